From an optimization exercise on the open Yosys and OpenROAD flow, aimed at small area; shortcuts taken in it are not production practice.
The RTL was checked by simulation tests, not by an equivalence proof against the original design.
Runs are listed by start time; runs that overlapped did not see each other's results, and the first one shown may already differ from the original design.
The series may have gaps, and a smaller design here may also do less where the tests do not look.
Power and IR drop assume default switching activity.

`flow/config.mk`:
```
export PLATFORM = sky130hd
export DESIGN_NAME = branch_predictor
export DESIGN_NICKNAME = branch_predictor
export VERILOG_FILES = /design/flow/design.v
export SDC_FILE = /design/flow/constraint.sdc
export NUM_CORES = 4
export LEC_CHECK = 0
export CAP_MARGIN = 20
export CORE_MARGIN = 2
export CORE_UTILIZATION = 30
export PLACE_DENSITY = 0.45
export SLEW_MARGIN = 20
```
`flow/constraint.sdc`:
```
create_clock -name core_clock -period 12.0 [get_ports {clk}]
set_input_delay 2.4000 -clock core_clock [delete_from_list [all_inputs] [get_ports {clk}]]
set_output_delay 2.4000 -clock core_clock [all_outputs]
set_load 0.01 [all_outputs]
```
`flow/design.v`:
```
`default_nettype none
package bp_pkg;
	typedef logic [32-1:0] word_t;
	typedef logic [2-1:0] tbl_idx_t;
	typedef logic [$clog2(32)-1:0] reg_idx_t;
	typedef logic [3-1:0] conf_t;
	typedef struct packed {
		logic [6:0] imm_hi;  
		reg_idx_t rs2;
		reg_idx_t rs1;
		logic [2:0] funct3;  
		logic [4:0] imm_lo;  
		logic [6:0] opcode;
	} b_fields_t;
	typedef union packed {
		word_t raw;
		b_fields_t b;
	} inst_u;
	typedef struct packed {
		word_t tag;  
		conf_t conf;  
		inst_u inst;
	} tbl_entry_t;
	typedef struct packed {
		logic we_full;  
		logic we_conf;  
		tbl_idx_t idx;
		tbl_entry_t entry;
	} tbl_wr_t;
	typedef struct packed {
		logic valid;
		word_t pc;
		inst_u inst;
	} retire_t;
	typedef struct packed {
		logic valid;
		reg_idx_t rd;
		word_t data;
	} wb_t;
	function automatic tbl_idx_t bp_index(input word_t pc);
		tbl_idx_t idx;
		idx = '0;
		for (int i = 0; i < 16 / 2; i++) begin
			idx = idx ^ pc[i*2 +: 2];
		end
		bp_index = idx;
	endfunction
endpackage
`default_nettype wire
`default_nettype none
`timescale 1ns/10ps
module retire_update (
	input  logic               clk,
	input  logic               arst_n,
	input  bp_pkg::retire_t    retire,
	input  bp_pkg::tbl_entry_t entry_at_retire,  
	output bp_pkg::tbl_idx_t   retire_idx,
	output bp_pkg::tbl_wr_t    tbl_wr
);
	logic is_branch;
	logic tag_match;
	assign retire_idx = bp_pkg::bp_index(retire.pc);
	assign is_branch = retire.valid && (retire.inst.b.opcode == 7'b1100011);
	assign tag_match = (entry_at_retire.tag == retire.pc);
	always_comb begin
		tbl_wr = '0;
		tbl_wr.idx = retire_idx;
		tbl_wr.entry = entry_at_retire;  
		if (is_branch) begin
			if (entry_at_retire.conf == '0) begin
				tbl_wr.we_full = 1'b1;
				tbl_wr.entry.tag = retire.pc;
				tbl_wr.entry.inst.raw = retire.inst.raw;
				tbl_wr.entry.conf = bp_pkg::conf_t'(7);
			end else if (tag_match) begin
				tbl_wr.we_conf = 1'b1;
				if (entry_at_retire.conf != bp_pkg::conf_t'(7)) begin
					tbl_wr.entry.conf = entry_at_retire.conf + 1'b1;  
				end
			end else begin
				tbl_wr.we_conf = 1'b1;  
				tbl_wr.entry.conf = entry_at_retire.conf - 1'b1;
			end
		end
	end
endmodule
`default_nettype wire
`default_nettype none
`timescale 1ns/10ps
module branch_table (
	input  logic               clk,
	input  logic               arst_n,
	input  bp_pkg::tbl_idx_t   retire_idx,
	output bp_pkg::tbl_entry_t entry_at_retire,
	input  bp_pkg::tbl_wr_t    tbl_wr,
	input  logic               fetch_valid,
	input  bp_pkg::word_t      fetch_pc,
	output bp_pkg::tbl_entry_t rd_entry,
	output logic               rd_valid
);
	bp_pkg::word_t tag_q  [4];
	bp_pkg::conf_t conf_q [4];
	bp_pkg::word_t inst_q [4];
	bp_pkg::tbl_idx_t   fetch_idx;
	assign fetch_idx = bp_pkg::bp_index(fetch_pc);
	assign entry_at_retire.tag      = tag_q[retire_idx];
	assign entry_at_retire.conf     = conf_q[retire_idx];
	assign entry_at_retire.inst.raw = inst_q[retire_idx];
	always_ff @(posedge clk or negedge arst_n) begin
		if (!arst_n) begin
			for (int i = 0; i < 4; i++) begin
				tag_q[i]  <= '0;
				conf_q[i] <= '0;
				inst_q[i] <= '0;
			end
		end else begin
			for (int i = 0; i < 4; i++) begin
				if (tbl_wr.idx == bp_pkg::tbl_idx_t'(i)) begin
					if (tbl_wr.we_full) begin
						tag_q[i]  <= tbl_wr.entry.tag;
						conf_q[i] <= tbl_wr.entry.conf;
						inst_q[i] <= tbl_wr.entry.inst.raw;
					end else if (tbl_wr.we_conf) begin
						conf_q[i] <= tbl_wr.entry.conf;  
					end
				end
			end
		end
	end
	always_ff @(posedge clk) begin
		rd_entry.tag      <= tag_q[fetch_idx];
		rd_entry.conf     <= conf_q[fetch_idx];
		rd_entry.inst.raw <= inst_q[fetch_idx];
	end
	always_ff @(posedge clk or negedge arst_n) begin
		if (!arst_n) begin
			rd_valid <= 1'b0;
		end else begin
			rd_valid <= fetch_valid;  
		end
	end
endmodule
`default_nettype wire
`default_nettype none
`timescale 1ns/10ps
module branch_lookup (
	input  logic               clk,
	input  logic               arst_n,
	input  bp_pkg::word_t      fetch_pc,
	input  bp_pkg::tbl_entry_t rd_entry,
	input  logic               rd_valid,
	output bp_pkg::reg_idx_t   rs1_idx,
	output bp_pkg::reg_idx_t   rs2_idx,
	input  bp_pkg::word_t      rs1_val,
	input  bp_pkg::word_t      rs2_val,
	output logic               hit,
	output logic               prediction
);
	bp_pkg::word_t pc_q;  
	logic          taken;
	always_ff @(posedge clk or negedge arst_n) begin
		if (!arst_n) begin
			pc_q <= '0;
		end else begin
			pc_q <= fetch_pc;  
		end
	end
	assign rs1_idx = rd_entry.inst.b.rs1;
	assign rs2_idx = rd_entry.inst.b.rs2;
	always_comb begin
		case (rd_entry.inst.b.funct3)
			3'b000: taken = (rs1_val == rs2_val);  
			3'b001: taken = (rs1_val != rs2_val);  
			3'b100: taken = ($signed(rs1_val) < $signed(rs2_val));  
			3'b101: taken = ($signed(rs1_val) >= $signed(rs2_val));  
			3'b110: taken = (rs1_val < rs2_val);  
			3'b111: taken = (rs1_val >= rs2_val);  
			default: taken = 1'b0;  
		endcase
	end
	assign hit = rd_valid && (rd_entry.conf != '0) && (rd_entry.tag == pc_q);
	assign prediction = hit && taken;
endmodule
`default_nettype wire
`default_nettype none
`timescale 1ns/10ps
module shadow_regfile (
	input  logic             clk,
	input  logic             arst_n,
	input  bp_pkg::wb_t      wb,
	input  bp_pkg::reg_idx_t rs1_idx,
	input  bp_pkg::reg_idx_t rs2_idx,
	output bp_pkg::word_t    rs1_val,
	output bp_pkg::word_t    rs2_val
);
	bp_pkg::word_t regs [32];
	always_ff @(posedge clk or negedge arst_n) begin
		if (!arst_n) begin
			for (int i = 0; i < 32; i++) begin
				regs[i] <= '0;
			end
		end else if (wb.valid && (wb.rd != '0)) begin
			regs[wb.rd] <= wb.data;
		end
	end
	assign rs1_val = regs[rs1_idx];
	assign rs2_val = regs[rs2_idx];
endmodule
`default_nettype wire
`default_nettype none
`timescale 1ns/10ps
module branch_predictor (
	input  logic        clk,
	input  logic        arst_n,
	input  logic        retire_valid,
	input  logic [31:0] retire_pc,
	input  logic [31:0] retire_inst,
	input  logic        wb_valid,
	input  logic [4:0]  wb_rd,
	input  logic [31:0] wb_data,
	input  logic        fetch_valid,
	input  logic [31:0] fetch_pc,
	output logic        hit,
	output logic        prediction
);
	bp_pkg::retire_t retire;
	bp_pkg::wb_t     wb;
	assign retire.valid    = retire_valid;
	assign retire.pc       = retire_pc;
	assign retire.inst.raw = retire_inst;
	assign wb.valid        = wb_valid;
	assign wb.rd           = wb_rd;
	assign wb.data         = wb_data;
	bp_pkg::tbl_idx_t   retire_idx;
	bp_pkg::tbl_entry_t entry_at_retire;
	bp_pkg::tbl_wr_t    tbl_wr;
	bp_pkg::tbl_entry_t rd_entry;
	logic               rd_valid;
	bp_pkg::reg_idx_t   rs1_idx;
	bp_pkg::reg_idx_t   rs2_idx;
	bp_pkg::word_t      rs1_val;
	bp_pkg::word_t      rs2_val;
	retire_update i_retire_update (
		.clk             (clk),
		.arst_n          (arst_n),
		.retire          (retire),
		.entry_at_retire (entry_at_retire),
		.retire_idx      (retire_idx),
		.tbl_wr          (tbl_wr)
	);
	branch_table i_branch_table (
		.clk             (clk),
		.arst_n          (arst_n),
		.retire_idx      (retire_idx),
		.entry_at_retire (entry_at_retire),
		.tbl_wr          (tbl_wr),
		.fetch_valid     (fetch_valid),
		.fetch_pc        (fetch_pc),
		.rd_entry        (rd_entry),
		.rd_valid        (rd_valid)
	);
	branch_lookup i_branch_lookup (
		.clk        (clk),
		.arst_n     (arst_n),
		.fetch_pc   (fetch_pc),
		.rd_entry   (rd_entry),
		.rd_valid   (rd_valid),
		.rs1_idx    (rs1_idx),
		.rs2_idx    (rs2_idx),
		.rs1_val    (rs1_val),
		.rs2_val    (rs2_val),
		.hit        (hit),
		.prediction (prediction)
	);
	shadow_regfile i_shadow_regfile (
		.clk     (clk),
		.arst_n  (arst_n),
		.wb      (wb),
		.rs1_idx (rs1_idx),
		.rs2_idx (rs2_idx),
		.rs1_val (rs1_val),
		.rs2_val (rs2_val)
	);
endmodule
`default_nettype wire
```
`flow/run.sh`:
```
#!/bin/bash
# synth_recipe.tcl (not shown) runs the flow's synth.tcl, then flattens the netlist and writes it again
# the make line also repeats each setting of config.mk as NAME=value (left out here)
make -C /OpenROAD-flow-scripts/flow DESIGN_CONFIG=/design/flow/config.mk WORK_HOME=/design/flow/orfs CLKGATE_MAP_FILE= SYNTH_SCRIPT=/design/flow/synth_recipe.tcl finish
```
==> flow_summary_export.csv, run 1 <==
group,metric,value,unit
sta,maxSlewHeadroom,0.160,
worst_setup_path,slowest_delay,1.02,ns
floorplan,core_region_area,205000,sq um
sta,setup_viol,0,
synth,ys_async_sr_fraction,0.963,
run_status,status,"no timing/DRC/antenna violations",
sta,period_minus_slack,11.19,ns
sta,post-route-period-util,0.932,
worst_setup_path,worstPathRequired,9.60,ns
synth,ys.flop_type,"dfrtp_1",
sta,rsz0062_at_grt,"no",
floorplan,rows,166,
synth,ys_ff_latch,1297,
drt,wirelength,296000,microns
worst_setup_path,crit_arrival,8.79,ns
synth,synth_cell_types,49,
drt,viasPerCell,6.42,
synth,synth_area_leaders,"dfrtp_1, mux2_2, a22oi_1",
place,port_buffers,127,
global_route,grt-ovfl-total,0,
clocking,hold_buffers,0,
floorplan,die_area,210000,sq um
clocking,cts-root-buf,"clkbuf_16",
worst_setup_path,path_cells,"nand2_1 -> nor2_4 -> buf_4 -> a22o_1 -> a221oi_1 -> nand3_1 -> nor3_1 -> a31oi_1 -> ha_1 -> nand4_1 -> nor4_2 -> nand2_1 -> a211oi_1 -> a2111oi_2 -> and2_1 -> mux2i_1 -> nor4_1 -> clkdlybuf4s50_1",
drt,drtIter0Drc,6733,
power,power.leakage,30.6,nW
place,dp_cells,7324,
power,p_sw,3.88,mW
clocking,ctsResizeCount,0,
floorplan,initial_utilization,0.302,
floorplan,ios,140,
power,power_density,177,nW/um^2
worst_setup_path,path_class,"register to output pin",
drt,dr_total_vias,48900,
cells_and_area,regArea,32200,sq um
clocking,cts_sinks,1297,
sta,hold_viol_final,0,
synth,synth_area_leader_cell,"dfrtp_1",
power,p_seq_frac,0.451,
drt,first_pass_iters,10,
floorplan,die_y,458,microns
clocking,post_cts_buffers,0,
cells_and_area,drive_above_1_share,0.364,
synth,synth.net_count,4983,
synth,synth_warnings,8,
clocking,cts_buffers,153,
clocking,worstSkewPairLatency,0.83,ns
sta,max_freq,89.4,MHz
power,finalPower,12.8,mW
synth,synth_top_area_share,0.506,
cells_and_area,multi_input_area,28500,sq um
clocking,cts_buffer_depth,3,
cells_and_area,layout.cells.non_filler,7606,
worst_setup_path,cp-end-kind,"output pin",
worst_setup_path,crit_fanout,16,
clocking,h-tree-depth,4,
clocking,clk_pin_slew,0.06,ns
worst_setup_path,crit_top_cell,"nand2_1",
power,comb_power_share,0.171,
sta,slew_violations,0,
place,dp.final_hpwl,167000,microns
synth,synth_edf_count,0,
global_route,grt_pass1_wl,407000,microns
sta,setup_tns,0,ns
power,p_int,8.90,mW
cells_and_area,fin_nets,4966,
synth,syn_area,61800,sq um
power,p_sw_frac,0.304,
place,gp_congestion,0.871,
synth,yosysSeqAreaShare,0.521,
global_route,grt_max_degree,168,
power,clkPwrFrac,0.378,
worst_setup_path,cpMaxStageDelayCell,"nor2_4",
global_route,grt_pass1_vias,48300,
sta,clock_skew,0.0215,ns
clocking,cts_tree,"built",
cells_and_area,fill_cells,20000,
drt,drc_errors,0,
synth,syn_avg_cell_area,12.8,sq um
power,ir_worst_vdd,132,uV
job,maxCapViolCount,0,
floorplan,die_w,458,microns
global_route,track_usage,0.277,
sta,tightest_slew,1.26,ns
drt,wire_per_inst,39.0,microns
worst_setup_path,start_kind,"register",
worst_hold_path,hp-class,"register to register",
synth,synthCells,4810,
cells_and_area,area_growth,16.8,%
global_route,antenna_found_initial,15,
drt,ant_nets,0,
## cell usage after synthesis (48+ instances only)
cell type	count
nand2_1	99
nor2_1	130
clkbuf_1	403
nand3_1	96
buf_1	67
nor3_1	77
nand4_1	157
a22oi_1	402
a221oi_1	189
a222oi_1	120
dfrtp_1	1249
mux4_2	79
xnor2_1	57
mux2_2	1173
a22o_1	185
dfxtp_1	48
## metal layers
metal,wire length (microns),GRT usage,part of all wire,vias up
met5,42,0,0.00014,-
met1,120000,0.362,0.40,25900
met2,130000,0.418,0.44,3200
met4,17700,0.143,0.060,6
met3,29300,0.0758,0.099,959
li1,-,-,-,18800
## power by group through the flow
stage                     Sequential (mW)  Clock, mW  Combinational (mW)
final                                5.76       4.83                2.18
after global routing                 5.84       5.08                2.32
after CTS                            5.74       4.91                2.15
after detailed placement             5.81          0                2.14
after global placement               5.80          0                2.11
after floorplan                      5.54          0                1.38
## placed cells by master, fill, tap and decap left out, types with 8 or more instances in the layout
| cell | netlist | final |
|---|---|---|
| clkbuf_8 | 0 | 35 |
| buf_12 | 0 | 21 |
| nand2b_1 | 11 | 10 |
| nor2_4 | 0 | 70 |
| clkbuf_1 | 403 | 28 |
| clkbuf_16 | 0 | 157 |
| diode_2 | 0 | 9 |
| mux4_2 | 79 | 79 |
| mux2_2 | 1173 | 1173 |
| a221oi_1 | 189 | 189 |
| o21ai_0 | 39 | 38 |
| dfxtp_1 | 48 | 48 |
| clkdlybuf4s50_1 | 0 | 121 |
| nand3_1 | 96 | 96 |
| nor3_1 | 77 | 74 |
| a222oi_1 | 120 | 120 |
| xor2_1 | 35 | 35 |
| clkinv_2 | 0 | 26 |
| a22oi_1 | 402 | 402 |
| a21o_1 | 13 | 13 |
| dfrtp_1 | 1249 | 1249 |
| nor4_1 | 18 | 14 |
| nor2b_1 | 9 | 9 |
| buf_4 | 1 | 151 |
| xnor2_1 | 57 | 53 |
| ha_1 | 35 | 35 |
| bufinv_16 | 0 | 9 |
| a22o_1 | 185 | 185 |
| a21oi_1 | 18 | 18 |
| mux2i_1 | 16 | 16 |
| a31oi_1 | 29 | 29 |
| nand2_1 | 99 | 87 |
| nand2_4 | 0 | 8 |
| nor2_1 | 130 | 60 |
| nand4_1 | 157 | 157 |
## worst paths after layout
check | start | endpoint | slack [ns] | cells after the start
max in group asynchronous | arst_n | i_shadow_regfile.regs[5][24]$_DFFE_PN0P_ | 8.18 | 3
min in group asynchronous | arst_n | i_shadow_regfile.regs[24][14]$_DFFE_PN0P_ | 1.51 | 1
setup / recovery | i_branch_table.rd_entry[19]$_DFF_P_ | prediction | 0.81 | 18
hold reg to reg | i_shadow_regfile.regs[0][22]$_DFFE_PN0P_ | i_shadow_regfile.regs[0][22]$_DFFE_PN0P_ | 0.39 | 0
setup reg to reg | i_branch_table.tag_q[1][3]$_DFFE_PN0P_ | i_branch_table.conf_q[1][0]$_DFFE_PN0P_ | 8.79 | 8
hold / removal | i_shadow_regfile.regs[0][22]$_DFFE_PN0P_ | i_shadow_regfile.regs[0][22]$_DFFE_PN0P_ | 0.39 | 0
## layout make-up
cell class | count | share of cell area
repair buffers | 304 | 0.0406
well taps | 2688 | 0.0466
inverters | 5 | 0.000260
multi-input cells | 3032 | 0.395
clock inverters | 51 | 0.00879
flip-flops and latches | 1297 | 0.446
clock buffers | 220 | 0.0626
diodes | 9 | 0.000312
## stage by stage
step | utilization | cell area (sq um) | setup WS, ns | hold WS (ns)
2_1_floorplan | - | 61800 | 4.75 | 0.446
3_3_place_gp | 0.327 | 66800 | 1.82 | 0.381
3_5_place_dp | 0.327 | 66900 | 1.87 | 0.383
4_1_cts | 0.352 | 72100 | 0.935 | 0.396
5_1_grt | 0.353 | 72200 | 0.900 | 0.408
6_report | 0.353 | 72200 | 0.811 | 0.393
## cell families after synthesis
kind of cell               share of synthesized area
and+or+nand+nor                               0.0520
muxes                                          0.245
AOI/OAI and AO/OA                              0.132
xor gates and xnor gates                      0.0130
DFF                                            0.521
buffers and inverters                         0.0294
adders and majority gates                    0.00709
## registers in the layout (all words and copies together), names as in the netlist
signal / flops
i_branch_lookup.pc_q: 32
i_branch_table.conf_q: 12
i_branch_table.inst_q: 52
i_branch_table.rd_entry: 48
i_branch_table.rd_valid: 1
i_branch_table.tag_q: 128
i_shadow_regfile.regs: 1024
## critical path, delay by kind of cell, from the launching register on
kind	cells	cell delay [ns]
AO/OA/AOI/OAI	5	1.40
adder cells (fa/ha/maj)	1	0.37
buffers and inverters	2	1.20
flip-flops	1	0.70
multiplexers	1	0.12
AND/OR/NAND/NOR	9	4.13
==> run 2, diff against run 1 <==
==> flow/design.v (replaced) <==
`default_nettype none
package bp_pkg;
	typedef logic [32-1:0] word_t;
	typedef logic [2-1:0] tbl_idx_t;
	typedef logic [$clog2(32)-1:0] reg_idx_t;
	typedef logic [3-1:0] conf_t;
	function automatic tbl_idx_t bp_index(input word_t pc);
		tbl_idx_t idx;
		idx = '0;
		for (int i = 0; i < 16 / 2; i++) begin
			idx = idx ^ pc[i*2 +: 2];
		end
		bp_index = idx;
	endfunction
endpackage
`default_nettype wire
`default_nettype none
`timescale 1ns/10ps
module branch_predictor (
	input  logic        clk,
	input  logic        arst_n,
	input  logic        retire_valid,
	input  logic [31:0] retire_pc,
	input  logic [31:0] retire_inst,
	input  logic        wb_valid,
	input  logic [4:0]  wb_rd,
	input  logic [31:0] wb_data,
	input  logic        fetch_valid,
	input  logic [31:0] fetch_pc,
	output logic        hit,
	output logic        prediction
);
	localparam int NE = 4;
	localparam int NR = 32;
	logic [31:2] tag_q    [NE];
	logic [2:0]  conf_q   [NE];
	logic [4:0]  rs1_q    [NE];
	logic [4:0]  rs2_q    [NE];
	logic [2:0]  f3_q     [NE];
	logic [1:0]  ridx;
	logic        is_branch;
	logic [31:2] rtag;
	logic        rmatch;
	assign ridx      = bp_pkg::bp_index(retire_pc);
	assign is_branch = retire_valid && (retire_inst[6:0] == 7'b1100011);
	assign rtag      = tag_q[ridx];
	assign rmatch    = (rtag == retire_pc[31:2]);
	always_ff @(posedge clk or negedge arst_n) begin
		if (!arst_n) begin
			for (int i = 0; i < NE; i++) conf_q[i] <= '0;
		end else begin
			for (int i = 0; i < NE; i++) begin
				if (is_branch && ridx == 2'(i)) begin
					if (conf_q[i] == 3'd0) conf_q[i] <= 3'(7);
					else if (rmatch) begin
						if (conf_q[i] != 3'd7) conf_q[i] <= conf_q[i] + 3'd1;
					end else conf_q[i] <= conf_q[i] - 3'd1;
				end
			end
		end
	end
	always_ff @(posedge clk) begin
		for (int i = 0; i < NE; i++) begin
			if (is_branch && ridx == 2'(i) && conf_q[i] == 3'd0) begin
				tag_q[i] <= retire_pc[31:2];
				rs1_q[i] <= retire_inst[19:15];
				rs2_q[i] <= retire_inst[24:20];
				f3_q[i]  <= retire_inst[14:12];
			end
		end
	end
	logic [1:0] fidx;
	logic       hit_d;
	logic       hit_q;
	logic [1:0] idx_q;
	assign fidx  = bp_pkg::bp_index(fetch_pc);
	assign hit_d = fetch_valid && (conf_q[fidx] != 3'd0) && (tag_q[fidx] == fetch_pc[31:2]);
	always_ff @(posedge clk or negedge arst_n) begin
		if (!arst_n) hit_q <= 1'b0;
		else         hit_q <= hit_d;
	end
	always_ff @(posedge clk) idx_q <= fidx;
	logic [31:0] regs  [1:NR-1];
	logic [NR-1:1] rvalid;
	always_ff @(posedge clk) begin
		for (int i = 1; i < NR; i++) begin
			if (wb_valid && wb_rd == 5'(i)) regs[i] <= wb_data;
		end
	end
	always_ff @(posedge clk or negedge arst_n) begin
		if (!arst_n) rvalid <= '0;
		else begin
			for (int i = 1; i < NR; i++) begin
				if (wb_valid && wb_rd == 5'(i)) rvalid[i] <= 1'b1;
			end
		end
	end
	logic [4:0]  rs1, rs2;
	logic [2:0]  f3;
	logic [31:0] a, b;
	logic        taken;
	assign rs1 = rs1_q[idx_q];
	assign rs2 = rs2_q[idx_q];
	assign f3  = f3_q[idx_q];
	always_comb begin
		a = '0;
		b = '0;
		for (int i = 1; i < NR; i++) begin
			a = a | ({32{rvalid[i] && rs1 == 5'(i)}} & regs[i]);
			b = b | ({32{rvalid[i] && rs2 == 5'(i)}} & regs[i]);
		end
	end
	always_comb begin
		case (f3)
			3'b000: taken = (a == b);  
			3'b001: taken = (a != b);  
			3'b100: taken = ($signed(a) < $signed(b));  
			3'b101: taken = ($signed(a) >= $signed(b));  
			3'b110: taken = (a < b);  
			3'b111: taken = (a >= b);  
			default: taken = 1'b0;  
		endcase
	end
	assign hit        = hit_q;
	assign prediction = hit_q && taken;
endmodule
`default_nettype wire
--- a/flow/config.mk
+++ b/flow/config.mk
@@ -6,4 +6,5 @@
 export NUM_CORES = 4
 export LEC_CHECK = 0
+export ABC_AREA = 1
 export CAP_MARGIN = 20
 export CORE_MARGIN = 2
==> run 2 against run 1 <==
Effect of this change:
- sequential share of layout area up 10 points
- critical path depth up 11
- clock skew down 0.0026 ns
- register-to-register slack better by 0.30 ns
- combinational power up 76%
- worst setup slack worse by 0.35 ns
- area after synthesis down 10%
- total power up 1.6%
- clock power down 8.7%
- synthesized cell count up 8.0%
- critical endpoint unchanged
- largest cell class unchanged
==> flow_summary_export.csv, run 2 <==
group,metric,value,unit
synth,yosys.area_share.adder,0.00865,
drt,viasPerCell,5.96,
clocking,cts-root-buf,"clkbuf_16",
drt,first_pass_iters,6,
clocking,post_cts_buffers,0,
global_route,antenna_found_initial,44,
clocking,hold_buffers,0,
sta,setup_tns,0,ns
sta,maxSlewHeadroom,0.144,
global_route,grt_pass1_wl,388000,microns
worst_setup_path,start_kind,"register",
place,placed_area,60800,sq um
worst_setup_path,crit_fanout,17,
global_route,grt-ovfl-total,0,
synth,yosys.area_share.simple,0.171,
power,finalPower,13.0,mW
cells_and_area,layout_common_cells,"nand2_1, edfxtp_1, inv_1",
run_status,status,"no timing/DRC/antenna violations",
synth,yosysSeqAreaShare,0.650,
sta,period_minus_slack,11.54,ns
sta,worst_slack,0.459,ns
floorplan,die_y,434,microns
synth,synth_compound_area_frac,0.103,
worst_setup_path,path_class,"register to output pin",
cells_and_area,largest_reg_flops,992,
synth,synthCells,5196,
synth,syn_avg_cell_area,10.7,sq um
sta,tightest_slew,1.28,ns
power,ir_worst_vdd,144,uV
drt,wire_per_inst,36.5,microns
place,port_buffers,127,
synth,synth_edf_count,1164,
worst_setup_path,cp-end-kind,"output pin",
synth,synth_xor_area_frac,0.00534,
synth,synth_mux_area_frac,0,
synth,syn_area,55500,sq um
global_route,track_usage,0.307,
worst_setup_path,reg2reg_slack,9.09,ns
clocking,clk_pin_slew,0.06,ns
synth,ys.flop_type,"edfxtp_1",
place,dp.final_hpwl,169000,microns
cells_and_area,final_common_cell,"nand2_1",
cells_and_area,final_area,65500,sq um
worst_setup_path,crit_top_cell,"nand2_1",
sta,clock_skew,0.0189,ns
cells_and_area,largest-register,"regs",
sta,post-route-period-util,0.962,
synth,synth_common_cells,"nand2_1, edfxtp_1, inv_1",
synth,synth_top_area_share,0.630,
cells_and_area,fill_cells,18300,
sta,hold_slack,0.492,ns
synth,ys_ff_latch,1210,
synth,synth.net_count,5370,
synth,synth_warnings,7,
cells_and_area,drive_above_1_share,0.102,
cells_and_area,fin_nets,5644,
clocking,cts_buffer_depth,3,
clocking,cts_buffers,140,
worst_setup_path,crit_arrival,9.14,ns
drt,drtIter0Drc,9095,
floorplan,initial_utilization,0.303,
sta,max_freq,86.6,MHz
clocking,cts_tree,"built",
drt,wirelength,295000,microns
worst_setup_path,slowest_delay,0.99,ns
sta,rsz0062_at_grt,"no",
drt,ant_nets,0,
sta,hold_viol_final,0,
worst_hold_path,hp-class,"register to register",
floorplan,rows,157,
job,maxCapViolCount,0,
synth,synth_cell_types,54,
global_route,grt_max_degree,63,
clocking,ctsResizeCount,0,
synth,synth_most_common_cell,"nand2_1",
floorplan,die_area,189000,sq um
clocking,worstSkewPairLatency,0.81,ns
floorplan,die_w,434,microns
clocking,cts_sinks,1210,
power,power_density,198,nW/um^2
power,power.leakage,24.0,nW
cells_and_area,largestRegisters,"regs x992, tag_q x120, rvalid x31",
synth,synth_area_leaders,"edfxtp_1, nand2_1, inv_1",
clocking,h-tree-depth,4,
cells_and_area,area_growth,18.0,%
place,gp_congestion,0.959,
worst_setup_path,cpMaxStageDelayCell,"clkinv_1",
global_route,grt_pass1_vias,44200,
synth,ys_async_sr_fraction,0.0364,
place,pre_cts_ws,1.99,ns
floorplan,core_region_area,183000,sq um
sta,slew_violations,0,
synth,synth_comb_area_leader,"simple AND/OR/NAND/NOR gates",
worst_setup_path,worstPathRequired,9.60,ns
drt,drc_errors,0,
drt,dr_total_vias,48100,
sta,setup_viol,0,
synth,synth_area_leader_cell,"edfxtp_1",
floorplan,ios,140,
[run 2: worst paths after layout]
check | startpoint | to | cells after the start
setup / recovery | idx_q[1]$_DFF_P_ | prediction | 29
hold reg to reg | rvalid[16]$_DFFE_PN0P_ | rvalid[16]$_DFFE_PN0P_ | 2
min in group asynchronous | arst_n | conf_q[0][1]$_DFFE_PN0P_ | 2
setup reg to reg | tag_q[2][26]$_DFFE_PP_ | conf_q[1][1]$_DFFE_PN0P_ | 14
hold / removal | rvalid[16]$_DFFE_PN0P_ | rvalid[16]$_DFFE_PN0P_ | 2
max in group asynchronous | arst_n | rvalid[10]$_DFFE_PN0P_ | 2
[run 2: layer usage]
| metal | GRT usage | up-vias | routed length [microns] | part of all wire |
|---|---|---|---|---|
| li1 | - | 19000 | - | - |
| met1 | 0.385 | 23800 | 108000 | 0.37 |
| met2 | 0.457 | 4164 | 126000 | 0.43 |
| met3 | 0.0907 | 1098 | 37400 | 0.13 |
| met4 | 0.204 | 20 | 23100 | 0.079 |
| met5 | 0.00234 | - | 184 | 0.00062 |
[run 2: stage by stage]
step                cells  utilization
floorplan            5196            -
global placement     7791        0.331
detailed placement   7792        0.331
CTS                  8050        0.357
global route         8054        0.357
finish               8072        0.357
[run 2: area by class of cell]
class | count | area [sq um] | share of cell area
Clock buffer | 172 | 3690 | 0.0563
Multi-Input combinational cell | 3111 | 16300 | 0.249
Inverter | 699 | 2620 | 0.0401
Tap cell | 2464 | 3080 | 0.0471
Timing Repair Buffer | 308 | 2690 | 0.0410
Clock inverter | 86 | 978 | 0.0149
Sequential cell | 1210 | 36100 | 0.551
Antenna cell | 22 | 55.1 | 0.000840
[run 2: cell families after synthesis]
family,after synthesis
simple gates,2209
flops,1210
buf+inv,875
fa+ha+maj,36
xor+xnor,33
compound gates,833
[run 2: worst max-delay path: cells and delay by family, from the launching register on]
family                     cells  cell delay [ns]
AOI/OAI and AO/OA              3             1.22
buffers and inverters          6             2.78
and+or+nand+nor               19             3.47
adders and majority gates      1             0.39
DFF                            1             0.42
[run 2: power by group]
group / switching (mW) / internal, mW / leakage, nW
registers: 0.0435 / 4.70 / 11.0
logic: 2.82 / 1.01 / 10.7
clock network: 1.91 / 2.50 / 2.23
==> run 3, diff against run 2 <==
==> flow/design.v (replaced) <==
`default_nettype none
package bp_pkg;
	typedef logic [32-1:0] word_t;
	typedef logic [2-1:0] tbl_idx_t;
	typedef logic [$clog2(32)-1:0] reg_idx_t;
	typedef logic [3-1:0] conf_t;
	function automatic tbl_idx_t bp_index(input word_t pc);
		tbl_idx_t idx;
		idx = '0;
		for (int i = 0; i < 16 / 2; i++) begin
			idx = idx ^ pc[i*2 +: 2];
		end
		bp_index = idx;
	endfunction
endpackage
`default_nettype wire
`default_nettype none
`timescale 1ns/10ps
module bp_oai22 (
	input  logic a1,
	input  logic a2,
	input  logic b1,
	input  logic b2,
	output logic y
);
	assign y = ~((a1 | a2) & (b1 | b2));
endmodule
module bp_nor2 (
	input  logic a,
	input  logic b,
	output logic y
);
	assign y = ~(a | b);
endmodule
module bp_nor4 (
	input  logic a,
	input  logic b,
	input  logic c,
	input  logic d,
	output logic y
);
	assign y = ~(a | b | c | d);
endmodule
module bp_nand4 (
	input  logic a,
	input  logic b,
	input  logic c,
	input  logic d,
	output logic y
);
	assign y = ~(a & b & c & d);
endmodule
module bp_mux4oh (
	input  logic [3:0] d,
	input  logic [3:0] sel_n,
	output logic       y
);
	logic p0, p1;
	bp_oai22 u_p0 (.a1(d[0]), .a2(sel_n[0]), .b1(d[1]), .b2(sel_n[1]), .y(p0));
	bp_oai22 u_p1 (.a1(d[2]), .a2(sel_n[2]), .b1(d[3]), .b2(sel_n[3]), .y(p1));
	bp_nor2  u_y  (.a(p0), .b(p1), .y(y));
endmodule
module bp_aoi222 (
	input  logic a1,
	input  logic a2,
	input  logic b1,
	input  logic b2,
	input  logic c1,
	input  logic c2,
	output logic y
);
	assign y = ~((a1 & a2) | (b1 & b2) | (c1 & c2));
endmodule
module bp_nand2 (
	input  logic a,
	input  logic b,
	output logic y
);
	assign y = ~(a & b);
endmodule
module bp_nand3 (
	input  logic a,
	input  logic b,
	input  logic c,
	output logic y
);
	assign y = ~(a & b & c);
endmodule
module bp_or3 (
	input  logic a,
	input  logic b,
	input  logic c,
	output logic y
);
	assign y = a | b | c;
endmodule
module bp_nor3 (
	input  logic a,
	input  logic b,
	input  logic c,
	output logic y
);
	assign y = ~(a | b | c);
endmodule
module bp_xor2 (
	input  logic a,
	input  logic b,
	output logic y
);
	assign y = a ^ b;
endmodule
module bp_a21oi (
	input  logic a1,
	input  logic a2,
	input  logic b1,
	output logic y
);
	assign y = ~((a1 & a2) | b1);
endmodule
module bp_o21ai (
	input  logic a1,
	input  logic a2,
	input  logic b1,
	output logic y
);
	assign y = ~((a1 | a2) & b1);
endmodule
module bp_rdbit #(
	parameter bit INV = 1'b0
) (
	input  logic [31:0] d,
	input  logic [31:0] sel,
	output logic        y
);
	logic [11:0] r;  
	logic [2:0]  q;
	for (genvar k = 0; k < 10; k++) begin : g_grp
		bp_aoi222 u_grp (
			.a1 (d[3*k]),   .a2 (sel[3*k]),
			.b1 (d[3*k+1]), .b2 (sel[3*k+1]),
			.c1 (d[3*k+2]), .c2 (sel[3*k+2]),
			.y  (r[k])
		);
	end
	bp_nand2 u_l0 (.a(d[30]), .b(sel[30]), .y(r[10]));
	bp_nand2 u_l1 (.a(d[31]), .b(sel[31]), .y(r[11]));
	for (genvar k = 0; k < 3; k++) begin : g_q
		bp_nand4 u_q (.a(r[4*k]), .b(r[4*k+1]), .c(r[4*k+2]), .d(r[4*k+3]), .y(q[k]));
	end
	if (INV) begin : g_n
		bp_nor3 u_y (.a(q[0]), .b(q[1]), .c(q[2]), .y(y));
	end else begin : g_p
		bp_or3  u_y (.a(q[0]), .b(q[1]), .c(q[2]), .y(y));
	end
endmodule
module bp_cmpnode #(
	parameter bit POS = 1'b1
) (
	input  logic g_hi,
	input  logic e_hi,
	input  logic g_lo,
	input  logic e_lo,
	output logic g,
	output logic e
);
	if (POS) begin : g_p
		bp_a21oi u_g (.a1(e_hi), .a2(g_lo), .b1(g_hi), .y(g));
		bp_nand2 u_e (.a(e_hi), .b(e_lo), .y(e));
	end else begin : g_n
		bp_o21ai u_g (.a1(e_hi), .a2(g_lo), .b1(g_hi), .y(g));
		bp_nor2  u_e (.a(e_hi), .b(e_lo), .y(e));
	end
endmodule
module bp_cond (
	input  logic [31:0] qa,
	input  logic [31:0] qb_n,
	input  logic        ph,
	input  logic [2:0]  f3,
	output logic        taken
);
	logic [31:0] g0, e0;
	logic [15:0] g1, e1;  
	logic [7:0]  g2, e2;
	logic [3:0]  g3, e3;  
	logic [1:0]  g4, e4;
	logic        g5, e5;  
	logic        eq, gb, ltu, lts;
	for (genvar j = 0; j < 32; j++) begin : g_l0
		bp_xor2 u_e (.a(qa[j]), .b(qb_n[j]), .y(e0[j]));
		bp_nor2 u_g (.a(qa[j]), .b(qb_n[j]), .y(g0[j]));
	end
	for (genvar k = 0; k < 16; k++) begin : g_l1
		bp_cmpnode #(.POS(1'b1)) u_n (.g_hi(g0[2*k+1]), .e_hi(e0[2*k+1]), .g_lo(g0[2*k]), .e_lo(e0[2*k]), .g(g1[k]), .e(e1[k]));
	end
	for (genvar k = 0; k < 8; k++) begin : g_l2
		bp_cmpnode #(.POS(1'b0)) u_n (.g_hi(g1[2*k+1]), .e_hi(e1[2*k+1]), .g_lo(g1[2*k]), .e_lo(e1[2*k]), .g(g2[k]), .e(e2[k]));
	end
	for (genvar k = 0; k < 4; k++) begin : g_l3
		bp_cmpnode #(.POS(1'b1)) u_n (.g_hi(g2[2*k+1]), .e_hi(e2[2*k+1]), .g_lo(g2[2*k]), .e_lo(e2[2*k]), .g(g3[k]), .e(e3[k]));
	end
	for (genvar k = 0; k < 2; k++) begin : g_l4
		bp_cmpnode #(.POS(1'b0)) u_n (.g_hi(g3[2*k+1]), .e_hi(e3[2*k+1]), .g_lo(g3[2*k]), .e_lo(e3[2*k]), .g(g4[k]), .e(e4[k]));
	end
	bp_cmpnode #(.POS(1'b1)) u_l5 (.g_hi(g4[1]), .e_hi(e4[1]), .g_lo(g4[0]), .e_lo(e4[0]), .g(g5), .e(e5));
	assign eq  = ~e5;
	assign gb  = ~g5 ^ ph;
	assign ltu = e5 & gb;
	assign lts = ltu ^ qa[31] ^ ~qb_n[31];
	always_comb begin
		case (f3)
			3'b000: taken = eq;  
			3'b001: taken = !eq;  
			3'b100: taken = lts;  
			3'b101: taken = !lts;  
			3'b110: taken = ltu;  
			3'b111: taken = !ltu;  
			default: taken = 1'b0;  
		endcase
	end
endmodule
`default_nettype wire
`default_nettype none
`timescale 1ns/10ps
module branch_predictor (
	input  logic        clk,
	input  logic        arst_n,
	input  logic        retire_valid,
	input  logic [31:0] retire_pc,
	input  logic [31:0] retire_inst,
	input  logic        wb_valid,
	input  logic [4:0]  wb_rd,
	input  logic [31:0] wb_data,
	input  logic        fetch_valid,
	input  logic [31:0] fetch_pc,
	output logic        hit,
	output logic        prediction
);
	localparam int NE = 4;
	localparam int NR = 32;
	logic [31:2] tag_q    [NE];
	logic [2:0]  conf_q   [NE];
	logic [4:0]  rs1_q    [NE];
	logic [4:0]  rs2_q    [NE];
	logic [2:0]  f3_q     [NE];
	logic [1:0]  ridx;
	logic [3:0]  rsel_n;
	logic        is_branch;
	logic [31:2] rtag;
	logic        rmatch;
	assign ridx      = bp_pkg::bp_index(retire_pc);
	assign is_branch = retire_valid && (retire_inst[6:0] == 7'b1100011);
	always_comb begin
		for (int e = 0; e < NE; e++) rsel_n[e] = (ridx != 2'(e));
	end
	for (genvar j = 2; j < 32; j++) begin : g_rtag
		bp_mux4oh u_m (
			.d     ({tag_q[3][j], tag_q[2][j], tag_q[1][j], tag_q[0][j]}),
			.sel_n (rsel_n),
			.y     (rtag[j])
		);
	end
	assign rmatch = (rtag == retire_pc[31:2]);
	always_ff @(posedge clk or negedge arst_n) begin
		if (!arst_n) begin
			for (int i = 0; i < NE; i++) conf_q[i] <= '0;
		end else begin
			for (int i = 0; i < NE; i++) begin
				if (is_branch && ridx == 2'(i)) begin
					if (conf_q[i] == 3'd0) conf_q[i] <= 3'(7);
					else if (rmatch) begin
						if (conf_q[i] != 3'd7) conf_q[i] <= conf_q[i] + 3'd1;
					end else conf_q[i] <= conf_q[i] - 3'd1;
				end
			end
		end
	end
	always_ff @(posedge clk) begin
		for (int i = 0; i < NE; i++) begin
			if (is_branch && ridx == 2'(i) && conf_q[i] == 3'd0) begin
				tag_q[i] <= retire_pc[31:2];
				rs1_q[i] <= retire_inst[19:15];
				rs2_q[i] <= retire_inst[24:20];
				f3_q[i]  <= retire_inst[14:12];
			end
		end
	end
	logic [1:0]  fidx;
	logic [3:0]  fsel_n;
	logic [31:2] ftag;
	logic        hit_d;
	logic        hit_q;
	logic [1:0]  idx_q;
	assign fidx = bp_pkg::bp_index(fetch_pc);
	always_comb begin
		for (int e = 0; e < NE; e++) fsel_n[e] = (fidx != 2'(e));
	end
	for (genvar j = 2; j < 32; j++) begin : g_ftag
		bp_mux4oh u_m (
			.d     ({tag_q[3][j], tag_q[2][j], tag_q[1][j], tag_q[0][j]}),
			.sel_n (fsel_n),
			.y     (ftag[j])
		);
	end
	assign hit_d = fetch_valid && (conf_q[fidx] != 3'd0) && (ftag == fetch_pc[31:2]);
	always_ff @(posedge clk or negedge arst_n) begin
		if (!arst_n) hit_q <= 1'b0;
		else         hit_q <= hit_d;
	end
	always_ff @(posedge clk) idx_q <= fidx;
	logic [3:0]  isel_n;
	logic [12:0] fld [NE];
	logic [12:0] ifld;
	logic [4:0]  rs1, rs2;
	logic [2:0]  f3;
	always_comb begin
		for (int e = 0; e < NE; e++) begin
			isel_n[e] = (idx_q != 2'(e));
			fld[e]    = {f3_q[e], rs2_q[e], rs1_q[e]};
		end
	end
	for (genvar j = 0; j < 13; j++) begin : g_ifld
		bp_mux4oh u_m (
			.d     ({fld[3][j], fld[2][j], fld[1][j], fld[0][j]}),
			.sel_n (isel_n),
			.y     (ifld[j])
		);
	end
	assign rs1 = ifld[4:0];
	assign rs2 = ifld[9:5];
	assign f3  = ifld[12:10];
	logic [31:0]   regs   [1:NR-1];
	logic [31:0]   regs_d [1:NR-1];
	logic          ph;
	logic [NR-1:1] rvalid;
	logic [NR-1:1] we;
	logic [NR-1:1] we_n;
	logic [31:0]   wd_n;
	always_ff @(posedge clk or negedge arst_n) begin
		if (!arst_n) ph <= 1'b0;
		else         ph <= !ph;
	end
	assign wd_n = wb_data ^ {32{ph}};
	for (genvar i = 1; i < NR; i++) begin : g_reg
		assign we[i]   = wb_valid && wb_rd == 5'(i);
		assign we_n[i] = ~we[i];
		for (genvar j = 0; j < 32; j++) begin : g_bit
			bp_oai22 u_d (
				.a1 (regs[i][j]),
				.a2 (we[i]),
				.b1 (we_n[i]),
				.b2 (wd_n[j]),
				.y  (regs_d[i][j])
			);
		end
	end
	always_ff @(posedge clk) begin
		for (int i = 1; i < NR; i++) regs[i] <= regs_d[i];
	end
	always_ff @(posedge clk or negedge arst_n) begin
		if (!arst_n) rvalid <= '0;
		else         rvalid <= rvalid | we;
	end
	logic [31:0] s1, s2;
	logic [31:0] qa, qb_n;
	logic        taken;
	always_comb begin
		for (int i = 1; i < NR; i++) begin
			s1[i-1] = rvalid[i] && rs1 == 5'(i);
			s2[i-1] = rvalid[i] && rs2 == 5'(i);
		end
		s1[31] = ~|s1[30:0];
		s2[31] = ~|s2[30:0];
	end
	for (genvar j = 0; j < 32; j++) begin : g_rd
		logic [31:0] col;
		for (genvar i = 1; i < NR; i++) begin : g_col
			assign col[i-1] = regs[i][j];
		end
		assign col[31] = ph;
		bp_rdbit #(.INV(1'b0)) u_a (.d(col), .sel(s1), .y(qa[j]));
		bp_rdbit #(.INV(1'b1)) u_b (.d(col), .sel(s2), .y(qb_n[j]));
	end
	bp_cond i_cond (.qa(qa), .qb_n(qb_n), .ph(ph), .f3(f3), .taken(taken));
	assign hit        = hit_q;
	assign prediction = hit_q && taken;
endmodule
`default_nettype wire
--- a/flow/config.mk
+++ b/flow/config.mk
@@ -6,5 +6,4 @@
 export NUM_CORES = 4
 export LEC_CHECK = 0
-export ABC_AREA = 1
 export CAP_MARGIN = 20
 export CORE_MARGIN = 2
@@ -12,2 +11,3 @@
 export PLACE_DENSITY = 0.45
 export SLEW_MARGIN = 20
+export SYNTH_HIERARCHICAL = 1
==> run 3 against run 2 <==
Effect of this change:
- sequential power grew 18%
- clock power shrank 2%
- area after synthesis shrank 16%
- critical path depth shrank 5
- clock-buffer cell count grew 40
- cell area shrank 13%
- first-iteration DRC count shrank 8.1%
- utilization grew 1.2 points
==> flow_summary_export.csv, run 3 <==
group,metric,value,unit
run_status,status,"no timing/DRC/antenna violations",
clocking,cts_tree,"built",
worst_setup_path,path_class,"register to output pin",
worst_setup_path,crit_fanout,33,
global_route,gr-usage-met1,0.372,
place,gp_congestion,0.863,
place,dp.final_hpwl,128000,microns
drt,viasPerCell,6.87,
drt,first_pass_iters,14,
synth,syn_avg_cell_area,11.3,sq um
cells_and_area,final_common_cell,"o22ai_1",
global_route,grt-ovfl-total,0,
clocking,clk_pin_slew,0.06,ns
worst_setup_path,path_cells,"nand2b_1 -> o22ai_1 -> nor2_1 -> nor2b_1 -> and3_2 -> nor4_1 -> nand4_1 -> or4_1 -> nor3_4 -> buf_12 -> nand2_1 -> nand4_1 -> nor3_2 -> xor2_1 -> nand2_1 -> nor2_1 -> nand2_1 -> o21ai_1 -> a21oi_2 -> xnor2_1 -> o21ai_0 -> o32ai_2 -> and2_1 -> clkdlybuf4s50_1",
clocking,hold_buffers,0,
job,maxCapViolCount,0,
sta,setup_viol,0,
global_route,met3_usage,0.0684,
sta,setup_tns,0,ns
place,port_buffers,127,
place,pre_cts_ws,1.75,ns
sta,worst_slack,0.937,ns
synth,synth_area_leader_cell,"dfxtp_1",
synth,synth_top_area_share,0.427,
global_route,grtUsageMet2,0.404,
worst_hold_path,whs_path_depth,1,
global_route,busiest_layer,"met2",
clocking,ctsResizeCount,0,
cells_and_area,fin_nets,4666,
clocking,cts_buffers,138,
cells_and_area,largest-register,"regs",
worst_setup_path,worstPathRequired,9.60,ns
floorplan,die_area,159000,sq um
place,dp_cells,6423,
sta,tightest_slew,1.21,ns
synth,synth_edf_count,172,
global_route,antenna_found_initial,11,
drt,drc_errors,0,
floorplan,ios,140,
cells_and_area,layout.cells.non_filler,6678,
synth,synth_area_leaders,"dfxtp_1, o22ai_1, a222oi_1",
clocking,cts-root-buf,"clkbuf_16",
worst_setup_path,reg2regPathDepth,12,
sta,clock_skew,0.0169,ns
global_route,track_usage,0.276,
worst_hold_path,worstHoldStart,"regs[31][4]$_DFF_P_",
sta,max_freq,90.4,MHz
worst_setup_path,critical_path_buf_inv_count,2,
cells_and_area,drive_above_1_share,0.122,
floorplan,rows,144,
worst_setup_path,crit_arrival,8.66,ns
worst_setup_path,cp_top_family,"simple AND/OR/NAND/NOR gates",
synth,synth_common_cells,"o22ai_1, dfxtp_1, a222oi_1",
floorplan,initial_utilization,0.302,
sta,hold_viol_final,0,
synth,ys_ff_latch,1211,
worst_setup_path,reg2reg_slack,8.19,ns
cells_and_area,regArea,26200,sq um
cells_and_area,fill_cells,15400,
clocking,worstSkewPairLatency,0.79,ns
clocking,post_cts_buffers,0,
power,ir_worst_vdd,140,uV
sta,maxSlewHeadroom,0.190,
synth,synthCells,4131,
worst_hold_path,hp-class,"register to register",
synth,synth_cell_types,64,
synth,synth_warnings,23,
synth,yosysSeqAreaShare,0.562,
power,power.leakage,19.9,nW
sta,slew_violations,0,
worst_setup_path,crit_top_cell,"nand2_1",
power,power_density,260,nW/um^2
cells_and_area,layout_common_cells,"o22ai_1, dfxtp_1, a222oi_1",
clocking,h-tree-depth,4,
worst_setup_path,r2r-end,"conf_q[2][2]$_DFFE_PN0P_",
drt,wire_per_inst,34.1,microns
worst_setup_path,start_kind,"register",
synth,syn_area,46600,sq um
cells_and_area,area_growth,22.2,%
cells_and_area,largest_reg_flops,992,
cells_and_area,final_core_util,0.370,
clocking,cts_sinks,1211,
global_route,grt_pass1_vias,44000,
worst_setup_path,cp-end-kind,"output pin",
floorplan,die_y,398,microns
drt,wirelength,228000,microns
global_route,grt_max_degree,49,
worst_setup_path,r2r_start,"tag_q[0][11]$_DFFE_PP_",
synth,synth.net_count,4273,
sta,period_minus_slack,11.06,ns
sta,rsz0062_at_grt,"no",
synth,ys_async_sr_fraction,0.0372,
synth,synth_most_common_cell,"o22ai_1",
drt,drtIter0Drc,8360,
worst_hold_path,whs_endpoint,"regs[31][4]$_DFF_P_",
drt,ant_nets,0,
worst_setup_path,slowest_delay,0.68,ns
synth,ys.flop_type,"dfxtp_1",
sta,post-route-period-util,0.922,
clocking,cts_buffer_depth,3,
global_route,grt_pass1_wl,321000,microns
floorplan,die_w,398,microns
floorplan,core_region_area,154000,sq um
cells_and_area,largestRegisters,"regs x992, tag_q x120, rvalid x31",
drt,dr_total_vias,45900,
worst_setup_path,cpMaxStageDelayCell,"nor4_1",
cells_and_area,multi_input_area,21000,sq um
[run 3: how the worst max path moves through the flow]
stage | startpoint | end | slack [ns] | cells past startpoint
floorplan | idx_q[0]$_DFF_P_ | prediction | 3.77 | 24
global placement | idx_q[1]$_DFF_P_ | prediction | 1.81 | 24
detailed placement | idx_q[1]$_DFF_P_ | prediction | 1.75 | 24
CTS | idx_q[1]$_DFF_P_ | prediction | 0.90 | 24
global route | idx_q[1]$_DFF_P_ | prediction | 0.58 | 24
finish | idx_q[1]$_DFF_P_ | prediction | 0.94 | 24
[run 3: per-stage QoR]
step                      hold WS [ns]  power, mW  area (sq um)
after floorplan                  0.440       8.66         46600
after global placement           0.451       10.4         52200
after detailed placement         0.459       10.4         52200
after CTS                        0.470       14.8         56900
after global routing             0.482       15.5         57000
final                            0.469       14.8         57000
[run 3: routing by layer]
layer | vias to the layer above | wire [microns]
met5 | - | 87
met4 | 12 | 11900
met3 | 591 | 24600
met2 | 2995 | 97400
met1 | 23000 | 93900
li1 | 19300 | -
[run 3: cell type report]
cell class / count / share of cell area
multi-input cells: 2852 / 0.368
diodes: 3 / 0.000132
clock inverters: 35 / 0.00613
clock buffers: 212 / 0.0746
inverters: 43 / 0.00283
repair buffers: 278 / 0.0442
flip-flops and latches: 1211 / 0.460
well taps: 2044 / 0.0449
[run 3: cells by family (layout without fill, tap and decap cells)]
kind of cell / count (synthesis) / count (layout) / synth area share
AO/OA/AOI/OAI: 1865 / 1865 / 0.304
multiplexers: 14 / 14 / 0.00311
other: 0 / 3 / 0
adder cells (fa/ha/maj): 4 / 4 / 0.00172
AND/OR/NAND/NOR: 812 / 812 / 0.0935
buffers and inverters: 68 / 568 / 0.00590
XOR/XNOR: 157 / 157 / 0.0305
flip-flops: 1211 / 1211 / 0.562
[run 3: modules after synthesis, one instance, submodules excluded, excerpt]
module	cell area (sq um)	times used
bp_a21oi	8.76	21
bp_nand4	6.26	192
bp_nor2	3.75	115
bp_xor2	8.76	32
bp_nor3	10.0	32
bp_o21ai	5.00	10
bp_aoi222	10.0	640
bp_nand2	3.75	149
bp_cond	82.6	1
[run 3: where the power goes]
group	internal [mW]	total (mW)	switching, mW
Combinational	1.73	4.91	3.17
Clock	2.55	4.31	1.77
Sequential	4.95	5.60	0.647
Total	9.24	14.8	5.59
==> run 4, diff against run 3 <==
--- a/flow/config.mk
+++ b/flow/config.mk
@@ -6,8 +6,11 @@
 export NUM_CORES = 4
 export LEC_CHECK = 0
-export CAP_MARGIN = 20
+export CAP_MARGIN = 5
 export CORE_MARGIN = 2
-export CORE_UTILIZATION = 30
-export PLACE_DENSITY = 0.45
-export SLEW_MARGIN = 20
+export CORE_UTILIZATION = 45
+export CTS_BUF_LIST = sky130_fd_sc_hd__clkbuf_8
+export CTS_CLUSTER_DIAMETER = 50
+export CTS_CLUSTER_SIZE = 16
+export PLACE_DENSITY = 0.6
+export SLEW_MARGIN = 5
 export SYNTH_HIERARCHICAL = 1
==> run 4 against run 3 <==
Effect of this change:
- cell count decreased by 10%
- sequential cell count is the same
- worst setup slack got worse by 0.30 ns
- clock-buffer cell count down 65
- die area fell by 33%
- worst hold slack better by 0.0033 ns
- critical path type unchanged
- largest power group unchanged
==> flow_summary_export.csv, run 4 <==
group,metric,value,unit
power,ir_worst_vdd,187,uV
floorplan,die_y,326,microns
synth,syn_avg_cell_area,11.3,sq um
worst_setup_path,reg2reg_slack,8.16,ns
sta,maxSlewHeadroom,0.0486,
synth,synth_most_common_cell,"o22ai_1",
sta,hold_viol_final,0,
worst_setup_path,worstPathRequired,9.60,ns
clocking,post_cts_buffers,0,
cells_and_area,area_growth,16.3,%
cells_and_area,drive_above_1_share,0.118,
worst_hold_path,whs_endpoint,"regs[31][25]$_DFF_P_",
cells_and_area,largestRegisters,"regs x992, tag_q x120, rvalid x31",
sta,setup_tns,0,ns
synth,ys.flop_type,"dfxtp_1",
synth,ys_async_sr_fraction,0.0372,
clocking,ctsResizeCount,0,
worst_setup_path,critical_path_buf_inv_count,2,
sta,max_freq,88.0,MHz
sta,tightest_slew,1.43,ns
synth,synth_edf_count,172,
sta,slew_violations,0,
global_route,grt_pass1_wl,291000,microns
synth,synth_warnings,23,
sta,worst_slack,0.635,ns
global_route,grt-ovfl-total,0,
synth,synth.net_count,4273,
power,p_int,8.17,mW
floorplan,die_w,326,microns
power,finalPower,13.5,mW
cells_and_area,fill_cells,9263,
place,dp.final_hpwl,111000,microns
worst_setup_path,cp_top_family,"simple AND/OR/NAND/NOR gates",
synth,syn_area,46600,sq um
clocking,cts_sinks,1211,
global_route,grt_max_degree,68,
drt,first_pass_iters,15,
power,p_sw,5.31,mW
sta,period_minus_slack,11.36,ns
drt,wirelength,203000,microns
worst_setup_path,start_kind,"register",
worst_setup_path,r2r-end,"regs[22][19]$_DFF_P_",
drt,dr_total_vias,46300,
clocking,cts_tree,"built",
place,port_buffers,127,
synth,synth_cell_types,64,
power,clkPwrFrac,0.234,
worst_setup_path,path_cells,"nand2b_1 -> o22ai_1 -> nor2_1 -> nor3b_1 -> and3_2 -> nor4_1 -> nand4_1 -> or4_1 -> nor3_4 -> buf_4 -> nand2_1 -> nand4_1 -> nor3_2 -> xor2_1 -> nand2_1 -> nor2_1 -> nand2_1 -> o21ai_1 -> a21oi_2 -> xnor2_1 -> o21ai_0 -> o32ai_2 -> and2_1 -> clkdlybuf4s50_1",
clocking,cts-root-buf,"clkbuf_8",
floorplan,rows,118,
worst_setup_path,crit_fanout,33,
drt,wire_per_inst,33.8,microns
synth,synth_top_area_share,0.427,
floorplan,core_region_area,103000,sq um
sta,hold_slack,0.473,ns
cells_and_area,layout_common_cells,"o22ai_1, dfxtp_1, a222oi_1",
sta,post-route-period-util,0.947,
place,gp_congestion,1.00,
floorplan,die_area,106000,sq um
global_route,grt_pass1_vias,44400,
sta,clock_skew,0.0462,ns
floorplan,ios,140,
sta,rsz0062_at_grt,"no",
cells_and_area,largest_reg_flops,992,
power,p_sw_frac,0.394,
place,placed_area,51200,sq um
worst_setup_path,crit_arrival,8.96,ns
worst_hold_path,hp-class,"register to register",
worst_setup_path,crit_top_cell,"nand2_1",
cells_and_area,largest-register,"regs",
worst_setup_path,cpMaxStageDelayCell,"nor2_1",
global_route,antenna_found_initial,5,
job,maxCapViolCount,0,
worst_setup_path,r2r_start,"ph$_DFF_PN0_",
drt,ant_nets,0,
synth,synth_common_cells,"o22ai_1, dfxtp_1, a222oi_1",
synth,synth_area_leaders,"dfxtp_1, o22ai_1, a222oi_1",
floorplan,initial_utilization,0.452,
power,p_seq_frac,0.415,
run_status,status,"no timing/DRC/antenna violations",
clocking,cts_buffer_depth,3,
clocking,hold_buffers,0,
global_route,track_usage,0.364,
worst_hold_path,whs_path_depth,1,
worst_setup_path,slowest_delay,0.81,ns
cells_and_area,fin_nets,4663,
drt,drc_errors,0,
cells_and_area,final_area,54200,sq um
sta,setup_viol,0,
worst_setup_path,path_class,"register to output pin",
power,power_density,248,nW/um^2
drt,drtIter0Drc,8812,
worst_hold_path,worstHoldStart,"regs[31][25]$_DFF_P_",
synth,synth_area_leader_cell,"dfxtp_1",
synth,synthCells,4131,
clocking,clk_pin_slew,0.08,ns
clocking,h-tree-depth,4,
drt,viasPerCell,7.71,
cells_and_area,final_common_cell,"o22ai_1",
synth,yosysSeqAreaShare,0.562,
clocking,worstSkewPairLatency,0.88,ns
place,pre_cts_ws,1.98,ns
worst_setup_path,cp-end-kind,"output pin",
power,power.leakage,19.1,nW
power,comb_power_share,0.351,
synth,ys_ff_latch,1211,
clocking,cts_buffers,132,
worst_setup_path,reg2regPathDepth,4,
[run 4: power groups by stage]
stage / sequential, mW / combinational, mW / clock, mW
6_report: 5.59 / 4.74 / 3.15
5_1_grt: 5.70 / 5.02 / 3.32
3_3_place_gp: 5.62 / 4.46 / 0
4_1_cts: 5.56 / 4.55 / 3.17
2_1_floorplan: 5.50 / 3.16 / 0
3_5_place_dp: 5.64 / 4.54 / 0
[run 4: logic make-up after synthesis]
group | after synthesis | synth area share
compound gates | 1865 | 0.304
flops | 1211 | 0.562
simple gates | 812 | 0.0935
xor+xnor | 157 | 0.0305
buf+inv | 68 | 0.00590
mux | 14 | 0.00311
fa+ha+maj | 4 | 0.00172
[run 4: Yosys stat by module, one instance, submodules excluded, a selection]
| module | copies in the design | flip-flops and latches |
|---|---|---|
| bp_oai22 | 1138 | 0 |
| bp_cond | 1 | 0 |
| bp_nand2 | 149 | 0 |
| bp_or3 | 32 | 0 |
| bp_nor3 | 32 | 0 |
| bp_aoi222 | 640 | 0 |
| branch_predictor | 1 | 1211 |
[run 4: stage by stage]
step	cells	utilization
after detailed placement	5767	0.496
after floorplan	4131	-
after CTS	6002	0.526
after global placement	5767	0.496
final	6005	0.526
after global routing	6003	0.526
[run 4: layout make-up]
class                      count  area, sq um  area share
clock inverter                88         1000      0.0184
timing repair buffer         281         2420      0.0447
sequential                  1211        26200       0.483
multi-input combinational   2852        20700       0.382
inverter                      43          161     0.00298
tap                         1380         1730      0.0318
clock buffer                 147         2020      0.0373
antenna                        3         7.51    0.000138
[run 4: routing by layer]
layer | part of all wire | wire (microns) | vias to the layer above | global-route usage
met5 | 0.000064 | 13 | - | 0.00177
met2 | 0.41 | 84300 | 3749 | 0.525
li1 | - | - | 19200 | -
met1 | 0.37 | 75200 | 22500 | 0.471
met3 | 0.14 | 28300 | 844 | 0.110
met4 | 0.076 | 15400 | 2 | 0.242
[run 4: worst max path at each step]
stage / startpoint / end / cells after the start
final: idx_q[0]$_DFF_P_ / prediction / 24
after CTS: idx_q[0]$_DFF_P_ / prediction / 24
after global placement: idx_q[0]$_DFF_P_ / prediction / 24
after global routing: idx_q[0]$_DFF_P_ / prediction / 24
after floorplan: idx_q[0]$_DFF_P_ / prediction / 24
after detailed placement: idx_q[0]$_DFF_P_ / prediction / 24
==> run 5, diff against run 4 <==
==> flow/flow/run.sh (new file) <==
#!/bin/bash
# Standard ORFS layout with two changes: clock tree synthesis without dummy
# loads, and the smallest buffer (buf_1) on every input and output port.
set -euo pipefail
cd "$(dirname "$0")/.."
export CTS_ARGS="-sink_clustering_enable -repair_clock_nets -dont_use_dummy_load -sink_clustering_size 16 -sink_clustering_max_diameter 50 -buf_list sky130_fd_sc_hd__clkbuf_8"
export BUFFER_PORTS_ARGS="-buffer_cell sky130_fd_sc_hd__buf_1"
bash standard.sh > standard_flow.log 2>&1
==> flow/standard.sh (new file) <==
#!/bin/bash
# synth_recipe.tcl (not shown) runs the flow's synth.tcl, then flattens the netlist and writes it again
# the make line also repeats each setting of config.mk as NAME=value (left out here)
make -C /OpenROAD-flow-scripts/flow DESIGN_CONFIG=/design/flow/config.mk WORK_HOME=/design/flow/orfs CLKGATE_MAP_FILE= SYNTH_SCRIPT=/design/flow/synth_recipe.tcl "${@:-finish}"
removed: flow/run.sh
==> run 5 against run 4 <==
Effect of this change:
- worst setup slack improved by 0.56 ns
- sequential cell count did not move
- via count down 1.8%
- clock-buffer cell count shrank 26
- critical path type unchanged
==> flow_summary_export.csv, run 5 <==
group,metric,value,unit
drt,wl_met1,74800,microns
sta,post-route-period-util,0.900,
cells_and_area,layout_common_cells,"o22ai_1, dfxtp_1, a222oi_1",
cells_and_area,area_growth,11.7,%
synth,ys_async_sr_fraction,0.0372,
synth,ys.flop_type,"dfxtp_1",
power,p_int,7.52,mW
drt,wirelength,198000,microns
drt,highest_layer,"met5",
sta,hold_viol_final,0,
drt,first_pass_iters,13,
worst_setup_path,cp-end-kind,"output pin",
job,maxCapViolCount,0,
global_route,grt_max_degree,68,
power,ir_worst_vdd,167,uV
clocking,cts_buffers,121,
clocking,cts_sinks,1211,
power,power_density,240,nW/um^2
floorplan,initial_utilization,0.452,
drt,wl_met2,82500,microns
worst_setup_path,worstPathRequired,9.60,ns
power,finalPower,12.5,mW
sta,setup_viol,0,
floorplan,core_region_area,103000,sq um
synth,synth_area_leader_cell,"dfxtp_1",
power,power.leakage,18.1,nW
sta,rsz0062_at_grt,"no",
cells_and_area,final_common_cell,"o22ai_1",
synth,synth_most_common_cell,"o22ai_1",
synth,ys_ff_latch,1211,
clocking,post_cts_buffers,0,
worst_setup_path,crit_arrival,8.40,ns
place,dp.final_hpwl,109000,microns
sta,slew_violations,0,
drt,dr_total_vias,45500,
place,port_buffers,127,
global_route,grt-ovfl-total,0,
synth,syn_area,46600,sq um
clocking,ctsResizeCount,0,
power,p_sw,4.98,mW
drt,ant_nets,0,
sta,tightest_slew,1.25,ns
cells_and_area,final_core_util,0.505,
cells_and_area,drive_above_1_share,0.0986,
synth,synth_top_area_share,0.427,
synth,synth_area_leaders,"dfxtp_1, o22ai_1, a222oi_1",
sta,worst_slack,1.20,ns
cells_and_area,largestRegisters,"regs x992, tag_q x120, rvalid x31",
drt,met3_length,27200,microns
sta,clock_skew,0.121,ns
floorplan,rows,118,
worst_setup_path,path_class,"register to output pin",
sta,maxSlewHeadroom,0.163,
drt,viasPerCell,7.72,
clocking,hold_buffers,0,
synth,synth_common_cells,"o22ai_1, dfxtp_1, a222oi_1",
global_route,grt_pass1_wl,287000,microns
cells_and_area,fin_nets,4649,
synth,yosysSeqAreaShare,0.562,
synth,synth_cell_types,64,
synth,synth_edf_count,172,
synth,synth_warnings,23,
place,dp_cells,5764,
clocking,h-tree-depth,3,
drt,wire_per_inst,33.7,microns
synth,synth.net_count,4273,
drt,drtIter0Drc,8768,
power,p_sw_frac,0.398,
global_route,antenna_found_initial,5,
sta,period_minus_slack,10.80,ns
place,pre_cts_ws,2.33,ns
clocking,cts_buffer_depth,3,
place,gp_congestion,0.926,
worst_setup_path,start_kind,"register",
cells_and_area,largest_reg_flops,992,
power,comb_power_share,0.374,
sta,max_freq,92.6,MHz
clocking,clk_pin_slew,0.09,ns
cells_and_area,layout.cells.non_filler,5888,
floorplan,die_y,326,microns
power,p_seq_frac,0.447,
floorplan,ios,140,
power,clkPwrFrac,0.179,
floorplan,die_area,106000,sq um
run_status,status,"no timing/DRC/antenna violations",
synth,synthCells,4131,
clocking,worstSkewPairLatency,0.83,ns
sta,setup_tns,0,ns
synth,syn_avg_cell_area,11.3,sq um
worst_setup_path,crit_fanout,33,
worst_hold_path,hp-class,"register to register",
global_route,track_usage,0.357,
floorplan,die_w,326,microns
clocking,cts-root-buf,"clkbuf_8",
clocking,cts_tree,"built",
drt,drc_errors,0,
cells_and_area,largest-register,"regs",
global_route,grt_pass1_vias,43500,
run 5: final cells by class:
| class | count | area [sq um] |
|---|---|---|
| Tap cell | 1380 | 1730 |
| Multi-Input combinational cell | 2852 | 20700 |
| Fill cell | 9424 | 51100 |
| Inverter | 43 | 161 |
| Timing Repair Buffer | 278 | 1610 |
| Clock buffer | 121 | 1670 |
| Sequential cell | 1211 | 26200 |
| Antenna cell | 3 | 7.51 |
run 5: final timing paths:
kind                                 startpoint                        to  slack, ns  depth (start not counted)
max                            idx_q[1]$_DFF_P_                prediction       1.20                         24
min                        regs[31][28]$_DFF_P_      regs[31][28]$_DFF_P_       0.47                          1
max reg2reg                        ph$_DFF_PN0_       regs[8][19]$_DFF_P_       8.11                          4
min reg2reg                regs[31][28]$_DFF_P_      regs[31][28]$_DFF_P_       0.47                          1
max in group asynchronous                arst_n  conf_q[2][2]$_DFFE_PN0P_       9.73                          2
min in group asynchronous                arst_n      rvalid[19]$_DFF_PN0_       1.72                          2
run 5: power by group through the flow:
stage	Clock, mW	Sequential, mW	Combinational (mW)
after global routing	2.41	5.69	5.01
after detailed placement	0	5.64	4.51
after floorplan	0	5.50	3.16
after CTS	2.26	5.56	4.52
after global placement	0	5.61	4.45
final	2.24	5.59	4.67
run 5: cell families (layout without fill, tap and decap cells):
family | count (synthesis) | in the layout | share of synthesized area
AOI/OAI and AO/OA | 1865 | 1865 | 0.304
xor gates and xnor gates | 157 | 157 | 0.0305
adders and majority gates | 4 | 4 | 0.00172
buffers and inverters | 68 | 442 | 0.00590
DFF | 1211 | 1211 | 0.562
muxes | 14 | 14 | 0.00311
other | 0 | 3 | 0
and+or+nand+nor | 812 | 812 | 0.0935
run 5: per-module statistics from Yosys, one instance, submodules excluded, a selection:
| module | times used | flip-flops and latches | area, sq um | cells inside |
|---|---|---|---|---|
| branch_predictor | 1 | 1211 | 29800 | 1758 |
| bp_cond | 1 | 0 | 82.6 | 12 |
| bp_aoi222 | 640 | 0 | 10.0 | 1 |
| bp_nor3 | 32 | 0 | 10.0 | 1 |
| bp_a21oi | 21 | 0 | 8.76 | 1 |
| bp_xor2 | 32 | 0 | 8.76 | 1 |
| bp_nand4 | 192 | 0 | 6.26 | 1 |
| bp_oai22 | 1138 | 0 | 6.26 | 1 |
| bp_or3 | 32 | 0 | 6.26 | 1 |
| bp_o21ai | 10 | 0 | 5.00 | 1 |
| bp_nand2 | 149 | 0 | 3.75 | 1 |
| bp_nor2 | 115 | 0 | 3.75 | 1 |
run 5: worst max-delay path, cell delays in order, from the launching register on:
cell and delay (ns):
dfxtp_1 0.36, nand2b_1 0.50, o22ai_1 0.18, nor2_1 0.81, nor3b_1 0.27, and3_2 0.65
nor4_1 0.64, nand4_1 0.17, or4_1 0.48, nor3_4 0.19, buf_4 0.48, nand2_1 0.11
nand4_1 0.15, nor3_2 0.06, xor2_1 0.25, nand2_1 0.10, nor2_1 0.18, nand2_1 0.17
o21ai_1 0.35, a21oi_2 0.10, xnor2_1 0.52, o21ai_0 0.23, o32ai_2 0.31, and2_1 0.16
buf_1 0.15
run 5: per-layer routing:
metal	up-vias	global-route usage
li1	19000	-
met1	22100	0.473
met2	3608	0.513
met3	723	0.102
met4	6	0.223
met5	-	0
run 5: through the flow:
stage          instance area [sq um]  hold WS [ns]
2_1_floorplan                  46600         0.440
5_1_grt                        52100         0.482
3_5_place_dp                   50400         0.459
6_report                       52100         0.470
3_3_place_gp                   50400         0.451
4_1_cts                        52100         0.470
==> run 6, diff against run 5 <==
--- a/flow/design.v
+++ b/flow/design.v
@@ -238,4 +238,9 @@
 	localparam int NE = 4;
 	localparam int NR = 32;
+	logic ph;
+	always_ff @(posedge clk or negedge arst_n) begin
+		if (!arst_n) ph <= 1'b0;
+		else         ph <= !ph;
+	end
 	logic [31:2] tag_q    [NE];
 	logic [2:0]  conf_q   [NE];
@@ -248,4 +253,8 @@
 	logic [31:2] rtag;
 	logic        rmatch;
+	logic [31:2] twd_n;  
+	logic [3:0]  alloc;
+	logic [3:0]  alloc_n;
+	logic [31:2] tag_d [NE];
 	assign ridx      = bp_pkg::bp_index(retire_pc);
 	assign is_branch = retire_valid && (retire_inst[6:0] == 7'b1100011);
@@ -260,5 +269,6 @@
 		);
 	end
-	assign rmatch = (rtag == retire_pc[31:2]);
+	assign twd_n  = retire_pc[31:2] ^ {30{ph}};
+	assign rmatch = (rtag == twd_n);  
 	always_ff @(posedge clk or negedge arst_n) begin
 		if (!arst_n) begin
@@ -275,8 +285,23 @@
 		end
 	end
+	for (genvar e = 0; e < NE; e++) begin : g_tag
+		assign alloc[e]   = is_branch && ridx == 2'(e) && conf_q[e] == 3'd0;
+		assign alloc_n[e] = ~alloc[e];
+		for (genvar j = 2; j < 32; j++) begin : g_bit
+			bp_oai22 u_d (
+				.a1 (tag_q[e][j]),
+				.a2 (alloc[e]),
+				.b1 (alloc_n[e]),
+				.b2 (twd_n[j]),
+				.y  (tag_d[e][j])
+			);
+		end
+	end
+	always_ff @(posedge clk) begin
+		for (int i = 0; i < NE; i++) tag_q[i] <= tag_d[i];
+	end
 	always_ff @(posedge clk) begin
 		for (int i = 0; i < NE; i++) begin
-			if (is_branch && ridx == 2'(i) && conf_q[i] == 3'd0) begin
-				tag_q[i] <= retire_pc[31:2];
+			if (alloc[i]) begin
 				rs1_q[i] <= retire_inst[19:15];
 				rs2_q[i] <= retire_inst[24:20];
@@ -302,5 +327,7 @@
 		);
 	end
-	assign hit_d = fetch_valid && (conf_q[fidx] != 3'd0) && (ftag == fetch_pc[31:2]);
+	logic [31:2] fmis;
+	assign fmis  = ftag ^ fetch_pc[31:2];  
+	assign hit_d = fetch_valid && (conf_q[fidx] != 3'd0) && (ph ? &fmis : ~|fmis);
 	always_ff @(posedge clk or negedge arst_n) begin
 		if (!arst_n) hit_q <= 1'b0;
@@ -331,13 +358,8 @@
 	logic [31:0]   regs   [1:NR-1];
 	logic [31:0]   regs_d [1:NR-1];
-	logic          ph;
 	logic [NR-1:1] rvalid;
 	logic [NR-1:1] we;
 	logic [NR-1:1] we_n;
 	logic [31:0]   wd_n;
-	always_ff @(posedge clk or negedge arst_n) begin
-		if (!arst_n) ph <= 1'b0;
-		else         ph <= !ph;
-	end
 	assign wd_n = wb_data ^ {32{ph}};
 	for (genvar i = 1; i < NR; i++) begin : g_reg
==> run 6 against run 5 <==
Effect of this change:
- combinational power increased by 8.4%
- sequential power about the same
- area after synthesis decreased by 0.88%
- synthesized cell count increased by 3.1%
- fmax increased by 6.0%
- critical path type unchanged
- total power increased by 4.0%
- clock skew decreased by 0.056 ns
==> flow_summary_export.csv, run 6 <==
group,metric,value,unit
worst_setup_path,start_kind,"register",
clocking,clk_pin_slew,0.09,ns
drt,drtIter0Drc,8932,
sta,worst_slack,1.81,ns
floorplan,die_w,324,microns
synth,syn_avg_cell_area,10.8,sq um
synth,synth_compound_area_frac,0.322,
power,power.leakage,18.2,nW
synth,synthCells,4261,
sta,max_freq,98.1,MHz
power,ir_worst_vdd,224,uV
worst_setup_path,path_class,"register to output pin",
floorplan,die_area,105000,sq um
clocking,cts_tree,"built",
synth,synth_warnings,24,
place,dp.final_hpwl,113000,microns
synth,yosys.area_share.simple,0.0945,
sta,hold_viol_final,0,
worst_setup_path,crit_fanout,33,
drt,drc_errors,0,
drt,wirelength,203000,microns
place,port_buffers,127,
clocking,cts-root-buf,"clkbuf_8",
worst_setup_path,cp-end-kind,"output pin",
clocking,cts_sinks,1211,
floorplan,ios,140,
job,maxCapViolCount,0,
drt,first_pass_iters,12,
global_route,grt_pass1_vias,44900,
cells_and_area,largestRegisters,"regs x992, tag_q x120, rvalid x31",
synth,synth.net_count,4403,
sta,tightest_slew,1.21,ns
global_route,grt_pass1_wl,293000,microns
worst_hold_path,hp-class,"register to register",
place,pre_cts_ws,3.05,ns
synth,synth_top_area_share,0.482,
cells_and_area,layout_common_cells,"o22ai_1, dfxtp_1, a222oi_1",
synth,ys.flop_type,"dfxtp_1",
sta,setup_viol,0,
synth,yosysSeqAreaShare,0.541,
place,gp_congestion,0.955,
floorplan,initial_utilization,0.454,
clocking,cts_buffer_depth,3,
worst_setup_path,worstPathRequired,9.60,ns
drt,viasPerCell,7.81,
worst_setup_path,crit_arrival,7.79,ns
synth,ys_async_sr_fraction,0.0372,
sta,rsz0062_at_grt,"no",
clocking,hold_buffers,0,
clocking,post_cts_buffers,0,
clocking,worstSkewPairLatency,0.83,ns
global_route,grt_max_degree,56,
sta,setup_tns,0,ns
synth,synth_common_cells,"o22ai_1, dfxtp_1, a222oi_1",
sta,clock_skew,0.0653,ns
cells_and_area,fill_cells,9379,
cells_and_area,largest-register,"regs",
clocking,ctsResizeCount,0,
run_status,status,"no timing/DRC/antenna violations",
synth,synth_most_common_cell,"o22ai_1",
synth,synth_xor_area_frac,0.0352,
sta,post-route-period-util,0.849,
floorplan,die_y,324,microns
cells_and_area,final_area,51800,sq um
power,finalPower,13.0,mW
clocking,h-tree-depth,4,
floorplan,rows,117,
global_route,antenna_found_initial,4,
cells_and_area,area_growth,12.0,%
cells_and_area,largest_reg_flops,992,
synth,synth_cell_types,48,
drt,ant_nets,0,
floorplan,core_region_area,102000,sq um
global_route,track_usage,0.367,
place,placed_area,49900,sq um
cells_and_area,final_core_util,0.508,
synth,synth_comb_area_leader,"compound AO/OA/AOI/OAI gates",
sta,maxSlewHeadroom,0.194,
synth,synth_mux_area_frac,0.000650,
synth,yosys.area_share.adder,0.00173,
cells_and_area,drive_above_1_share,0.0930,
sta,period_minus_slack,10.19,ns
sta,slew_violations,0,
synth,syn_area,46200,sq um
power,power_density,251,nW/um^2
synth,ys_ff_latch,1211,
global_route,grt-ovfl-total,0,
cells_and_area,final_common_cell,"o22ai_1",
clocking,cts_buffers,131,
synth,synth_area_leaders,"dfxtp_1, o22ai_1, a222oi_1",
cells_and_area,fin_nets,4777,
drt,wire_per_inst,33.9,microns
synth,synth_edf_count,52,
drt,dr_total_vias,46900,
synth,synth_area_leader_cell,"dfxtp_1",
run 6: changes by cell type in the layout (fill, tap and decap cells not counted), moves of 8 or more:
cell | previous run | this run
a211oi_1 | 1 | 9
and3_1 | 32 | 21
and3_2 | 32 | 45
buf_4 | 151 | 129
clkbuf_8 | 121 | 131
dfxtp_1 | 994 | 1114
edfxtp_1 | 172 | 52
nand2_1 | 187 | 196
nor4_1 | 14 | 26
o22ai_1 | 1140 | 1262
xnor2_1 | 44 | 60
xor2_1 | 75 | 94
xor2_2 | 16 | 7
run 6: layout make-up:
class / count / area [sq um] / area share
sequential: 1211 / 25000 / 0.483
multi-input combinational: 2994 / 21600 / 0.418
clock buffer: 131 / 1800 / 0.0348
tap: 1368 / 1710 / 0.0331
timing repair buffer: 256 / 1450 / 0.0279
inverter: 41 / 156 / 0.00302
antenna: 3 / 7.51 / 0.000145
run 6: critical path, stage by stage (launching register included):
cell	delay (ns)
dfxtp_1	0.36
nand2b_1	0.53
o22ai_1	0.19
nor2_1	0.66
nor3b_1	0.74
and3_2	1.11
or4_1	0.24
nor4b_2	0.05
buf_4	0.29
nand2_1	0.12
nand4_1	0.12
nor3_2	0.19
xor2_1	0.24
nand2_1	0.13
nor2_1	0.31
nand2_1	0.16
o21ai_1	0.24
a21oi_2	0.18
xnor2_1	0.28
nand2_1	0.14
xor2_1	0.18
o32ai_2	0.15
and2_1	0.16
buf_1	0.15
run 6: worst paths after layout:
kind / from / cells after the start / slack [ns] / endpoint
worst max register to register: ph$_DFF_PN0_ / 12 / 7.56 / conf_q[1][2]$_DFFE_PN0P_
min in group asynchronous: arst_n / 2 / 1.67 / hit_q$_DFF_PN0_
worst max-delay path: idx_q[0]$_DFF_P_ / 23 / 1.81 / prediction
worst min-delay path: regs[31][4]$_DFF_P_ / 1 / 0.47 / regs[31][4]$_DFF_P_
max in group asynchronous: arst_n / 2 / 9.76 / ph$_DFF_PN0_
worst min register to register: regs[31][4]$_DFF_P_ / 1 / 0.47 / regs[31][4]$_DFF_P_
run 6: logic make-up (layout without fill, tap and decap cells):
kind of cell / after synthesis / in the layout
AO/OA/AOI/OAI: 1977 / 1977
XOR/XNOR: 186 / 186
adder cells (fa/ha/maj): 4 / 4
buffers and inverters: 56 / 428
other: 0 / 3
flip-flops: 1211 / 1211
AND/OR/NAND/NOR: 824 / 824
multiplexers: 3 / 3
run 6: report_power, final:
group	total (mW)	internal [mW]	switching, mW
registers	5.58	4.93	0.655
logic	5.06	1.80	3.26
clock network	2.36	0.971	1.39
run 6: per-module statistics from Yosys (local to each module, per instance), a selection:
module | times used | area [sq um]
bp_a21oi | 21 | 8.76
bp_oai22 | 1258 | 6.26
bp_nor3 | 32 | 10.0
bp_o21ai | 10 | 5.00
bp_cond | 1 | 82.6
bp_nand4 | 192 | 6.26
bp_nor2 | 115 | 3.75
bp_nand2 | 149 | 3.75
bp_xor2 | 32 | 8.76
bp_aoi222 | 640 | 10.0
branch_predictor | 1 | 28600
bp_or3 | 32 | 6.26
run 6: per-stage QoR:
stage          hold WS (ns)  cells
5_1_grt               0.486   6002
6_report              0.468   6004
3_5_place_dp          0.459   5870
2_1_floorplan         0.440   4261
3_3_place_gp          0.451   5870
4_1_cts               0.469   6001
run 6: per-layer routing:
metal	up-vias	wire, microns	global-route usage
met1	22900	76000	0.479
met2	3715	84700	0.524
met3	732	27400	0.101
met5	-	16	0
li1	19600	-	-
met4	2	15100	0.258
==> run 7, diff against run 6 <==
==> flow/flow/run.sh (replaced) <==
#!/bin/bash
# Standard ORFS layout with two changes: clock tree synthesis without dummy
# loads, and the smallest buffer (buf_1) on every input and output port.
set -euo pipefail
cd "$(dirname "$0")/.."
export CTS_ARGS="-sink_clustering_enable -repair_clock_nets -dont_use_dummy_load -sink_clustering_size 9 -sink_clustering_max_diameter 40 -buf_list sky130_fd_sc_hd__clkbuf_4"
export BUFFER_PORTS_ARGS="-buffer_cell sky130_fd_sc_hd__buf_1"
bash standard.sh > standard_flow.log 2>&1
--- a/flow/config.mk
+++ b/flow/config.mk
@@ -9,7 +9,7 @@
 export CORE_MARGIN = 2
 export CORE_UTILIZATION = 45
-export CTS_BUF_LIST = sky130_fd_sc_hd__clkbuf_8
-export CTS_CLUSTER_DIAMETER = 50
-export CTS_CLUSTER_SIZE = 16
+export CTS_BUF_LIST = sky130_fd_sc_hd__clkbuf_4
+export CTS_CLUSTER_DIAMETER = 40
+export CTS_CLUSTER_SIZE = 9
 export PLACE_DENSITY = 0.6
 export SLEW_MARGIN = 5
==> run 7 against run 6 <==
Effect of this change:
- utilization shrank 0.45 points
- global-route usage grew 0.18 points
- fmax shrank 4.3%
- critical path depth is the same
- combinational power is essentially flat
- worst setup slack lost 0.46 ns
- area after synthesis is the same
- register-to-register slack lost 0.03 ns
- sequential power is essentially flat
- critical path type unchanged
- highest routed layer is now met4
==> flow_summary_export.csv, run 7 <==
group,metric,value,unit
synth,ys_async_sr_fraction,0.0372,
global_route,grt_pass1_vias,45300,
global_route,antenna_found_initial,3,
sta,period_minus_slack,10.65,ns
clocking,post_cts_buffers,0,
clocking,clk_pin_slew,0.10,ns
cells_and_area,drive_above_1_share,0.102,
cells_and_area,fill_cells,9460,
synth,synth_edf_count,52,
power,ir_worst_vdd,230,uV
global_route,grt_pass1_wl,295000,microns
worst_setup_path,path_cells,"nand2b_1 -> o22ai_1 -> nor2_1 -> nor3b_1 -> and3_2 -> or4_1 -> nor4b_2 -> buf_4 -> nand2_1 -> nand4_1 -> nor3_2 -> xor2_1 -> nand2_1 -> nor2_1 -> nand2_1 -> o21ai_1 -> a21oi_2 -> xnor2_1 -> nand2_1 -> xor2_1 -> o32ai_2 -> and2_1 -> buf_1",
clocking,cts_sinks,1211,
power,finalPower,12.7,mW
synth,syn_area,46200,sq um
synth,synth_cell_types,48,
drt,first_pass_iters,14,
synth,yosys.area_share.adder,0.00173,
sta,setup_tns,0,ns
cells_and_area,area_growth,11.0,%
place,dp.final_hpwl,113000,microns
place,dp_cells,5870,
synth,synth.net_count,4403,
clocking,ctsResizeCount,0,
sta,setup_viol,0,
synth,synth_compound_area_frac,0.322,
synth,ys_ff_latch,1211,
synth,ys.flop_type,"dfxtp_1",
cells_and_area,largest-register,"regs",
synth,synth_area_leaders,"dfxtp_1, o22ai_1, a222oi_1",
sta,tightest_slew,1.19,ns
cells_and_area,final_common_cell,"o22ai_1",
clocking,cts-root-buf,"clkbuf_4",
worst_setup_path,crit_arrival,8.25,ns
cells_and_area,regArea,25000,sq um
sta,post-route-period-util,0.888,
power,p_seq_frac,0.439,
worst_hold_path,hp-class,"register to register",
floorplan,die_w,324,microns
power,p_sw_frac,0.418,
synth,synth_common_cells,"o22ai_1, dfxtp_1, a222oi_1",
sta,maxSlewHeadroom,0.205,
synth,yosys.area_share.simple,0.0945,
clocking,worstSkewPairLatency,1.17,ns
synth,syn_avg_cell_area,10.8,sq um
drt,drtIter0Drc,8969,
global_route,grt_max_degree,56,
cells_and_area,layout_common_cells,"o22ai_1, dfxtp_1, a222oi_1",
clocking,cts_tree,"built",
drt,drc_errors,0,
job,maxCapViolCount,0,
run_status,status,"no timing/DRC/antenna violations",
cells_and_area,fin_nets,4822,
drt,dr_total_vias,47200,
clocking,h-tree-depth,4,
synth,yosysSeqAreaShare,0.541,
floorplan,ios,140,
clocking,cts_buffers,176,
synth,synth_most_common_cell,"o22ai_1",
drt,wire_per_inst,33.7,microns
sta,slew_violations,0,
worst_setup_path,crit_fanout,33,
clocking,cts_buffer_depth,3,
sta,clock_skew,0.0821,ns
cells_and_area,layout.cells.non_filler,6057,
power,power.leakage,18.0,nW
synth,synth_xor_area_frac,0.0352,
worst_setup_path,cpMaxStageDelayCell,"and3_2",
floorplan,die_area,105000,sq um
sta,hold_viol_final,0,
worst_setup_path,slowest_delay,1.13,ns
power,p_int,7.39,mW
worst_setup_path,cp-end-kind,"output pin",
worst_setup_path,start_kind,"register",
place,gp_congestion,0.955,
clocking,hold_buffers,0,
power,power_density,248,nW/um^2
floorplan,initial_utilization,0.454,
floorplan,die_y,324,microns
sta,max_freq,93.9,MHz
drt,ant_nets,0,
power,clkPwrFrac,0.162,
worst_setup_path,crit_top_cell,"nand2_1",
place,port_buffers,127,
drt,wirelength,204000,microns
floorplan,rows,117,
drt,viasPerCell,7.79,
cells_and_area,largestRegisters,"regs x992, tag_q x120, rvalid x31",
floorplan,core_region_area,102000,sq um
power,comb_power_share,0.399,
synth,synth_mux_area_frac,0.000650,
power,p_sw,5.31,mW
cells_and_area,largest_reg_flops,992,
worst_setup_path,worstPathRequired,9.60,ns
global_route,track_usage,0.369,
synth,synth_top_area_share,0.482,
worst_setup_path,path_class,"register to output pin",
sta,rsz0062_at_grt,"no",
synth,synth_warnings,24,
synth,synthCells,4261,
cells_and_area,multi_input_area,21600,sq um
synth,synth_area_leader_cell,"dfxtp_1",
global_route,grt-ovfl-total,0,
synth,synth_comb_area_leader,"compound AO/OA/AOI/OAI gates",
==> run 7: cell counts after synthesis <==
No cell type changed its count.
==> run 7: final timing paths <==
check                                      endpoint                 from  slack (ns)  cells after the start
setup reg to reg           conf_q[3][2]$_DFFE_PN0P_         ph$_DFF_PN0_        7.53                     12
setup / recovery                         prediction     idx_q[0]$_DFF_P_        1.35                     23
hold reg to reg                 regs[31][4]$_DFF_P_  regs[31][4]$_DFF_P_        0.47                      1
min in group asynchronous      rvalid[13]$_DFF_PN0_               arst_n        1.35                      2
hold / removal                  regs[31][4]$_DFF_P_  regs[31][4]$_DFF_P_        0.47                      1
max in group asynchronous              ph$_DFF_PN0_               arst_n       10.09                      2
==> run 7: worst max-delay path, delay by kind of cell, from the launching register on <==
family / cells / cell delay [ns]
simple gates: 14 / 4.81
compound gates: 4 / 0.74
xor+xnor: 3 / 0.70
buf+inv: 2 / 0.43
flops: 1 / 0.36
==> run 7: area by class of cell <==
class	count	area share
inverter	41	0.00305
antenna	11	0.000537
timing repair buffer	256	0.0282
clock buffer	176	0.0258
multi-input combinational	2994	0.422
sequential	1211	0.487
tap	1368	0.0334
==> run 7: modules after synthesis, one instance, submodules excluded, a selection <==
| module | flip-flops and latches | area (sq um) |
|---|---|---|
| bp_nor2 | 0 | 3.75 |
| bp_aoi222 | 0 | 10.0 |
| branch_predictor | 1211 | 28600 |
| bp_nand4 | 0 | 6.26 |
| bp_xor2 | 0 | 8.76 |
| bp_o21ai | 0 | 5.00 |
| bp_a21oi | 0 | 8.76 |
| bp_or3 | 0 | 6.26 |
| bp_nand2 | 0 | 3.75 |
| bp_nor3 | 0 | 10.0 |
==> run 7: power by group through the flow <==
stage	clock network (mW)	logic [mW]	registers, mW
6_report	2.06	5.07	5.58
5_1_grt	2.25	5.38	5.69
4_1_cts	2.08	4.88	5.55
3_5_place_dp	0	4.86	5.63
3_3_place_gp	0	4.79	5.60
2_1_floorplan	0	3.39	5.49
==> run 7: logic make-up after synthesis <==
family                     count (synthesis)
AOI/OAI and AO/OA                       1977
xor gates and xnor gates                 186
adders and majority gates                  4
buffers and inverters                     56
DFF                                     1211
muxes                                      3
and+or+nand+nor                          824
==> run 7: per-stage QoR <==
step | cell area [sq um] | hold WS (ns) | setup WS, ns | utilization
after floorplan | 46200 | 0.440 | 3.05 | -
after global placement | 49900 | 0.451 | 3.08 | 0.490
after detailed placement | 49900 | 0.459 | 3.05 | 0.490
after CTS | 51300 | 0.468 | 1.77 | 0.503
after global routing | 51300 | 0.483 | 1.17 | 0.503
final | 51300 | 0.471 | 1.35 | 0.503
==> run 7: metal layers <==
metal  GRT usage  vias to the layer above  part of all wire
met1       0.482                    22800              0.37
li1            -                    19800                 -
met3       0.100                      746              0.14
met4       0.261                        0             0.075
met5           0                        -                 0
met2       0.525                     3890              0.41
==> run 8, diff against run 7 <==
==> flow/flow/run.sh (replaced) <==
#!/bin/bash
# Standard ORFS layout with two changes: clock tree synthesis without dummy
# loads, and the smallest buffer (buf_1) on every input and output port.
set -euo pipefail
cd "$(dirname "$0")/.."
export CTS_ARGS="-sink_clustering_enable -repair_clock_nets -dont_use_dummy_load -sink_clustering_size 10 -sink_clustering_max_diameter 40 -buf_list sky130_fd_sc_hd__clkbuf_4"
export BUFFER_PORTS_ARGS="-buffer_cell sky130_fd_sc_hd__buf_1"
bash standard.sh > standard_flow.log 2>&1
--- a/flow/config.mk
+++ b/flow/config.mk
@@ -11,5 +11,5 @@
 export CTS_BUF_LIST = sky130_fd_sc_hd__clkbuf_4
 export CTS_CLUSTER_DIAMETER = 40
-export CTS_CLUSTER_SIZE = 9
+export CTS_CLUSTER_SIZE = 10
 export PLACE_DENSITY = 0.6
 export SLEW_MARGIN = 5
==> run 8 against run 7 <==
Effect of this change:
- worst setup slack better by 0.22 ns
- combinational power about the same
- clock power down 2%
==> flow_summary_export.csv, run 8 <==
group,metric,value,unit
global_route,grt_max_degree,56,
place,dp.final_hpwl,113000,microns
worst_setup_path,cp-end-kind,"output pin",
floorplan,die_area,105000,sq um
synth,syn_avg_cell_area,10.8,sq um
drt,ant_nets,0,
floorplan,ios,140,
cells_and_area,largestRegisters,"regs x992, tag_q x120, rvalid x31",
sta,max_freq,95.9,MHz
synth,syn_area,46200,sq um
run_status,status,"no timing/DRC/antenna violations",
worst_setup_path,worstPathRequired,9.60,ns
drt,viasPerCell,7.78,
cells_and_area,largest-register,"regs",
drt,wire_per_inst,33.7,microns
synth,synth.net_count,4403,
worst_setup_path,crit_fanout,33,
cells_and_area,layout_common_cells,"o22ai_1, dfxtp_1, a222oi_1",
clocking,ctsResizeCount,0,
clocking,post_cts_buffers,0,
worst_hold_path,hp-class,"register to register",
sta,maxSlewHeadroom,0.189,
worst_setup_path,start_kind,"register",
synth,synthCells,4261,
synth,synth_area_leader_cell,"dfxtp_1",
sta,setup_viol,0,
clocking,cts_tree,"built",
power,ir_worst_vdd,232,uV
drt,dr_total_vias,47000,
sta,hold_viol_final,0,
place,gp_congestion,0.955,
synth,ys.flop_type,"dfxtp_1",
synth,ys_ff_latch,1211,
sta,slew_violations,0,
sta,rsz0062_at_grt,"no",
global_route,antenna_found_initial,2,
cells_and_area,area_growth,10.9,%
sta,post-route-period-util,0.869,
clocking,cts_buffers,170,
synth,yosysSeqAreaShare,0.541,
drt,drtIter0Drc,8938,
synth,synth_warnings,24,
floorplan,die_w,324,microns
global_route,grt_pass1_vias,45200,
clocking,cts_sinks,1211,
drt,first_pass_iters,13,
worst_setup_path,path_class,"register to output pin",
power,power_density,247,nW/um^2
cells_and_area,largest_reg_flops,992,
floorplan,die_y,324,microns
sta,tightest_slew,1.22,ns
place,port_buffers,127,
synth,synth_cell_types,48,
sta,hold_slack,0.472,ns
global_route,grt-ovfl-total,0,
clocking,h-tree-depth,4,
job,maxCapViolCount,0,
sta,period_minus_slack,10.43,ns
worst_setup_path,crit_arrival,8.03,ns
synth,ys_async_sr_fraction,0.0372,
clocking,clk_pin_slew,0.11,ns
synth,synth_edf_count,52,
synth,synth_common_cells,"o22ai_1, dfxtp_1, a222oi_1",
drt,drc_errors,0,
cells_and_area,fin_nets,4816,
synth,synth_most_common_cell,"o22ai_1",
global_route,track_usage,0.368,
power,power.leakage,18.0,nW
synth,synth_top_area_share,0.482,
drt,wirelength,204000,microns
clocking,cts-root-buf,"clkbuf_4",
synth,synth_area_leaders,"dfxtp_1, o22ai_1, a222oi_1",
sta,setup_tns,0,ns
sta,clock_skew,0.0822,ns
clocking,cts_buffer_depth,3,
floorplan,rows,117,
cells_and_area,drive_above_1_share,0.101,
clocking,hold_buffers,0,
cells_and_area,final_common_cell,"o22ai_1",
clocking,worstSkewPairLatency,1.09,ns
floorplan,initial_utilization,0.454,
global_route,grt_pass1_wl,294000,microns
floorplan,core_region_area,102000,sq um
[run 8: cell count changes in the layout (fill, tap and decap cells not counted), sizes merged]
cell and change:
diode -2, clkbuf -6
[run 8: cell families (layout without fill, tap and decap cells)]
| kind of cell | after synthesis | in the layout | synth area share |
|---|---|---|---|
| compound gates | 1977 | 1977 | 0.322 |
| xor+xnor | 186 | 186 | 0.0352 |
| fa+ha+maj | 4 | 4 | 0.00173 |
| buf+inv | 56 | 467 | 0.00495 |
| flops | 1211 | 1211 | 0.541 |
| mux | 3 | 3 | 0.000650 |
| other cells | 0 | 9 | 0 |
| simple gates | 824 | 824 | 0.0945 |
[run 8: per-layer routing]
layer / vias to the layer above / global-route usage / routed length [microns]
li1: 19700 / - / -
met1: 22700 / 0.480 / 75900
met2: 3853 / 0.527 / 85000
met3: 734 / 0.100 / 28100
met4: 0 / 0.258 / 14700
met5: - / 0 / 0
[run 8: worst paths after layout]
kind	start	end	slack, ns	cells after the start
setup / recovery	idx_q[0]$_DFF_P_	prediction	1.57	24
hold / removal	regs[31][24]$_DFF_P_	regs[31][24]$_DFF_P_	0.47	1
hold reg to reg	regs[31][24]$_DFF_P_	regs[31][24]$_DFF_P_	0.47	1
max in group asynchronous	arst_n	ph$_DFF_PN0_	10.02	2
min in group asynchronous	arst_n	rvalid[25]$_DFF_PN0_	1.42	2
setup reg to reg	ph$_DFF_PN0_	conf_q[3][2]$_DFFE_PN0P_	7.56	12
[run 8: Yosys stat by module (local to each module, per instance), a selection]
module | cells inside | flip-flops and latches | area [sq um]
bp_aoi222 | 1 | 0 | 10.0
branch_predictor | 1768 | 1211 | 28600
bp_oai22 | 1 | 0 | 6.26
bp_nor3 | 1 | 0 | 10.0
bp_nand4 | 1 | 0 | 6.26
bp_nor2 | 1 | 0 | 3.75
bp_nand2 | 1 | 0 | 3.75
bp_a21oi | 1 | 0 | 8.76
bp_xor2 | 1 | 0 | 8.76
bp_cond | 12 | 0 | 82.6
bp_or3 | 1 | 0 | 6.26
bp_o21ai | 1 | 0 | 5.00
[run 8: layout make-up]
type                    instances  area (sq um)
flip-flops and latches       1211         25000
well taps                    1368          1710
diodes                          9          22.5
fillers                      9470         50600
inverters                      41           156
multi-input cells            2994         21600
clock buffers                 170          1280
repair buffers                256          1450
[run 8: metrics by stage]
step | setup WS (ns) | total power, mW | utilization | instance area, sq um | instances
floorplan | 3.05 | 8.88 | - | 46200 | 4261
global placement | 3.08 | 10.4 | 0.490 | 49900 | 5870
detailed placement | 3.05 | 10.5 | 0.490 | 49900 | 5870
CTS | 1.74 | 12.5 | 0.503 | 51200 | 6040
global route | 1.28 | 13.3 | 0.503 | 51200 | 6047
finish | 1.57 | 12.7 | 0.503 | 51200 | 6049
[run 8: critical path, cell delays in order, from the launching register on]
cell      delay (ns)
dfxtp_1         0.37
nand2b_1        0.52
o22ai_1         0.18
nor2_1          0.70
nor3b_1         0.55
and3_2          1.06
nor4_1          0.16
nand4_1         0.25
nor4b_2         0.08
buf_4           0.30
nand2_1         0.11
nand4_1         0.12
nor3_2          0.19
xor2_1          0.24
nand2_1         0.14
nor2_1          0.31
nand2_1         0.16
o21ai_1         0.23
a21oi_2         0.18
xnor2_1         0.29
nand2_1         0.14
xor2_1          0.18
o32ai_2         0.15
and2_1          0.16
buf_1           0.15
[run 8: power breakdown]
group	leakage (nW)	switching (mW)	internal, mW	total (mW)
combinational	6.59	3.26	1.80	5.06
clock	0.782	1.37	0.648	2.02
sequential	10.6	0.654	4.92	5.58
total	18.0	5.28	7.37	12.7

what the ideal ports hide:
No port has a modelled driver above. Below, the same layouts with a new extraction and two added sets of constraints. Step 1, drivers: a clkbuf_16 drives clk and a buf_2 each remaining input, both assumed. Step 2 moves the port delays by t, midway between the first and last clock arrival at a register: inputs arrive t later, outputs are due t later. That takes back most of the time a late clock gives input paths. a / b / c = ideal ports / drivers / drivers and shift; a / b = the first two.
run	t (ns)	setup slack, ns	slew at the worst register clock pin (ns)
run 1	0.901	0.811 / 0.726 / 1.627	0.06 / 0.06
run 2	0.894	0.459 / 0.365 / 1.259	0.07 / 0.07
run 3	0.849	0.937 / 0.862 / 1.712	0.06 / 0.06
run 4	0.913	0.635 / 0.566 / 1.479	0.10 / 0.10
run 5	0.852	1.196 / 1.128 / 1.980	0.10 / 0.10
run 6	0.886	1.807 / 1.734 / 2.620	0.11 / 0.11
run 7	1.210	1.349 / 1.277 / 2.487	0.11 / 0.11
run 8	1.141	1.570 / 1.501 / 2.641	0.12 / 0.12
After both steps setup and hold are still met in every run listed.
